This design comes from an exercise in tuning for a short achievable clock period and few clock cycles on the open sky130 flow, not from production work. Only simulation tests tie the RTL to the original design; equivalence was not proved. Order is by start time. A run may have started before the one above it ended, and the first run may already hold edits. Not every run is shown, and edits may drop behaviour that the tests do not exercise.

$ cat design/flow/design.v
`default_nettype none
package rv_isa_pkg;
	typedef enum logic [6:0] {
		opc_lui    = 7'b0110111,
		opc_auipc  = 7'b0010111,
		opc_jal    = 7'b1101111,
		opc_jalr   = 7'b1100111,
		opc_branch = 7'b1100011,
		opc_load   = 7'b0000011,
		opc_store  = 7'b0100011,
		opc_op_imm = 7'b0010011,
		opc_op     = 7'b0110011
	} opcode_e;
	typedef enum logic [3:0] {
		alu_add  = 4'd0,  
		alu_sub  = 4'd1,
		alu_sll  = 4'd2,
		alu_slt  = 4'd3,
		alu_sltu = 4'd4,
		alu_xor  = 4'd5,
		alu_srl  = 4'd6,
		alu_sra  = 4'd7,
		alu_or   = 4'd8,
		alu_and  = 4'd9
	} alu_op_e;
	typedef enum logic [1:0] {
		wb_alu   = 2'd0,
		wb_load  = 2'd1,
		wb_link  = 2'd2,  
		wb_upper = 2'd3   
	} wb_sel_e;
	typedef struct packed {
		logic [6:0] funct7;
		logic [4:0] rs2;
		logic [4:0] rs1;
		logic [2:0] funct3;
		logic [4:0] rd;
		opcode_e    opcode;
	} insn_fields_t;
	typedef struct packed {
		logic                   uses_rs1;
		logic                   uses_rs2;
		logic                   writes_rd;
		alu_op_e                alu_op;
		logic                   imm_b;      
		logic                   is_load;
		logic                   is_store;
		logic                   is_branch;
		logic                   is_jal;
		logic                   is_jalr;
		wb_sel_e                wb_sel;
		logic [2:0]             funct3;     
		logic [32-1:0] imm;        
	} decode_t;
endpackage
`default_nettype wire
`default_nettype none
package core_bus_pkg;
	typedef logic [$clog2(32)-1:0] reg_addr_t;
	typedef struct packed {
		logic                   valid;
		logic [32-1:0] addr;
		logic [32-1:0] wdata;
		logic [3:0]             wstrb;
		logic [3:0]             rmask;
	} mem_req_t;
	typedef struct packed {
		logic                   en;
		reg_addr_t              addr;
		logic [32-1:0] data;
	} rf_write_t;
endpackage
`default_nettype wire
`timescale 1ns/1ns
`default_nettype none
import rv_isa_pkg::*;
module insn_decoder (
	input  rv_isa_pkg::insn_fields_t insn,
	output rv_isa_pkg::decode_t      dec,
	output core_bus_pkg::reg_addr_t  rs1_addr,
	output core_bus_pkg::reg_addr_t  rs2_addr,
	output logic                     illegal
);
	logic [31:0] w;
	logic [31:0] i_imm;
	logic [31:0] s_imm;
	logic [31:0] b_imm;
	logic [31:0] j_imm;
	logic [31:0] u_imm;
	assign w     = insn;
	assign i_imm = {{20{w[31]}}, w[31:20]};
	assign s_imm = {{20{w[31]}}, w[31:25], w[11:7]};
	assign b_imm = {{19{w[31]}}, w[31], w[7], w[30:25], w[11:8], 1'b0};
	assign j_imm = {{11{w[31]}}, w[31], w[19:12], w[20], w[30:21], 1'b0};
	assign u_imm = {w[31:12], 12'b0};
	always_comb begin
		dec = '0;
		dec.funct3 = insn.funct3;
		illegal = 1'b1;
		case (insn.opcode)
			opc_lui: begin
				illegal = 1'b0;
				dec.writes_rd = 1'b1;
				dec.imm_b = 1'b1;  
				dec.imm = u_imm;
			end
			opc_auipc: begin
				illegal = 1'b0;
				dec.writes_rd = 1'b1;
				dec.wb_sel = wb_upper;
				dec.imm = u_imm;
			end
			opc_jal: begin
				illegal = 1'b0;
				dec.writes_rd = 1'b1;
				dec.is_jal = 1'b1;
				dec.wb_sel = wb_link;
				dec.imm = j_imm;
			end
			opc_jalr: begin
				illegal = (insn.funct3 != 3'b000);
				dec.uses_rs1 = 1'b1;
				dec.writes_rd = 1'b1;
				dec.imm_b = 1'b1;
				dec.is_jalr = 1'b1;
				dec.wb_sel = wb_link;
				dec.imm = i_imm;
			end
			opc_branch: begin
				illegal = (insn.funct3 == 3'b010) || (insn.funct3 == 3'b011);
				dec.uses_rs1 = 1'b1;
				dec.uses_rs2 = 1'b1;
				dec.is_branch = 1'b1;
				dec.imm = b_imm;
			end
			opc_load: begin
				illegal = (insn.funct3 == 3'b011) || (insn.funct3[2:1] == 2'b11);
				dec.uses_rs1 = 1'b1;
				dec.writes_rd = 1'b1;
				dec.imm_b = 1'b1;
				dec.is_load = 1'b1;
				dec.wb_sel = wb_load;
				dec.imm = i_imm;
			end
			opc_store: begin
				illegal = (insn.funct3[2] || insn.funct3[1:0] == 2'b11);
				dec.uses_rs1 = 1'b1;
				dec.uses_rs2 = 1'b1;
				dec.imm_b = 1'b1;
				dec.is_store = 1'b1;
				dec.imm = s_imm;
			end
			opc_op_imm, opc_op: begin
				dec.uses_rs1 = 1'b1;
				dec.uses_rs2 = (insn.opcode == opc_op);
				dec.writes_rd = 1'b1;
				dec.imm_b = (insn.opcode == opc_op_imm);
				dec.imm = i_imm;
				case (insn.funct3)
					3'b000: begin
						if (dec.imm_b || insn.funct7 == 7'b0000000) begin
							illegal = 1'b0;
						end else if (insn.funct7 == 7'b0100000) begin
							illegal = 1'b0;
							dec.alu_op = alu_sub;
						end
					end
					3'b001: begin
						illegal = (insn.funct7 != 7'b0000000);  
						dec.alu_op = alu_sll;
					end
					3'b101: begin
						illegal = (insn.funct7 != 7'b0000000) && (insn.funct7 != 7'b0100000);
						dec.alu_op = insn.funct7[5] ? alu_sra : alu_srl;
					end
					default: begin
						illegal = !dec.imm_b && (insn.funct7 != 7'b0000000);
						case (insn.funct3)
							3'b010:  dec.alu_op = alu_slt;
							3'b011:  dec.alu_op = alu_sltu;
							3'b100:  dec.alu_op = alu_xor;
							3'b110:  dec.alu_op = alu_or;
							default: dec.alu_op = alu_and;
						endcase
					end
				endcase
			end
			default: illegal = 1'b1;  
		endcase
		if (illegal) begin
			dec = '0;  
		end
	end
	assign rs1_addr = dec.uses_rs1 ? insn.rs1 : '0;
	assign rs2_addr = dec.uses_rs2 ? insn.rs2 : '0;
endmodule
`default_nettype wire
`timescale 1ns/1ns
`default_nettype none
import rv_isa_pkg::*;
module exec_unit (
	input  logic [32-1:0]  pc,
	input  rv_isa_pkg::decode_t     dec,
	input  logic [32-1:0]  rs1_data,
	input  logic [32-1:0]  rs2_data,
	input  core_bus_pkg::reg_addr_t rd_addr,
	input  logic [32-1:0]  mem_rdata,
	output core_bus_pkg::mem_req_t  mem_req,
	output core_bus_pkg::rf_write_t rd_wr,
	output logic [32-1:0]  next_pc,
	output logic                    misaligned
);
	logic [32-1:0] op_b;
	logic [4:0]             shamt;
	logic [32-1:0] alu_out;
	logic                   lt_s;
	logic                   lt_u;
	logic                   take_branch;
	logic [32-1:0] pc_plus4;
	logic [32-1:0] pc_rel;
	logic [3:0]             size_mask;
	logic [32-1:0] load_data;
	assign op_b  = dec.imm_b ? dec.imm : rs2_data;
	assign shamt = op_b[4:0];
	assign lt_s  = $signed(rs1_data) < $signed(op_b);  
	assign lt_u  = rs1_data < op_b;
	always_comb begin
		case (dec.alu_op)
			alu_sub:  alu_out = rs1_data - op_b;
			alu_sll:  alu_out = rs1_data << shamt;
			alu_slt:  alu_out = {31'b0, lt_s};
			alu_sltu: alu_out = {31'b0, lt_u};
			alu_xor:  alu_out = rs1_data ^ op_b;
			alu_srl:  alu_out = rs1_data >> shamt;
			alu_sra:  alu_out = $signed(rs1_data) >>> shamt;
			alu_or:   alu_out = rs1_data | op_b;
			alu_and:  alu_out = rs1_data & op_b;
			default:  alu_out = rs1_data + op_b;
		endcase
	end
	always_comb begin
		case (dec.funct3)
			3'b000:  take_branch = (rs1_data == op_b);
			3'b001:  take_branch = (rs1_data != op_b);
			3'b100:  take_branch = lt_s;
			3'b101:  take_branch = !lt_s;
			3'b110:  take_branch = lt_u;
			3'b111:  take_branch = !lt_u;
			default: take_branch = 1'b0;
		endcase
	end
	assign pc_plus4 = pc + 32'd4;
	assign pc_rel   = pc + dec.imm;  
	always_comb begin
		if (dec.is_jalr) begin
			next_pc = {alu_out[31:1], 1'b0};
		end else if (dec.is_jal || (dec.is_branch && take_branch)) begin
			next_pc = pc_rel;
		end else begin
			next_pc = pc_plus4;
		end
	end
	assign misaligned = |next_pc[1:0];
	always_comb begin
		case (dec.funct3[1:0])
			2'b00:   size_mask = 4'b0001;
			2'b01:   size_mask = 4'b0011;
			default: size_mask = 4'b1111;
		endcase
	end
	always_comb begin
		case (dec.funct3)
			3'b000:  load_data = {{24{mem_rdata[7]}}, mem_rdata[7:0]};
			3'b001:  load_data = {{16{mem_rdata[15]}}, mem_rdata[15:0]};
			3'b100:  load_data = {24'b0, mem_rdata[7:0]};
			3'b101:  load_data = {16'b0, mem_rdata[15:0]};
			default: load_data = mem_rdata;
		endcase
	end
	always_comb begin
		mem_req.valid = dec.is_load || dec.is_store;
		mem_req.addr  = alu_out;
		mem_req.wdata = dec.is_store ? rs2_data : '0;
		mem_req.wstrb = dec.is_store ? size_mask : 4'b0000;
		mem_req.rmask = dec.is_load ? size_mask : 4'b0000;
	end
	always_comb begin
		rd_wr.en   = dec.writes_rd;
		rd_wr.addr = rd_addr;
		case (dec.wb_sel)
			wb_load:  rd_wr.data = load_data;
			wb_link:  rd_wr.data = pc_plus4;
			wb_upper: rd_wr.data = pc_rel;
			default:  rd_wr.data = alu_out;
		endcase
	end
endmodule
`default_nettype wire
`timescale 1ns/1ns
`default_nettype none
module reg_file (
	input  logic                    clk,
	input  logic                    resetn,
	input  core_bus_pkg::reg_addr_t rs1_addr,
	input  core_bus_pkg::reg_addr_t rs2_addr,
	output logic [32-1:0]  rs1_data,
	output logic [32-1:0]  rs2_data,
	input  core_bus_pkg::rf_write_t wr
);
	logic [32-1:0] regs [32];
	always_ff @(posedge clk) begin
		if (!resetn) begin
			regs[2] <= 32'h0001_0000;  
		end else if (wr.en && wr.addr != '0) begin
			regs[wr.addr] <= wr.data;
		end
	end
	assign rs1_data = (rs1_addr == '0) ? '0 : regs[rs1_addr];
	assign rs2_data = (rs2_addr == '0) ? '0 : regs[rs2_addr];
endmodule
`default_nettype wire
`timescale 1ns/1ns
`default_nettype none
import rv_isa_pkg::*;
import core_bus_pkg::*;
module minrv_core (
	input  logic                   clk,
	input  logic                   resetn,
	output logic [32-1:0] insn_addr,
	input  logic [32-1:0] insn,
	output logic                   mem_valid,
	output logic                   mem_instr,
	input  logic                   mem_ready,
	output logic [32-1:0] mem_addr,
	output logic [32-1:0] mem_wdata,
	output logic [3:0]             mem_wstrb,
	output logic [3:0]             mem_rmask,
	input  logic [32-1:0] mem_rdata,
	output logic                   trap
);
	logic [32-1:0] pc;
	logic [32-1:0] next_pc;
	logic                   halted;
	logic                   illegal;
	logic                   misaligned;
	logic                   complete;
	logic                   commit;
	rv_isa_pkg::insn_fields_t           insn_f;
	rv_isa_pkg::decode_t                dec;
	core_bus_pkg::reg_addr_t              rs1_addr;
	core_bus_pkg::reg_addr_t              rs2_addr;
	logic [32-1:0] rs1_data;
	logic [32-1:0] rs2_data;
	core_bus_pkg::mem_req_t               mem_req;
	core_bus_pkg::rf_write_t              rd_prop;
	core_bus_pkg::rf_write_t              rd_wr;
	assign insn_f    = insn;
	assign insn_addr = pc;
	assign complete = !mem_req.valid || mem_ready;  
	assign trap     = halted || illegal || misaligned;
	assign commit   = complete && !trap;
	always_ff @(posedge clk) begin
		if (!resetn) begin
			pc     <= 32'h0001_0000;
			halted <= 1'b0;
		end else begin
			if (trap) begin
				halted <= 1'b1;  
			end
			if (commit) begin
				pc <= next_pc;
			end
		end
	end
	insn_decoder u_decoder (
		.insn     (insn_f),
		.dec      (dec),
		.rs1_addr (rs1_addr),
		.rs2_addr (rs2_addr),
		.illegal  (illegal)
	);
	reg_file u_regs (
		.clk      (clk),
		.resetn   (resetn),
		.rs1_addr (rs1_addr),
		.rs2_addr (rs2_addr),
		.rs1_data (rs1_data),
		.rs2_data (rs2_data),
		.wr       (rd_wr)
	);
	exec_unit u_exec (
		.pc         (pc),
		.dec        (dec),
		.rs1_data   (rs1_data),
		.rs2_data   (rs2_data),
		.rd_addr    (insn_f.rd),
		.mem_rdata  (mem_rdata),
		.mem_req    (mem_req),
		.rd_wr      (rd_prop),
		.next_pc    (next_pc),
		.misaligned (misaligned)
	);
	always_comb begin
		rd_wr    = rd_prop;
		rd_wr.en = rd_prop.en && commit;
	end
	assign mem_valid = mem_req.valid;
	assign mem_instr = 1'b0;  
	assign mem_addr  = mem_req.addr;
	assign mem_wdata = mem_req.wdata;
	assign mem_wstrb = commit ? mem_req.wstrb : 4'b0000;  
	assign mem_rmask = mem_req.rmask;
endmodule
`default_nettype wire
$ cat design/flow/run.sh
#!/bin/bash
# synth_recipe.tcl (not shown) runs the flow's synth.tcl, then flattens the netlist and writes it again
# the make line also repeats each setting of config.mk as NAME=value (left out here)
make -C /OpenROAD-flow-scripts/flow DESIGN_CONFIG=/design/flow/config.mk WORK_HOME=/design/flow/orfs CLKGATE_MAP_FILE= SYNTH_SCRIPT=/design/flow/synth_recipe.tcl finish
$ cat design/flow/config.mk
export PLATFORM = sky130hd
export DESIGN_NAME = minrv_core
export DESIGN_NICKNAME = minrv_core
export VERILOG_FILES = /design/flow/design.v
export SDC_FILE = /design/flow/constraint.sdc
export NUM_CORES = 4
export LEC_CHECK = 0
export CAP_MARGIN = 20
export CORE_MARGIN = 2
export CORE_UTILIZATION = 30
export SETUP_SLACK_MARGIN = 0.2
export SLEW_MARGIN = 20
$ cat design/flow/constraint.sdc
create_clock -name core_clock -period 16.5 [get_ports {clk}]
set_input_delay 3.3000 -clock core_clock [delete_from_list [all_inputs] [get_ports {clk}]]
set_output_delay 3.3000 -clock core_clock [all_outputs]
set_load 0.01 [all_outputs]
==> flow_metrics.py, run 1 <==
metrics = {
    "hold_path": {
        "min_path_cells": 2,
        "hold_class": "reg2reg",
    },
    "sta": {
        "skew_ps": 94.93,
        "rsz0062_at_grt": "false",
        "period_minus_slack_ps": 16120,
        "setup_viol": 0,
        "worst_slew_pin_slew_ps": 1281,
        "fmax_ghz": 0.06204,
        "fin_crit_sh_pct": 97.69,
        "finalMaxSlewViolations": 0,
        "hold_viol": 0,
        "maxSlewHeadroom_pct": 13.82,
    },
    "worst_setup_path": {
        "cp-start-kind": "input port",
        "crit_cells": 30,
        "crit_path_max_incr_delay_ps": 730,
        "crit_required_ps": 13200,
        "critPathKind": "in2out",
        "cp.arrival_ps": 12820,
        "cp_num_buf_inv": 6,
        "crit_slowest_cell": "clkdlybuf4s50_1",
        "path_max_fanout": 30,
        "endpoint_kind": "output pin",
        "path_delay_family": "compound AO/OA/AOI/OAI gates",
        "reg2reg_depth": 26,
    },
    "finish": {
        "n_fill_cell": 21217,
        "syn_to_final_growth_pct": 16.24,
        "most-common-layout-cells": "edfxtp_1 (1024), nand2_1 (824), a21oi_1 (563)",
        "nNetsFinal": 6822,
        "drive_gt1_share_pct": 12.76,
        "final_cells": 9567,
        "final_common_cell": "edfxtp_1",
    },
    "route": {
        "drtIter0Drc": 10081,
        "wl_um": 335100,
        "drc": 0,
        "drt_pass1_iterations": 9,
        "routedWlPerCell_um": 35.03,
        "via_per_inst": 6.426,
        "ant_nets": 0,
        "vias": 61477,
    },
    "grt": {
        "grt_pass1_wl_um": 454600,
        "grt-ovfl-total": 0,
        "antenna_found_initial": 18,
        "grt_pass1_vias": 56946,
        "grt_max_degree": 117,
        "track_usage_pct": 29.11,
    },
    "clock_tree": {
        "cts_root_buf": "clkbuf_16",
        "h-tree-depth": 3,
        "tritoncts": "built",
        "postCtsHoldBufs": 0,
        "numCtsBuffers": 113,
        "clock-sinks": 1057,
        "cts_max_path_buffers": 3,
        "insertion_delay_ps": 800,
        "path_clk_slew_ps": 70,
    },
    "yosys": {
        "yosys_register_bits": 1057,
        "ys_types": 121,
        "avgSynthCellArea_um2": 10.01,
        "async_flop_share_pct": 0,
        "synth_edf_count": 1024,
        "yosysWarnings": 4,
        "ys_seq_area_share_pct": 48.47,
        "synthCells": 6472,
        "netlist_area_um2": 64800,
        "ys.flop_type": "edfxtp_1",
    },
    "flow_run": {
        "maxCapViolations": 0,
    },
    "run_status": {
        "outcome": "timing/DRC/antenna clean",
    },
    "placed_design": {
        "hpwl_um": 222900,
        "globalplace.congestion": 1.002,
        "io_buffers": 172,
        "placed_cells": 9331,
    },
    "die": {
        "rows": 170,
        "initial_core_util_pct": 30.19,
        "ios": 174,
        "core-area_um2": 214600,
        "chipWidth_um": 468.8,
        "dieArea_um2": 219700,
        "die_y_um": 468.8,
    },
}
-- final cells by class --
type | count | area, µm² | area share, %
Antenna cell | 6 | 15.01 | 0.01993
Timing Repair Buffer | 541 | 4772 | 6.335
Multi-Input combinational cell | 4762 | 31320 | 41.57
Clock buffer | 137 | 2918 | 3.874
Clock inverter | 78 | 789.5 | 1.048
Sequential cell | 1057 | 31410 | 41.70
Tap cell | 2838 | 3551 | 4.714
Inverter | 148 | 555.5 | 0.7375
-- cells in the mapped netlist (all sizes together) (114+ instances only) --
cell | number | area (µm²)
edfxtp | 1024 | 30750
nand2 | 830 | 3115
a21oi | 567 | 2857
nor2 | 493 | 1851
mux2i | 400 | 4016
clkbuf | 340 | 1276
o21ai | 274 | 1371
nand3 | 261 | 1324
a211oi | 213 | 1624
buf | 200 | 1070
nor3 | 163 | 853.3
inv | 143 | 536.8
ha | 129 | 1614
a221oi | 115 | 1013
mux2 | 114 | 1284
-- state kept, by name, summed over array words and instances, names as in the netlist --
register,count
halted,1
pc,32
u_regs.regs,1024
-- layer usage --
layer	routed length [µm]	GRT usage, %
met1	124200	37.37
met2	139800	42.70
met3	45240	8.514
met4	25820	18.55
met5	142	0
-- cells by family after synthesis --
logic type	synth area share, %
and+or+nand+nor	14.57
AOI/OAI and AO/OA	19.85
DFF	48.47
buffers and inverters	4.478
muxes	8.979
adders and majority gates	2.584
xor gates and xnor gates	1.068
other	0.005787
-- worst register-to-register path, delay by kind of cell, from the launching register on --
family / cells / cell delay, ps
AO/OA/AOI/OAI: 10 / 2520
adder cells (fa/ha/maj): 1 / 320
buffers and inverters: 3 / 1080
flip-flops: 1 / 410
multiplexers: 2 / 700
AND/OR/NAND/NOR: 10 / 4070
-- metrics by stage --
stage	setup slack [ps]	util (%)	instance area [µm²]	hold WS, ps	setup TNS [ps]
2_1_floorplan	2800	-	64920	511.7	0
3_3_place_gp	-149.3	33.26	71380	544.4	-149.3
3_5_place_dp	-251.6	33.28	71420	536.9	-366.5
4_1_cts	442.0	35.02	75160	551.7	0
5_1_grt	198.9	35.09	75320	577.7	0
6_report	381.3	35.10	75330	579.7	0
-- worst paths after layout --
check	start	to	slack (ps)
min reg2reg	pc[0]	pc[0]	580
max	insn[31]	mem_addr[29]	380
max reg2reg	u_regs.regs[29][2]	u_regs.regs[6][0]	6960
min	pc[0]	pc[0]	580
-- timing repair --
item,4_1_cts,5_1_grt
gates cloned,1,2
endpoints found under the setup margin,4,7
endpoints found under the hold margin,0,0
gates resized for setup,3,10
pin swaps,1,4
setup buffers,0,12
Testbench counts, summed over its fixed seeds: cycles 34,694.
Power of run 1 is not shown: the default activity estimate is doubtful for this run.
==> run 2: changes to the inputs <==
==> design/flow/design.v (replaced) <==
`timescale 1ns/1ns
`default_nettype none
module minrv_core (
	input  logic                   clk,
	input  logic                   resetn,
	output logic [32-1:0] insn_addr,
	input  logic [32-1:0] insn,
	output logic                   mem_valid,
	output logic                   mem_instr,
	input  logic                   mem_ready,
	output logic [32-1:0] mem_addr,
	output logic [32-1:0] mem_wdata,
	output logic [3:0]             mem_wstrb,
	output logic [3:0]             mem_rmask,
	input  logic [32-1:0] mem_rdata,
	output logic                   trap
);
	localparam int BN = 32;  
	localparam int TW = 6;   
	logic [31:0] pc_f;
	logic        v_d;
	logic [31:0] insn_d;
	logic [31:0] pc_d;
	logic        pt_d;      
	logic        hit_d;     
	logic [1:0]  ctr_d;
	logic [29:0] ptgt_d;
	logic        v_e;
	logic [31:0] pc_e;
	logic [31:0] rv1_e, rv2_e;
	logic [4:0]  rs1_e, rs2_e, rd_e;
	logic [31:0] imm_e;
	logic [31:0] pre_e;     
	logic [31:0] pc4_e;
	logic [31:0] pct_e;     
	logic        tok_e;     
	logic        pt_e, hit_e;
	logic [1:0]  ctr_e;
	logic [29:0] ptgt_e;
	logic [2:0]  f3_e;
	logic        alt_e, bimm_e, usepre_e, we_e;
	logic        ld_e, st_e, br_e, jal_e, jalr_e, ill_e;
	logic        mv_m;      
	logic [31:0] addr_m, wdata_m;
	logic [3:0]  wstrb_m, rmask_m;
	logic        we_m, ld_m;
	logic [4:0]  rd_m;
	logic [2:0]  f3_m;
	logic [31:0] res_m;
	logic        trap_q;
	logic [BN-1:0]      btb_v;
	logic [BN*TW-1:0]   btb_tag;
	logic [BN*30-1:0]   btb_tgt;
	logic [BN*2-1:0]    btb_ctr;
	assign insn_addr = pc_f;
	assign mem_valid = mv_m;
	assign mem_instr = 1'b0;
	assign mem_addr  = addr_m;
	assign mem_wdata = wdata_m;
	assign mem_wstrb = wstrb_m;
	assign mem_rmask = rmask_m;
	assign trap      = trap_q;
	logic        mstall;
	logic [31:0] ldv_m;
	logic [31:0] wbv_m;
	assign mstall = mv_m && !mem_ready;
	always_comb begin
		case (f3_m)
			3'b000:  ldv_m = {{24{mem_rdata[7]}}, mem_rdata[7:0]};
			3'b001:  ldv_m = {{16{mem_rdata[15]}}, mem_rdata[15:0]};
			3'b100:  ldv_m = {24'b0, mem_rdata[7:0]};
			3'b101:  ldv_m = {16'b0, mem_rdata[15:0]};
			default: ldv_m = mem_rdata;
		endcase
	end
	assign wbv_m = ld_m ? ldv_m : res_m;
	logic [32*32-1:0] rf;
	assign rf[31:0] = 32'b0;
	for (genvar i = 1; i < 32; i++) begin : g_rf
		logic [31:0] q;
		always_ff @(posedge clk) begin
			if (i == 2 && !resetn) begin
				q <= 32'h0001_0000;
			end else if (we_m && rd_m == i) begin
				q <= wbv_m;
			end
		end
		assign rf[32*i +: 32] = q;
	end
	logic [4:0]    bidx_f;
	logic [TW-1:0] btag_f;
	logic          bhit_f, btake_f;
	logic [29:0]   btgt_f;
	logic [1:0]    bctr_f;
	logic [31:0]   npc_f;
	assign bidx_f  = pc_f[6:2];
	assign btag_f  = pc_f[7+TW-1:7];
	assign btgt_f  = btb_tgt[30*bidx_f +: 30];
	assign bctr_f  = btb_ctr[2*bidx_f +: 2];
	assign bhit_f  = btb_v[bidx_f] && (btb_tag[TW*bidx_f +: TW] == btag_f);
	assign btake_f = bhit_f && bctr_f[1];
	assign npc_f   = btake_f ? {btgt_f, 2'b00} : pc_f + 32'd4;
	logic [6:0]  opc_d;
	logic [2:0]  f3_d;
	logic [6:0]  f7_d;
	logic [4:0]  rs1_d, rs2_d, rd_d;
	logic        lui_d, auipc_d, jal_d, jalr_d, br_d, ld_d, st_d, opi_d, op_d;
	logic        ill_d;
	logic        alt_d;
	logic        use1_d, use2_d, wr_d;
	logic [31:0] imm_d;
	logic [31:0] pct_d, pc4_d, pre_d;
	logic [31:0] rv1_d, rv2_d;
	logic        lu_stall;
	assign opc_d = insn_d[6:0];
	assign f3_d  = insn_d[14:12];
	assign f7_d  = insn_d[31:25];
	assign rs1_d = insn_d[19:15];
	assign rs2_d = insn_d[24:20];
	assign rd_d  = insn_d[11:7];
	assign lui_d   = opc_d == 7'b0110111;
	assign auipc_d = opc_d == 7'b0010111;
	assign jal_d   = opc_d == 7'b1101111;
	assign jalr_d  = opc_d == 7'b1100111;
	assign br_d    = opc_d == 7'b1100011;
	assign ld_d    = opc_d == 7'b0000011;
	assign st_d    = opc_d == 7'b0100011;
	assign opi_d   = opc_d == 7'b0010011;
	assign op_d    = opc_d == 7'b0110011;
	always_comb begin
		ill_d = 1'b0;
		if (jalr_d) ill_d = f3_d != 3'b000;
		else if (br_d) ill_d = f3_d[2:1] == 2'b01;
		else if (ld_d) ill_d = f3_d == 3'b011 || f3_d[2:1] == 2'b11;
		else if (st_d) ill_d = f3_d[2] || f3_d[1:0] == 2'b11;
		else if (opi_d || op_d) begin
			case (f3_d)
				3'b000:  ill_d = op_d && f7_d != 7'h00 && f7_d != 7'h20;
				3'b001:  ill_d = f7_d != 7'h00;
				3'b101:  ill_d = f7_d != 7'h00 && f7_d != 7'h20;
				default: ill_d = op_d && f7_d != 7'h00;
			endcase
		end else if (!(lui_d || auipc_d || jal_d)) ill_d = 1'b1;
	end
	assign alt_d  = insn_d[30] && (op_d || f3_d == 3'b101);
	assign use1_d = jalr_d || br_d || ld_d || st_d || opi_d || op_d;
	assign use2_d = br_d || st_d || op_d;
	assign wr_d   = (lui_d || auipc_d || jal_d || jalr_d || ld_d || opi_d || op_d) && rd_d != 5'd0;
	always_comb begin
		if (lui_d || auipc_d)  imm_d = {insn_d[31:12], 12'b0};
		else if (jal_d)        imm_d = {{12{insn_d[31]}}, insn_d[19:12], insn_d[20], insn_d[30:21], 1'b0};
		else if (br_d)         imm_d = {{20{insn_d[31]}}, insn_d[7], insn_d[30:25], insn_d[11:8], 1'b0};
		else if (st_d)         imm_d = {{21{insn_d[31]}}, insn_d[30:25], insn_d[11:7]};
		else                   imm_d = {{21{insn_d[31]}}, insn_d[30:20]};
	end
	assign pct_d = pc_d + imm_d;
	assign pc4_d = pc_d + 32'd4;
	assign pre_d = lui_d ? imm_d : auipc_d ? pct_d : pc4_d;
	assign rv1_d = (we_m && rd_m == rs1_d) ? wbv_m : rf[32*rs1_d +: 32];
	assign rv2_d = (we_m && rd_m == rs2_d) ? wbv_m : rf[32*rs2_d +: 32];
	assign lu_stall = v_d && v_e && ld_e && we_e &&
		((use1_d && rs1_d == rd_e) || (use2_d && rs2_d == rd_e));
	logic [31:0] a_e, b_e, ob_e;
	logic [31:0] alu_e, addr_e, res_e;
	logic        eq_e, lt_e, ltu_e, take_e;
	logic        slt_e, sltu_e;
	logic [31:0] npc_e;
	logic        misp_e, misal_e, trap_e;
	logic        redirect;
	logic        fwd1, fwd2;
	logic [3:0]  mask_e;
	assign fwd1 = we_m && rd_m == rs1_e;
	assign fwd2 = we_m && rd_m == rs2_e;
	assign a_e  = fwd1 ? res_m : rv1_e;
	assign b_e  = fwd2 ? res_m : rv2_e;
	assign ob_e = bimm_e ? imm_e : b_e;
	logic [31:0] sra_e;
	assign sra_e = $signed(a_e) >>> ob_e[4:0];
	assign eq_e  = a_e == b_e;
	assign lt_e  = $signed(a_e) < $signed(b_e);
	assign ltu_e = a_e < b_e;
	assign slt_e  = $signed(a_e) < $signed(ob_e);
	assign sltu_e = a_e < ob_e;
	always_comb begin
		case (f3_e)
			3'b000:  take_e = eq_e;
			3'b001:  take_e = !eq_e;
			3'b100:  take_e = lt_e;
			3'b101:  take_e = !lt_e;
			3'b110:  take_e = ltu_e;
			default: take_e = !ltu_e;
		endcase
	end
	always_comb begin
		case (f3_e)
			3'b000:  alu_e = alt_e ? a_e - ob_e : a_e + ob_e;
			3'b001:  alu_e = a_e << ob_e[4:0];
			3'b010:  alu_e = {31'b0, slt_e};
			3'b011:  alu_e = {31'b0, sltu_e};
			3'b100:  alu_e = a_e ^ ob_e;
			3'b101:  alu_e = alt_e ? sra_e : a_e >> ob_e[4:0];
			3'b110:  alu_e = a_e | ob_e;
			default: alu_e = a_e & ob_e;
		endcase
	end
	assign addr_e = a_e + imm_e;
	assign res_e  = usepre_e ? pre_e : alu_e;
	always_comb begin
		npc_e   = pc4_e;
		misp_e  = pt_e;
		misal_e = 1'b0;
		if (jalr_e) begin
			npc_e   = {addr_e[31:1], 1'b0};
			misp_e  = !pt_e || addr_e[31:2] != ptgt_e;
			misal_e = addr_e[1];
		end else if (jal_e) begin
			npc_e   = pct_e;
			misp_e  = !pt_e || !tok_e;
			misal_e = pct_e[1];
		end else if (br_e && take_e) begin
			npc_e   = pct_e;
			misp_e  = !pt_e || !tok_e;
			misal_e = pct_e[1];
		end
	end
	assign trap_e   = v_e && (ill_e || misal_e);
	assign redirect = v_e && !trap_e && misp_e;
	always_comb begin
		case (f3_e[1:0])
			2'b00:   mask_e = 4'b0001;
			2'b01:   mask_e = 4'b0011;
			default: mask_e = 4'b1111;
		endcase
	end
	logic go_e;  
	assign go_e = v_e && !trap_e && !trap_q;
	always_ff @(posedge clk) begin
		if (!resetn) begin
			pc_f <= 32'h0001_0000;
			v_d  <= 1'b0;
		end else if (!mstall) begin
			if (trap_e || trap_q) begin
				v_d <= 1'b0;
			end else if (redirect) begin
				pc_f <= npc_e;
				v_d  <= 1'b0;
			end else if (!lu_stall) begin
				pc_f <= npc_f;
				v_d  <= 1'b1;
			end
		end
	end
	always_ff @(posedge clk) begin
		if (!mstall && !lu_stall) begin
			insn_d <= insn;
			pc_d   <= pc_f;
			pt_d   <= btake_f;
			hit_d  <= bhit_f;
			ctr_d  <= bctr_f;
			ptgt_d <= btgt_f;
		end
	end
	always_ff @(posedge clk) begin
		if (!resetn) begin
			v_e <= 1'b0;
		end else if (!mstall) begin
			v_e <= v_d && !lu_stall && !redirect && !trap_e && !trap_q;
		end
	end
	always_ff @(posedge clk) begin
		if (!mstall) begin
			pc_e     <= pc_d;
			rv1_e    <= rv1_d;
			rv2_e    <= rv2_d;
			rs1_e    <= rs1_d;
			rs2_e    <= rs2_d;
			rd_e     <= rd_d;
			imm_e    <= imm_d;
			pre_e    <= pre_d;
			pc4_e    <= pc4_d;
			pct_e    <= pct_d;
			tok_e    <= pct_d[31:2] == ptgt_d;
			pt_e     <= pt_d;
			hit_e    <= hit_d;
			ctr_e    <= ctr_d;
			ptgt_e   <= ptgt_d;
			f3_e     <= f3_d;
			alt_e    <= alt_d;
			bimm_e   <= !(op_d || br_d);
			usepre_e <= lui_d || auipc_d || jal_d || jalr_d;
			we_e     <= wr_d && !ill_d;
			ld_e     <= ld_d && !ill_d;
			st_e     <= st_d && !ill_d;
			br_e     <= br_d && !ill_d;
			jal_e    <= jal_d;
			jalr_e   <= jalr_d && !ill_d;
			ill_e    <= ill_d;
		end
	end
	always_ff @(posedge clk) begin
		if (!resetn) begin
			mv_m   <= 1'b0;
			we_m   <= 1'b0;
			trap_q <= 1'b0;
		end else if (!mstall) begin
			mv_m   <= go_e && (ld_e || st_e);
			we_m   <= go_e && we_e;
			trap_q <= trap_q || trap_e;
		end
	end
	always_ff @(posedge clk) begin
		if (!mstall) begin
			addr_m  <= addr_e;
			wdata_m <= b_e;
			wstrb_m <= st_e ? mask_e : 4'b0000;
			rmask_m <= ld_e ? mask_e : 4'b0000;
			ld_m    <= ld_e;
			rd_m    <= rd_e;
			f3_m    <= f3_e;
			res_m   <= res_e;
		end
	end
	logic [4:0]    bidx_e;
	logic [TW-1:0] btag_e;
	logic          cf_e, tk_e;
	logic [1:0]    nctr_e;
	assign bidx_e = pc_e[6:2];
	assign btag_e = pc_e[7+TW-1:7];
	assign cf_e   = jal_e || jalr_e || br_e;
	assign tk_e   = jal_e || jalr_e || (br_e && take_e);
	always_comb begin
		if (!hit_e) nctr_e = tk_e ? 2'd2 : 2'd1;
		else if (tk_e) nctr_e = (ctr_e == 2'd3) ? 2'd3 : ctr_e + 2'd1;
		else nctr_e = (ctr_e == 2'd0) ? 2'd0 : ctr_e - 2'd1;
	end
	for (genvar j = 0; j < BN; j++) begin : g_btb
		logic upd;
		assign upd = v_e && !trap_e && bidx_e == j && (tk_e || hit_e);
		always_ff @(posedge clk) begin
			if (!resetn) begin
				btb_v[j] <= 1'b0;
			end else if (upd) begin
				btb_v[j] <= cf_e;
			end
		end
		always_ff @(posedge clk) begin
			if (upd) begin
				btb_tag[TW*j +: TW] <= btag_e;
				btb_ctr[2*j +: 2]   <= nctr_e;
				if (tk_e) begin
					btb_tgt[30*j +: 30] <= npc_e[31:2];
				end
			end
		end
	end
endmodule
`default_nettype wire
==> run 2 against run 1 <==
  * Die area grew 99%
  * Synthesized cell count grew 23%
  * Design area grew 98%
  * Clock skew grew 16 ps
  * Sequential cell count grew 1695
  * Sequential share of layout area grew 13 points
  * Final cell count grew 47%
  * Non-clock buffer count shrank 128
  * Via count grew 29%
  * Synthesized area grew 100%
  * Utilization shrank 0.42 points
  * Register-to-register slack gained 210 ps
==> flow_metrics.py, run 2 <==
metrics = {
    "yosys": {
        "netlist.area_leader.share_pct": 61.47,
        "synthCells": 7936,
        "ys_types": 91,
        "yosys_register_bits": 2752,
        "async_flop_share_pct": 0,
        "yosysTopAreaCell": "edfxtp_1",
        "ys.flop_type": "edfxtp_1",
        "yosysWarnings": 1,
        "yosysMostFrequentCell": "edfxtp_1",
        "ys_top_cells_by_count": "edfxtp_1 (2651), mux4_2 (978), nand2_1 (510)",
        "synth_area_leaders": "edfxtp_1 (61%), mux4_2 (17%), mux2i_1 (2.3%)",
        "netlist_area_um2": 129500,
        "synth_edf_count": 2651,
        "ys_seq_area_share_pct": 63.03,
        "avgSynthCellArea_um2": 16.32,
    },
    "worst_setup_path": {
        "cp-start-kind": "flip-flop",
        "path_max_fanout": 37,
        "crit_path_max_incr_delay_ps": 1110,
        "path_delay_family": "simple AND/OR/NAND/NOR gates",
        "crit_slowest_cell": "nor2_4",
        "cp_common_cell": "buf_4",
        "cp.arrival_ps": 9910,
        "worstPathCellList": "xor2_1 -> nor4_1 -> and3_2 -> buf_4 -> mux2i_1 -> inv_1 -> ha_1 -> nand4_1 -> or4_1 -> a21oi_1 -> nor4_1 -> buf_4 -> o31ai_4 -> xor2_1 -> a311oi_2 -> nor2_4 -> buf_4 -> or2_1 -> o21ai_1 -> nor2_1 -> nand3_1 -> nor2_4",
        "endpoint_kind": "flip-flop",
        "reg2reg_slack_ps": 7170,
        "critPathKind": "reg2reg",
        "cp_num_buf_inv": 4,
        "crit_required_ps": 17080,
    },
    "clock_tree": {
        "numCtsBuffers": 301,
        "h-tree-depth": 5,
        "cts_root_buf": "clkbuf_16",
        "cts_setup_buffers": 0,
        "postCtsHoldBufs": 0,
        "insertion_delay_ps": 980,
        "path_clk_slew_ps": 60,
        "tritoncts": "built",
        "cts_max_path_buffers": 4,
        "cts_resized": 0,
        "clock-sinks": 2752,
    },
    "finish": {
        "final_common_cell": "edfxtp_1",
        "multi_input_area_um2": 45990,
        "largest_reg_flops": 992,
        "ff_latch_area_um2": 81650,
        "largest_register": "g_rf.q",
        "n_fill_cell": 40262,
        "nNetsFinal": 8385,
        "reg_top3": "g_rf.q x992, btb_tgt x960, btb_tag x192",
        "syn_to_final_growth_pct": 15.22,
        "most-common-layout-cells": "edfxtp_1 (2651), mux4_2 (978), nand2_1 (509)",
        "drive_gt1_share_pct": 23.83,
    },
    "route": {
        "wl_met3_um": 37780,
        "drt_pass1_iterations": 6,
        "drtIter0Drc": 10830,
        "routedWlPerCell_um": 31.74,
        "ant_nets": 0,
        "wl_um": 447000,
        "drc": 0,
        "vias": 79255,
        "met2WireLength_um": 204400,
        "via_per_inst": 5.628,
        "met1_length_um": 179400,
        "topRoutingLayerUsed": "met5",
    },
    "grt": {
        "antenna_found_initial": 28,
        "grt_pass1_wl_um": 620900,
        "grt_pass1_vias": 78682,
        "track_usage_pct": 19.93,
        "grt_max_degree": 150,
        "grt-ovfl-total": 0,
    },
    "sta": {
        "hold_viol": 0,
        "setup_viol": 0,
        "maxSlewHeadroom_pct": 19.71,
        "period_minus_slack_ps": 9333,
        "finalMaxSlewViolations": 0,
        "setup_ws_ps": 7167,
        "fin_crit_sh_pct": 56.56,
        "skew_ps": 111.1,
        "fin_setup_tns_ps": 0,
        "fmax_ghz": 0.1072,
        "worst_slew_pin_slew_ps": 1204,
        "timing.hold.ws_ps": 418.9,
        "rsz0062_at_grt": "false",
    },
    "die": {
        "dieArea_um2": 436900,
        "rows": 241,
        "die_y_um": 661.0,
        "ios": 174,
        "initial_core_util_pct": 30.10,
        "core-area_um2": 430300,
        "chipWidth_um": 661.0,
    },
    "placed_design": {
        "hpwl_um": 296800,
        "globalplace.congestion": 0.9526,
        "io_buffers": 172,
        "post-place-ws_ps": 7165,
    },
    "flow_run": {
        "maxCapViolations": 0,
    },
    "run_status": {
        "outcome": "timing/DRC/antenna clean",
    },
    "hold_path": {
        "hold_class": "reg2reg",
    },
}
-- run 2: cell types whose count changed after synthesis, sizes merged, moves of 68 or more --
cell	previous run	this run
edfxtp	1024	2651
mux4	23	978
nand2	830	510
a211oi	213	52
nand3	261	102
a21oi	567	418
mux2i	400	292
nor3	163	68
a221oi	115	23
xnor2	47	120
o22ai	86	14
dfxtp	33	101
-- run 2: area by class of cell --
type	count	share of cell area, %
antenna	14	0.02348
clock buffer	380	5.474
timing repair buffer	413	2.563
clock inverter	160	1.120
inverter	191	0.4872
multi-input combinational	4462	30.82
tap	5710	4.788
sequential	2752	54.72
-- run 2: logic make-up after synthesis --
| group | synth area share, % |
|---|---|
| multiplexers | 20.50 |
| AND/OR/NAND/NOR | 4.841 |
| adder cells (fa/ha/maj) | 1.934 |
| AO/OA/AOI/OAI | 6.020 |
| flip-flops | 63.03 |
| XOR/XNOR | 1.499 |
| buffers and inverters | 2.169 |
| other | 0.002896 |
-- run 2: stage by stage --
| step | instances | cell area, µm² | util (%) |
|---|---|---|---|
| 4_1_cts | 14055 | 148900 | 34.59 |
| 5_1_grt | 14074 | 149200 | 34.67 |
| 3_3_place_gp | 13513 | 139000 | 32.30 |
| 3_5_place_dp | 13515 | 139000 | 32.31 |
| 6_report | 14082 | 149200 | 34.67 |
| 2_1_floorplan | 7936 | 129500 | - |
-- run 2: metal layers --
layer  global-route usage (%)  vias to the layer above
met5                        0                        -
met4                    9.584                        8
met3                    3.326                      858
met2                    31.15                     4298
met1                    26.99                    41795
li1                         -                    32296
-- run 2: worst paths after layout --
path,cells past startpoint,to,startpoint
worst max-delay path,22,btb_tgt[619],rd_m[2]
worst min-delay path,0,pt_e,pt_d
worst max register to register,22,btb_tgt[619],rd_m[2]
worst min register to register,0,pt_e,pt_d
Testbench counts for the RTL of run 2, summed over its fixed seeds: cycles 36,902.
Power of run 2 is not shown: the default activity estimate is doubtful for this run.
==> run 3: changes to the inputs <==
--- a/design/flow/design.v
+++ b/design/flow/design.v
@@ -17,6 +17,7 @@
 );
 	localparam int BN = 32;  
 	localparam int TW = 6;   
+	localparam int GW = 11;  
 	logic [31:0] pc_f;
 	logic        v_d;
 	logic [31:0] insn_d;
@@ -28,13 +29,14 @@
 	logic        v_e;
 	logic [31:0] pc_e;
 	logic [31:0] rv1_e, rv2_e;
-	logic [4:0]  rs1_e, rs2_e, rd_e;
+	logic [4:0]  rd_e;
 	logic [31:0] imm_e;
 	logic [31:0] pre_e;     
 	logic [31:0] pc4_e;
 	logic [31:0] pct_e;     
 	logic        tok_e;     
 	logic        pt_e, hit_e;
+	logic        fwd1, fwd2;  
 	logic [1:0]  ctr_e;
 	logic [29:0] ptgt_e;
 	logic [2:0]  f3_e;
@@ -48,9 +50,11 @@
 	logic [2:0]  f3_m;
 	logic [31:0] res_m;
 	logic        trap_q;
+	logic        replay_q;
+	logic [31:0] lostpc;
 	logic [BN-1:0]      btb_v;
 	logic [BN*TW-1:0]   btb_tag;
-	logic [BN*30-1:0]   btb_tgt;
+	logic [BN*GW-1:0]   btb_tgt;
 	logic [BN*2-1:0]    btb_ctr;
 	assign insn_addr = pc_f;
 	assign mem_valid = mv_m;
@@ -95,7 +99,7 @@
 	logic [31:0]   npc_f;
 	assign bidx_f  = pc_f[6:2];
 	assign btag_f  = pc_f[7+TW-1:7];
-	assign btgt_f  = btb_tgt[30*bidx_f +: 30];
+	assign btgt_f  = {pc_f[31:GW+2], btb_tgt[GW*bidx_f +: GW]};
 	assign bctr_f  = btb_ctr[2*bidx_f +: 2];
 	assign bhit_f  = btb_v[bidx_f] && (btb_tag[TW*bidx_f +: TW] == btag_f);
 	assign btake_f = bhit_f && bctr_f[1];
@@ -158,7 +162,13 @@
 	assign pre_d = lui_d ? imm_d : auipc_d ? pct_d : pc4_d;
 	assign rv1_d = (we_m && rd_m == rs1_d) ? wbv_m : rf[32*rs1_d +: 32];
 	assign rv2_d = (we_m && rd_m == rs2_d) ? wbv_m : rf[32*rs2_d +: 32];
-	assign lu_stall = v_d && v_e && ld_e && we_e &&
+	logic        dred;
+	logic        pt_dx;
+	logic [29:0] ptgt_dx;
+	assign dred    = v_d && !hit_d && (jal_d || (br_d && insn_d[31] && !ill_d)) && !pct_d[1];
+	assign pt_dx   = pt_d || dred;
+	assign ptgt_dx = dred ? pct_d[31:2] : ptgt_d;
+	assign lu_stall = v_d && ve && ld_e && we_e &&
 		((use1_d && rs1_d == rd_e) || (use2_d && rs2_d == rd_e));
 	logic [31:0] a_e, b_e, ob_e;
 	logic [31:0] alu_e, addr_e, res_e;
@@ -167,10 +177,11 @@
 	logic [31:0] npc_e;
 	logic        misp_e, misal_e, trap_e;
 	logic        redirect;
-	logic        fwd1, fwd2;
 	logic [3:0]  mask_e;
-	assign fwd1 = we_m && rd_m == rs1_e;
-	assign fwd2 = we_m && rd_m == rs2_e;
+	logic        ve;
+	logic [29:0] jx_e, jy_e, jk_e;
+	logic        jc_e, jok_e;
+	assign ve = v_e && !replay_q;
 	assign a_e  = fwd1 ? res_m : rv1_e;
 	assign b_e  = fwd2 ? res_m : rv2_e;
 	assign ob_e = bimm_e ? imm_e : b_e;
@@ -204,6 +215,11 @@
 		endcase
 	end
 	assign addr_e = a_e + imm_e;
+	assign jx_e  = a_e[31:2];
+	assign jy_e  = imm_e[31:2];
+	assign jc_e  = (a_e[1] && imm_e[1]) || ((a_e[1] || imm_e[1]) && a_e[0] && imm_e[0]);
+	assign jk_e  = {((jx_e[28:0] & jy_e[28:0]) | ((jx_e[28:0] | jy_e[28:0]) & ~ptgt_e[28:0])), jc_e};
+	assign jok_e = &(~(jx_e ^ jy_e ^ ptgt_e ^ jk_e));
 	assign res_e  = usepre_e ? pre_e : alu_e;
 	always_comb begin
 		npc_e   = pc4_e;
@@ -211,7 +227,7 @@
 		misal_e = 1'b0;
 		if (jalr_e) begin
 			npc_e   = {addr_e[31:1], 1'b0};
-			misp_e  = !pt_e || addr_e[31:2] != ptgt_e;
+			misp_e  = !pt_e || !jok_e;
 			misal_e = addr_e[1];
 		end else if (jal_e) begin
 			npc_e   = pct_e;
@@ -223,8 +239,8 @@
 			misal_e = pct_e[1];
 		end
 	end
-	assign trap_e   = v_e && (ill_e || misal_e);
-	assign redirect = v_e && !trap_e && misp_e;
+	assign trap_e   = ve && (ill_e || misal_e);
+	assign redirect = ve && !trap_e && misp_e;
 	always_comb begin
 		case (f3_e[1:0])
 			2'b00:   mask_e = 4'b0001;
@@ -233,25 +249,38 @@
 		endcase
 	end
 	logic go_e;  
-	assign go_e = v_e && !trap_e && !trap_q;
+	assign go_e = ve && !trap_e && !trap_q;
+	always_ff @(posedge clk) begin
+		if (!resetn) begin
+			replay_q <= 1'b0;
+		end else begin
+			replay_q <= mstall;
+		end
+	end
+	always_ff @(posedge clk) begin
+		if (!replay_q) begin
+			lostpc <= ve ? pc_e : v_d ? pc_d : pc_f;
+		end
+	end
 	always_ff @(posedge clk) begin
 		if (!resetn) begin
 			pc_f <= 32'h0001_0000;
 			v_d  <= 1'b0;
-		end else if (!mstall) begin
-			if (trap_e || trap_q) begin
-				v_d <= 1'b0;
-			end else if (redirect) begin
-				pc_f <= npc_e;
-				v_d  <= 1'b0;
-			end else if (!lu_stall) begin
-				pc_f <= npc_f;
-				v_d  <= 1'b1;
-			end
+		end else if (replay_q) begin
+			pc_f <= lostpc;
+			v_d  <= 1'b0;
+		end else if (trap_e || trap_q) begin
+			v_d <= 1'b0;
+		end else if (redirect) begin
+			pc_f <= npc_e;
+			v_d  <= 1'b0;
+		end else if (!lu_stall) begin
+			pc_f <= dred ? pct_d : npc_f;
+			v_d  <= !dred;
 		end
 	end
 	always_ff @(posedge clk) begin
-		if (!mstall && !lu_stall) begin
+		if (!lu_stall) begin
 			insn_d <= insn;
 			pc_d   <= pc_f;
 			pt_d   <= btake_f;
@@ -263,39 +292,37 @@
 	always_ff @(posedge clk) begin
 		if (!resetn) begin
 			v_e <= 1'b0;
-		end else if (!mstall) begin
-			v_e <= v_d && !lu_stall && !redirect && !trap_e && !trap_q;
+		end else begin
+			v_e <= v_d && !replay_q && !lu_stall && !redirect && !trap_e && !trap_q;
 		end
 	end
 	always_ff @(posedge clk) begin
-		if (!mstall) begin
-			pc_e     <= pc_d;
-			rv1_e    <= rv1_d;
-			rv2_e    <= rv2_d;
-			rs1_e    <= rs1_d;
-			rs2_e    <= rs2_d;
-			rd_e     <= rd_d;
-			imm_e    <= imm_d;
-			pre_e    <= pre_d;
-			pc4_e    <= pc4_d;
-			pct_e    <= pct_d;
-			tok_e    <= pct_d[31:2] == ptgt_d;
-			pt_e     <= pt_d;
-			hit_e    <= hit_d;
-			ctr_e    <= ctr_d;
-			ptgt_e   <= ptgt_d;
-			f3_e     <= f3_d;
-			alt_e    <= alt_d;
-			bimm_e   <= !(op_d || br_d);
-			usepre_e <= lui_d || auipc_d || jal_d || jalr_d;
-			we_e     <= wr_d && !ill_d;
-			ld_e     <= ld_d && !ill_d;
-			st_e     <= st_d && !ill_d;
-			br_e     <= br_d && !ill_d;
-			jal_e    <= jal_d;
-			jalr_e   <= jalr_d && !ill_d;
-			ill_e    <= ill_d;
-		end
+		pc_e     <= pc_d;
+		rv1_e    <= rv1_d;
+		rv2_e    <= rv2_d;
+		fwd1     <= go_e && we_e && rd_e == rs1_d;
+		fwd2     <= go_e && we_e && rd_e == rs2_d;
+		rd_e     <= rd_d;
+		imm_e    <= imm_d;
+		pre_e    <= pre_d;
+		pc4_e    <= pc4_d;
+		pct_e    <= pct_d;
+		tok_e    <= dred || pct_d[31:2] == ptgt_d;
+		pt_e     <= pt_dx;
+		hit_e    <= hit_d;
+		ctr_e    <= ctr_d;
+		ptgt_e   <= ptgt_dx;
+		f3_e     <= f3_d;
+		alt_e    <= alt_d;
+		bimm_e   <= !(op_d || br_d);
+		usepre_e <= lui_d || auipc_d || jal_d || jalr_d;
+		we_e     <= wr_d && !ill_d;
+		ld_e     <= ld_d && !ill_d;
+		st_e     <= st_d && !ill_d;
+		br_e     <= br_d && !ill_d;
+		jal_e    <= jal_d;
+		jalr_e   <= jalr_d && !ill_d;
+		ill_e    <= ill_d;
 	end
 	always_ff @(posedge clk) begin
 		if (!resetn) begin
@@ -320,12 +347,13 @@
 			res_m   <= res_e;
 		end
 	end
-	logic [4:0]    bidx_e;
-	logic [TW-1:0] btag_e;
 	logic          cf_e, tk_e;
 	logic [1:0]    nctr_e;
-	assign bidx_e = pc_e[6:2];
-	assign btag_e = pc_e[7+TW-1:7];
+	logic          u_v, u_cf, u_tk;
+	logic [4:0]    u_idx;
+	logic [TW-1:0] u_tag;
+	logic [1:0]    u_ctr;
+	logic [GW-1:0] u_tgt;
 	assign cf_e   = jal_e || jalr_e || br_e;
 	assign tk_e   = jal_e || jalr_e || (br_e && take_e);
 	always_comb begin
@@ -333,22 +361,37 @@
 		else if (tk_e) nctr_e = (ctr_e == 2'd3) ? 2'd3 : ctr_e + 2'd1;
 		else nctr_e = (ctr_e == 2'd0) ? 2'd0 : ctr_e - 2'd1;
 	end
+	always_ff @(posedge clk) begin
+		if (!resetn) begin
+			u_v <= 1'b0;
+		end else begin
+			u_v <= ve && !trap_e && (tk_e || hit_e);
+		end
+	end
+	always_ff @(posedge clk) begin
+		u_cf  <= cf_e;
+		u_tk  <= tk_e;
+		u_idx <= pc_e[6:2];
+		u_tag <= pc_e[7+TW-1:7];
+		u_ctr <= nctr_e;
+		u_tgt <= npc_e[GW+1:2];
+	end
 	for (genvar j = 0; j < BN; j++) begin : g_btb
 		logic upd;
-		assign upd = v_e && !trap_e && bidx_e == j && (tk_e || hit_e);
+		assign upd = u_v && u_idx == j;
 		always_ff @(posedge clk) begin
 			if (!resetn) begin
 				btb_v[j] <= 1'b0;
 			end else if (upd) begin
-				btb_v[j] <= cf_e;
+				btb_v[j] <= u_cf;
 			end
 		end
 		always_ff @(posedge clk) begin
 			if (upd) begin
-				btb_tag[TW*j +: TW] <= btag_e;
-				btb_ctr[2*j +: 2]   <= nctr_e;
-				if (tk_e) begin
-					btb_tgt[30*j +: 30] <= npc_e[31:2];
+				btb_tag[TW*j +: TW] <= u_tag;
+				btb_ctr[2*j +: 2]   <= u_ctr;
+				if (u_tk) begin
+					btb_tgt[GW*j +: GW] <= u_tgt;
 				end
 			end
 		end
==> design/flow/flow/run.sh (new file) <==
#!/bin/bash
# standard synthesis, then the standard layout with timing repair aiming well below the
# clock period (the sdc and the period are unchanged)
set -euo pipefail
bash standard.sh synth > synth.log 2>&1
bash standard.sh SETUP_SLACK_MARGIN=11 TNS_END_PERCENT=30 finish > layout.log 2>&1
==> design/flow/standard.sh (new file) <==
#!/bin/bash
# synth_recipe.tcl (not shown) runs the flow's synth.tcl, then flattens the netlist and writes it again
# the make line also repeats each setting of config.mk as NAME=value (left out here)
make -C /OpenROAD-flow-scripts/flow DESIGN_CONFIG=/design/flow/config.mk WORK_HOME=/design/flow/orfs CLKGATE_MAP_FILE= SYNTH_SCRIPT=/design/flow/synth_recipe.tcl "${@:-finish}"
--- a/design/flow/config.mk
+++ b/design/flow/config.mk
@@ -8,5 +8,4 @@
 export CAP_MARGIN = 20
 export CORE_MARGIN = 2
 export CORE_UTILIZATION = 30
-export SETUP_SLACK_MARGIN = 0.2
 export SLEW_MARGIN = 20
removed: design/flow/run.sh
==> run 3 against run 2 <==
  * Still clean
  * First-iteration DRC count fell by 20%
  * Count of clock-buffer cells in the layout fell by 59
  * Synthesized cell count fell by 5.6%
  * Utilization rose by 0.12 points
  * Clock skew rose by 19 ps
  * Critical path type is now reg2out
  * Highest routed layer unchanged
==> flow_metrics.py, run 3 <==
metrics = {
    "yosys": {
        "yosysTopAreaCell": "edfxtp_1",
        "yosysWarnings": 1,
        "yosysMostFrequentCell": "edfxtp_1",
        "ys_seq_area_share_pct": 58.13,
        "yosys_register_bits": 2196,
        "ys_top_cells_by_count": "edfxtp_1 (1790), mux4_2 (754), nand2_1 (562)",
        "ys.flop_type": "edfxtp_1",
        "netlist_area_um2": 106400,
        "netlist.area_leader.share_pct": 50.49,
        "synthCells": 7488,
        "avgSynthCellArea_um2": 14.22,
        "async_flop_share_pct": 0,
        "synth_area_leaders": "edfxtp_1 (50%), mux4_2 (16%), dfxtp_1 (7.6%)",
        "synth_edf_count": 1790,
        "ys_types": 93,
    },
    "worst_setup_path": {
        "crit_path_max_incr_delay_ps": 600,
        "rr_startpoint": "fwd1",
        "critPathKind": "reg2out",
        "reg2reg_depth": 16,
        "crit_end": "insn_addr[3]",
        "reg2reg_slack_ps": 11060,
        "startpoint": "pc_f[3]",
        "crit_slowest_cell": "clkdlybuf4s50_1",
        "reg2reg_to": "pc_f[31]",
        "endpoint_kind": "output pin",
        "crit_required_ps": 13200,
        "cp-start-kind": "flip-flop",
        "worstPathCellList": "buf_12 -> clkdlybuf4s50_1",
        "cp.arrival_ps": 2230,
        "path_max_fanout": 38,
    },
    "placed_design": {
        "globalplace.congestion": 0.9970,
        "io_buffers": 172,
        "placed_cells": 12053,
        "hpwl_um": 243200,
    },
    "finish": {
        "ff_latch_area_um2": 61920,
        "final_common_cell": "edfxtp_1",
        "final_cells": 12564,
        "drive_gt1_share_pct": 20.24,
        "syn_to_final_growth_pct": 15.37,
        "largest_register": "g_rf.q",
        "n_fill_cell": 33813,
        "multi_input_area_um2": 42480,
        "nNetsFinal": 7938,
        "largest_reg_flops": 992,
        "most-common-layout-cells": "edfxtp_1 (1790), mux4_2 (754), nand2_1 (560)",
        "reg_top3": "g_rf.q x992, btb_tgt x352, btb_tag x192",
    },
    "clock_tree": {
        "postCtsHoldBufs": 0,
        "cts_root_buf": "clkbuf_16",
        "tritoncts": "built",
        "insertion_delay_ps": 960,
        "path_clk_slew_ps": 60,
        "numCtsBuffers": 238,
        "clock-sinks": 2196,
        "cts_max_path_buffers": 4,
        "h-tree-depth": 4,
    },
    "sta": {
        "fin_crit_sh_pct": 33.54,
        "maxSlewHeadroom_pct": 21.09,
        "skew_ps": 130.0,
        "period_minus_slack_ps": 5535,
        "fin_setup_tns_ps": 0,
        "setup_viol": 0,
        "worst_slew_pin_slew_ps": 1181,
        "fmax_ghz": 0.1807,
        "rsz0062_at_grt": "true",
        "finalMaxSlewViolations": 0,
        "hold_viol": 0,
    },
    "grt": {
        "grt_max_degree": 148,
        "grt_pass1_wl_um": 522100,
        "grt_pass1_vias": 69335,
        "grt-ovfl-total": 0,
        "track_usage_pct": 20.20,
        "antenna_found_initial": 30,
    },
    "die": {
        "ios": 174,
        "die_y_um": 599.7,
        "chipWidth_um": 599.7,
        "core-area_um2": 353000,
        "dieArea_um2": 359600,
        "rows": 218,
        "initial_core_util_pct": 30.16,
    },
    "run_status": {
        "outcome": "timing/DRC/antenna clean",
    },
    "hold_path": {
        "hold_class": "reg2reg",
    },
    "route": {
        "drt_pass1_iterations": 6,
        "via_per_inst": 5.543,
        "drc": 0,
        "ant_nets": 0,
        "wl_um": 373900,
        "drtIter0Drc": 8657,
        "routedWlPerCell_um": 29.76,
        "vias": 69647,
    },
    "flow_run": {
        "maxCapViolations": 0,
    },
}
-- run 3: cell count changes after synthesis, sizes merged, moves of 33 or more --
cell / before / now
edfxtp: 2651 / 1790
a21oi: 418 / 506
dfxtp: 101 / 406
a22o: 47 / 14
mux4: 978 / 754
nand2: 510 / 562
a21o: 49 / 105
mux2: 142 / 59
o21ai: 286 / 412
inv: 185 / 251
-- run 3: area by class of cell --
class / instances / area share, %
inverter: 259 / 0.8018
clock inverter: 117 / 0.8426
clock buffer: 321 / 5.268
multi-input combinational: 4515 / 34.59
antenna: 21 / 0.04279
timing repair buffer: 405 / 3.212
sequential: 2196 / 50.42
tap: 4730 / 4.819
-- run 3: cell families after synthesis --
family	after synthesis	share of synthesized area (%)
flops	2196	58.13
compound gates	1480	8.466
simple gates	1431	5.905
mux	1125	19.51
buf+inv	777	2.903
fa+ha+maj	256	3.242
xor+xnor	222	1.839
other cells	1	0.003523
-- run 3: how the worst min path moves through the flow --
stage	from	end	slack, ps	cells past startpoint
floorplan	ctr_d[0]	ctr_e[0]	320	0
global placement	ctr_d[1]	ctr_e[1]	330	0
detailed placement	ctr_d[0]	ctr_e[0]	330	0
CTS	pc_e[6]	u_idx[4]	320	0
global route	pc_e[6]	u_idx[4]	330	0
finish	pc_e[6]	u_idx[4]	320	0
-- run 3: critical path, delay by kind of cell, from the launching register on --
kind | cells | cell delay (ps)
buf+inv | 2 | 880
flops | 1 | 400
-- run 3: per-stage QoR --
stage          area (µm²)  util [%]  setup slack, ps  hold WS (ps)
3_5_place_dp       113900     32.28             9637         330.7
4_1_cts            121900     34.53            10840         315.9
5_1_grt            122800     34.79            10860         329.2
3_3_place_gp       113900     32.26             9581         327.2
6_report           122800     34.79            10970         321.4
2_1_floorplan      106500         -            10920         323.3
-- run 3: what timing repair did --
item,CTS,global route
cloned,1,6
pin swaps,3,14
setup endpoints to repair,105,71
gates resized for setup,70,87
setup buffers,8,37
-- run 3: metal layers --
layer / vias to the layer above / GRT usage, % / wire length, µm
met4: 18 / 11.50 / 24560
met3: 833 / 3.242 / 30850
met2: 3658 / 31.72 / 170800
met1: 35809 / 26.56 / 147600
li1: 29329 / - / -
met5: - / 0 / 114
Testbench counts for the RTL of run 3, summed over its fixed seeds: cycles 36,555.
Power of run 3 is not shown: the default activity estimate is doubtful for this run.
==> run 4: changes to the inputs <==
==> design/flow/run.sh (new file) <==
#!/bin/bash
# synth_recipe.tcl (not shown) runs the flow's synth.tcl, then flattens the netlist and writes it again
# the make line also repeats each setting of config.mk as NAME=value (left out here)
make -C /OpenROAD-flow-scripts/flow DESIGN_CONFIG=/design/flow/config.mk WORK_HOME=/design/flow/orfs CLKGATE_MAP_FILE= SYNTH_SCRIPT=/design/flow/synth_recipe.tcl finish
--- a/design/flow/config.mk
+++ b/design/flow/config.mk
@@ -8,4 +8,5 @@
 export CAP_MARGIN = 20
 export CORE_MARGIN = 2
 export CORE_UTILIZATION = 30
+export SETUP_SLACK_MARGIN = 5
 export SLEW_MARGIN = 20
removed: design/flow/flow/run.sh
removed: design/flow/standard.sh
==> run 4 against run 3 <==
  * Still clean
  * Via count hardly changed
  * Sequential share of layout area is 0.48 points higher
  * Count of clock-buffer cells in the layout is 11 lower
  * Largest cell class unchanged
==> flow_metrics.py, run 4 <==
metrics = {
    "route": {
        "vias": 69716,
        "met1_length_um": 146600,
        "drt_pass1_iterations": 6,
        "wl_met3_um": 30860,
        "topRoutingLayerUsed": "met5",
        "drc": 0,
        "routedWlPerCell_um": 29.65,
        "wl_um": 371500,
        "drtIter0Drc": 8228,
        "met2WireLength_um": 172800,
        "ant_nets": 0,
        "via_per_inst": 5.564,
    },
    "finish": {
        "syn_to_final_growth_pct": 14.27,
        "largest_reg_flops": 992,
        "largest_register": "g_rf.q",
        "drive_gt1_share_pct": 19.06,
        "final_common_cell": "edfxtp_1",
        "reg_top3": "g_rf.q x992, btb_tgt x352, btb_tag x192",
        "nNetsFinal": 7892,
        "stdcell_area_um2": 121600,
        "n_fill_cell": 33871,
        "most-common-layout-cells": "edfxtp_1 (1790), mux4_2 (754), nand2_1 (562)",
        "fin_util_pct": 34.46,
    },
    "worst_setup_path": {
        "crit_required_ps": 17100,
        "critPathKind": "reg2reg",
        "reg2reg_slack_ps": 9150,
        "rr_startpoint": "fwd2",
        "cp-start-kind": "flip-flop",
        "reg2reg_depth": 19,
        "endpoint_kind": "flip-flop",
        "reg2reg_to": "res_m[30]",
        "path_max_fanout": 59,
        "cp.arrival_ps": 7950,
    },
    "sta": {
        "fin_crit_sh_pct": 44.55,
        "fmax_ghz": 0.1361,
        "rsz0062_at_grt": "false",
        "maxSlewHeadroom_pct": 18.44,
        "setup_viol": 0,
        "hold_viol": 0,
        "fin_setup_tns_ps": 0,
        "period_minus_slack_ps": 7350,
        "skew_ps": 98.60,
        "worst_slew_pin_slew_ps": 1208,
        "finalMaxSlewViolations": 0,
    },
    "yosys": {
        "synth_area_leaders": "edfxtp_1 (50%), mux4_2 (16%), dfxtp_1 (7.6%)",
        "yosysTopAreaCell": "edfxtp_1",
        "avgSynthCellArea_um2": 14.22,
        "synthCells": 7488,
        "yosysWarnings": 1,
        "ys_seq_area_share_pct": 58.13,
        "ys_top_cells_by_count": "edfxtp_1 (1790), mux4_2 (754), nand2_1 (562)",
        "netlist.area_leader.share_pct": 50.49,
        "ys.flop_type": "edfxtp_1",
        "ys_types": 93,
        "yosys_register_bits": 2196,
        "async_flop_share_pct": 0,
        "synth_edf_count": 1790,
        "yosysMostFrequentCell": "edfxtp_1",
        "netlist_area_um2": 106400,
    },
    "die": {
        "ios": 174,
        "initial_core_util_pct": 30.16,
        "die_y_um": 599.7,
        "core-area_um2": 353000,
        "dieArea_um2": 359600,
        "chipWidth_um": 599.7,
        "rows": 218,
    },
    "hold_path": {
        "worstHoldEndpoint": "ctr_e[1]",
        "min_path_cells": 0,
        "min_from": "ctr_d[1]",
        "hold_class": "reg2reg",
    },
    "clock_tree": {
        "cts_setup_buffers": 0,
        "cts_max_path_buffers": 4,
        "numCtsBuffers": 232,
        "insertion_delay_ps": 960,
        "clock-sinks": 2196,
        "path_clk_slew_ps": 70,
        "postCtsHoldBufs": 0,
        "cts_resized": 0,
        "tritoncts": "built",
        "h-tree-depth": 4,
        "cts_root_buf": "clkbuf_16",
    },
    "grt": {
        "antenna_found_initial": 37,
        "grt_pass1_wl_um": 521400,
        "track_usage_pct": 20.17,
        "grt_pass1_vias": 68973,
        "grt-ovfl-total": 0,
        "grt_max_degree": 109,
    },
    "run_status": {
        "outcome": "timing/DRC/antenna clean",
    },
    "placed_design": {
        "io_buffers": 172,
        "globalplace.congestion": 0.9840,
        "dpl-instance-area_um2": 114000,
        "hpwl_um": 246600,
    },
    "flow_run": {
        "maxCapViolations": 0,
    },
}
## run 4: cell counts after synthesis
No cell type changed its count.
## run 4: cells by family after synthesis
| group | Yosys count | synth area share (%) |
|---|---|---|
| buffers and inverters | 777 | 2.903 |
| multiplexers | 1125 | 19.51 |
| AND/OR/NAND/NOR | 1431 | 5.905 |
| other | 1 | 0.003523 |
| flip-flops | 2196 | 58.13 |
| adder cells (fa/ha/maj) | 256 | 3.242 |
| XOR/XNOR | 222 | 1.839 |
| AO/OA/AOI/OAI | 1480 | 8.466 |
## run 4: worst max path at each step
stage              start        end  slack, ps  depth (start not counted)
2_1_floorplan  mem_ready  addr_m[0]       9950                          1
3_3_place_gp        fwd1   pc_f[14]       9150                         17
3_5_place_dp        fwd1   pc_f[14]       9020                         17
4_1_cts             fwd1   pc_f[27]       9080                         17
5_1_grt             fwd1   pc_f[26]       8790                         17
6_report            fwd2  res_m[30]       9150                         19
## run 4: area by class of cell
cell class	count	area (µm²)	area share, %
inverter	259	977.2	0.8033
timing repair buffer	365	3216	2.643
clock buffer	310	6312	5.189
clock inverter	127	1206	0.9916
sequential	2196	61920	50.91
multi-input combinational	4515	42020	34.55
tap	4730	5918	4.865
antenna	27	67.56	0.05554
## run 4: worst max-delay path, stage by stage (launching register included)
cell and delay (ps):
dfxtp_2 310, buf_4 460, mux2_2 460, mux2i_4 150, buf_4 590, clkinv_1 320
ha_1 330, fa_1 460, a21o_1 200, a311o_1 420, a21bo_2 270, a2111oi_0 1010
o41ai_1 390, a221oi_1 680, o21ai_0 160, a2111oi_0 450, a211oi_1 100, xnor2_1 160
nand2_1 70, a21oi_1 60
## run 4: metal layers
metal	vias up	global-route usage, %
met5	-	0
met4	16	10.50
met3	727	3.312
met2	3753	32.10
met1	35990	26.52
li1	29230	-
## run 4: per-stage QoR
stage / instances / hold slack [ps] / worst slack [ps]
after floorplan: 7488 / 323.3 / 9951
final: 12529 / 342.7 / 9150
after CTS: 12502 / 340.9 / 9076
after detailed placement: 12065 / 326.9 / 9019
after global routing: 12523 / 343.1 / 8792
after global placement: 12065 / 327.1 / 9154
Power of run 4 is not shown: the default activity estimate is doubtful for this run.
==> run 5: changes to the inputs <==
--- a/design/flow/design.v
+++ b/design/flow/design.v
@@ -168,6 +168,12 @@
 	assign dred    = v_d && !hit_d && (jal_d || (br_d && insn_d[31] && !ill_d)) && !pct_d[1];
 	assign pt_dx   = pt_d || dred;
 	assign ptgt_dx = dred ? pct_d[31:2] : ptgt_d;
+	logic [29:0] tx_d, ty_d, tk_d;
+	logic        tok_d;
+	assign tx_d  = pc_d[31:2];
+	assign ty_d  = imm_d[31:2];
+	assign tk_d  = {((tx_d[28:0] & ty_d[28:0]) | ((tx_d[28:0] | ty_d[28:0]) & ~ptgt_d[28:0])), 1'b0};
+	assign tok_d = &(~(tx_d ^ ty_d ^ ptgt_d ^ tk_d));
 	assign lu_stall = v_d && ve && ld_e && we_e &&
 		((use1_d && rs1_d == rd_e) || (use2_d && rs2_d == rd_e));
 	logic [31:0] a_e, b_e, ob_e;
@@ -307,7 +313,7 @@
 		pre_e    <= pre_d;
 		pc4_e    <= pc4_d;
 		pct_e    <= pct_d;
-		tok_e    <= dred || pct_d[31:2] == ptgt_d;
+		tok_e    <= dred || tok_d;
 		pt_e     <= pt_dx;
 		hit_e    <= hit_d;
 		ctr_e    <= ctr_d;
==> design/flow/flow/run.sh (new file) <==
#!/bin/bash
# standard synthesis, then the standard layout with timing repair aiming well below the
# clock period (the sdc and the period are unchanged)
set -euo pipefail
bash standard.sh synth > synth.log 2>&1
bash standard.sh SETUP_SLACK_MARGIN=11 TNS_END_PERCENT=30 finish > layout.log 2>&1
==> design/flow/standard.sh (new file) <==
#!/bin/bash
# synth_recipe.tcl (not shown) runs the flow's synth.tcl, then flattens the netlist and writes it again
# the make line also repeats each setting of config.mk as NAME=value (left out here)
make -C /OpenROAD-flow-scripts/flow DESIGN_CONFIG=/design/flow/config.mk WORK_HOME=/design/flow/orfs CLKGATE_MAP_FILE= SYNTH_SCRIPT=/design/flow/synth_recipe.tcl "${@:-finish}"
--- a/design/flow/config.mk
+++ b/design/flow/config.mk
@@ -7,6 +7,5 @@
 export LEC_CHECK = 0
 export CAP_MARGIN = 20
 export CORE_MARGIN = 2
-export CORE_UTILIZATION = 30
-export SETUP_SLACK_MARGIN = 5
+export CORE_UTILIZATION = 50
 export SLEW_MARGIN = 20
removed: design/flow/run.sh
==> run 5 against run 4 <==
  * Still clean
  * Design area shrank 0.26%
  * Worst hold slack lost 2.4 ps
  * Count of clock-buffer cells in the layout down 22
  * Via count down 0.89%
  * Sequential share of layout area is 0.13 points higher
  * First-iteration DRC count rose by 8.3%
  * Die area is 39% lower
  * Critical endpoint is now insn_addr[4]
  * Largest cell class unchanged
==> flow_metrics.py, run 5 <==
metrics = {
    "sta": {
        "finalMaxSlewViolations": 0,
        "fin_crit_sh_pct": 33.77,
        "fin_setup_tns_ps": 0,
        "skew_ps": 92.57,
        "rsz0062_at_grt": "true",
        "period_minus_slack_ps": 5571,
        "maxSlewHeadroom_pct": 18.11,
        "setup_viol": 0,
        "hold_viol": 0,
        "worst_slew_pin_slew_ps": 1217,
        "fmax_ghz": 0.1795,
    },
    "worst_setup_path": {
        "crit_required_ps": 13200,
        "rr_startpoint": "fwd1",
        "path_delay_family": "flip-flops",
        "crit_slowest_cell": "dfxtp_4",
        "cp.arrival_ps": 2270,
        "reg2reg_depth": 18,
        "endpoint_kind": "output pin",
        "cp_num_buf_inv": 1,
        "reg2reg_to": "pc_f[31]",
        "cp-start-kind": "flip-flop",
        "worstPathCellList": "clkdlybuf4s50_1",
        "path_max_fanout": 36,
        "crit_path_max_incr_delay_ps": 710,
        "reg2reg_slack_ps": 11170,
        "critPathKind": "reg2out",
    },
    "finish": {
        "fin_util_pct": 56.59,
        "syn_to_final_growth_pct": 12.50,
        "drive_gt1_share_pct": 21.20,
        "nNetsFinal": 7943,
        "largest_register": "g_rf.q",
        "largest_reg_flops": 992,
        "most-common-layout-cells": "edfxtp_1 (1790), mux4_2 (755), nand2_1 (473)",
        "n_fill_cell": 17090,
        "reg_top3": "g_rf.q x992, btb_tgt x352, btb_tag x192",
        "final_cells": 10630,
        "ff_latch_area_um2": 61920,
        "final_common_cell": "edfxtp_1",
        "multi_input_area_um2": 43440,
    },
    "route": {
        "drc": 0,
        "routedWlPerCell_um": 33.38,
        "ant_nets": 0,
        "via_per_inst": 6.500,
        "wl_um": 354900,
        "drtIter0Drc": 8908,
        "drt_pass1_iterations": 6,
        "vias": 69098,
    },
    "die": {
        "ios": 174,
        "core-area_um2": 214400,
        "rows": 170,
        "chipWidth_um": 468.4,
        "die_y_um": 468.4,
        "initial_core_util_pct": 50.30,
        "dieArea_um2": 219400,
    },
    "yosys": {
        "synth_comb_area_leader": "multiplexers",
        "yosysMostFrequentCell": "edfxtp_1",
        "synthXorXnorAreaFrac_pct": 1.990,
        "yosysTopAreaCell": "edfxtp_1",
        "synthAdderAreaFrac_pct": 3.740,
        "ys_top_cells_by_count": "edfxtp_1 (1790), mux4_2 (755), nand2_1 (475)",
        "yosysWarnings": 1,
        "ys.flop_type": "edfxtp_1",
        "ys_types": 91,
        "synthCells": 7496,
        "synthMuxAreaShare_pct": 19.78,
        "netlist_area_um2": 107800,
        "synth_edf_count": 1790,
        "synth_compound_area_share_pct": 8.215,
        "synthSimpleGateAreaFrac_pct": 5.783,
        "async_flop_share_pct": 0,
        "avgSynthCellArea_um2": 14.39,
        "synth_area_leaders": "edfxtp_1 (50%), mux4_2 (16%), dfxtp_1 (7.5%)",
        "yosys_register_bits": 2196,
        "netlist.area_leader.share_pct": 49.84,
        "ys_seq_area_share_pct": 57.38,
    },
    "placed_design": {
        "globalplace.congestion": 0.9955,
        "io_buffers": 172,
        "hpwl_um": 231500,
        "placed_cells": 10182,
    },
    "hold_path": {
        "min_from": "pc_e[3]",
        "min_path_cells": 0,
        "hold_class": "reg2reg",
        "worstHoldEndpoint": "u_idx[1]",
    },
    "clock_tree": {
        "numCtsBuffers": 227,
        "clock-sinks": 2196,
        "cts_max_path_buffers": 3,
        "insertion_delay_ps": 900,
        "tritoncts": "built",
        "cts_root_buf": "clkbuf_16",
        "postCtsHoldBufs": 0,
        "path_clk_slew_ps": 60,
        "h-tree-depth": 4,
    },
    "grt": {
        "grt_pass1_vias": 68011,
        "antenna_found_initial": 12,
        "grt_max_degree": 89,
        "grt-ovfl-total": 0,
        "grt_pass1_wl_um": 501400,
        "track_usage_pct": 32.13,
    },
    "flow_run": {
        "maxCapViolations": 0,
    },
    "run_status": {
        "outcome": "timing/DRC/antenna clean",
    },
}
## run 5: what timing repair did
item,4_1_cts,5_1_grt
setup endpoints to repair,62,65
resized for setup,25,51
pin swaps,1,2
setup buffers,3,3
cloned,1,0
## run 5: cell type report
class | instances | share of cell area, %
sequential | 2196 | 51.03
antenna | 8 | 0.01650
timing repair buffer | 381 | 2.846
clock inverter | 145 | 1.441
inverter | 293 | 0.9116
multi-input combinational | 4481 | 35.80
clock buffer | 288 | 5.021
tap | 2838 | 2.927
## run 5: logic make-up after synthesis
group | count (synthesis)
buffers and inverters | 820
other | 1
multiplexers | 1169
AO/OA/AOI/OAI | 1391
XOR/XNOR | 245
AND/OR/NAND/NOR | 1378
flip-flops | 2196
adder cells (fa/ha/maj) | 296
## run 5: through the flow
step	hold WS (ps)	setup WS (ps)	instance area [µm²]
2_1_floorplan	323.3	10920	107900
3_3_place_gp	327.5	10270	112900
3_5_place_dp	331.8	10260	113000
4_1_cts	326.0	10760	120900
5_1_grt	345.6	10860	121300
6_report	340.3	10930	121300
## run 5: worst max path at each step
stage                     cells past startpoint              to    startpoint  slack [ps]
after floorplan                               3  g_rf[10].q[10]  mem_rdata[7]       10920
after global placement                       18       res_m[30]          fwd2       10270
after detailed placement                     18       res_m[30]          fwd2       10260
after CTS                                     2    insn_addr[6]       pc_f[6]       10760
after global routing                          1    insn_addr[4]       pc_f[4]       10860
final                                         1    insn_addr[4]       pc_f[4]       10930
## run 5: worst reg2reg max path, cell delays in order, from the launching register on
cell,delay [ps]
dfxtp_2,340
buf_12,280
mux2i_4,560
inv_1,280
ha_1,380
nand4_1,210
nor2_1,90
a221o_1,360
o31ai_4,380
nand2_1,120
nand3_1,110
buf_4,370
a21oi_1,160
nand2_1,410
and3_1,230
buf_4,370
a21oi_1,130
a221o_1,360
a31oi_1,140
## run 5: layer usage
metal / wire length (µm) / GRT usage, % / vias up
li1: - / - / 29214
met1: 145100 / 45.63 / 35653
met2: 160000 / 48.59 / 3519
met3: 30340 / 5.274 / 710
met4: 19390 / 15.36 / 2
met5: 20 / 0 / -
Testbench counts for the RTL of run 5, summed over its fixed seeds: cycles 36,555.
Power of run 5 is not shown: the default activity estimate is doubtful for this run.
==> run 6: changes to the inputs <==
--- a/design/flow/design.v
+++ b/design/flow/design.v
@@ -51,6 +51,8 @@
 	logic [31:0] res_m;
 	logic        trap_q;
 	logic        replay_q;
+	logic        jfix_q;    
+	logic [31:0] jtgt_q;
 	logic [31:0] lostpc;
 	logic [BN-1:0]      btb_v;
 	logic [BN*TW-1:0]   btb_tag;
@@ -165,7 +167,7 @@
 	logic        dred;
 	logic        pt_dx;
 	logic [29:0] ptgt_dx;
-	assign dred    = v_d && !hit_d && (jal_d || (br_d && insn_d[31] && !ill_d)) && !pct_d[1];
+	assign dred    = v_d && !hit_d && (jal_d || (br_d && insn_d[31] && !ill_d)) && !imm_d[1];
 	assign pt_dx   = pt_d || dred;
 	assign ptgt_dx = dred ? pct_d[31:2] : ptgt_d;
 	logic [29:0] tx_d, ty_d, tk_d;
@@ -232,7 +234,7 @@
 		misp_e  = pt_e;
 		misal_e = 1'b0;
 		if (jalr_e) begin
-			npc_e   = {addr_e[31:1], 1'b0};
+			npc_e   = pc4_e;  
 			misp_e  = !pt_e || !jok_e;
 			misal_e = addr_e[1];
 		end else if (jal_e) begin
@@ -264,6 +266,14 @@
 		end
 	end
 	always_ff @(posedge clk) begin
+		if (!resetn) begin
+			jfix_q <= 1'b0;
+		end else begin
+			jfix_q <= redirect && jalr_e && !mstall;
+		end
+		jtgt_q <= {addr_e[31:1], 1'b0};
+	end
+	always_ff @(posedge clk) begin
 		if (!replay_q) begin
 			lostpc <= ve ? pc_e : v_d ? pc_d : pc_f;
 		end
@@ -275,6 +285,9 @@
 		end else if (replay_q) begin
 			pc_f <= lostpc;
 			v_d  <= 1'b0;
+		end else if (jfix_q) begin
+			pc_f <= jtgt_q;
+			v_d  <= 1'b0;
 		end else if (trap_e || trap_q) begin
 			v_d <= 1'b0;
 		end else if (redirect) begin
@@ -355,7 +368,7 @@
 	end
 	logic          cf_e, tk_e;
 	logic [1:0]    nctr_e;
-	logic          u_v, u_cf, u_tk;
+	logic          u_v, u_cf, u_tk, u_hit;
 	logic [4:0]    u_idx;
 	logic [TW-1:0] u_tag;
 	logic [1:0]    u_ctr;
@@ -371,20 +384,21 @@
 		if (!resetn) begin
 			u_v <= 1'b0;
 		end else begin
-			u_v <= ve && !trap_e && (tk_e || hit_e);
+			u_v <= ve && (cf_e || hit_e);
 		end
 	end
 	always_ff @(posedge clk) begin
 		u_cf  <= cf_e;
 		u_tk  <= tk_e;
+		u_hit <= hit_e;
 		u_idx <= pc_e[6:2];
 		u_tag <= pc_e[7+TW-1:7];
 		u_ctr <= nctr_e;
-		u_tgt <= npc_e[GW+1:2];
+		u_tgt <= jalr_e ? addr_e[GW+1:2] : pct_e[GW+1:2];
 	end
 	for (genvar j = 0; j < BN; j++) begin : g_btb
 		logic upd;
-		assign upd = u_v && u_idx == j;
+		assign upd = u_v && (u_tk || u_hit) && u_idx == j;
 		always_ff @(posedge clk) begin
 			if (!resetn) begin
 				btb_v[j] <= 1'b0;
==> design/flow/flow/run.sh (replaced) <==
#!/bin/bash
# standard synthesis, then the standard layout with timing repair aiming well below the
# clock period (the sdc and the period are unchanged); ports are buffered with buf_8
set -euo pipefail
bash standard.sh synth > synth.log 2>&1
bash standard.sh SETUP_SLACK_MARGIN=11 TNS_END_PERCENT=30 "BUFFER_PORTS_ARGS=-buffer_cell sky130_fd_sc_hd__buf_8" finish > layout.log 2>&1
--- a/design/flow/config.mk
+++ b/design/flow/config.mk
@@ -7,5 +7,5 @@
 export LEC_CHECK = 0
 export CAP_MARGIN = 20
 export CORE_MARGIN = 2
-export CORE_UTILIZATION = 50
+export CORE_UTILIZATION = 30
 export SLEW_MARGIN = 20
==> run 6 against run 5 <==
  * Still clean
  * Non-clock buffer count rose by 8
  * Synthesized cell count is 1.3% higher
  * Routed wire length increased by 7.4%
  * Critical path depth grew 2
  * Synthesized area up 0.73%
  * Die area increased by 67%
  * Clock skew up 8.8 ps
  * Register-to-register slack worse by 110 ps
  * Count of clock-buffer cells in the layout increased by 17
  * Worst setup slack better by 100 ps
  * Utilization shrank 21 points
  * Critical endpoint unchanged
==> flow_metrics.py, run 6 <==
metrics = {
    "worst_setup_path": {
        "cp.arrival_ps": 2170,
        "cp-start-kind": "flip-flop",
        "path_max_fanout": 37,
        "startpoint": "pc_f[4]",
        "reg2reg_to": "res_m[29]",
        "crit_required_ps": 13200,
        "critPathKind": "reg2out",
        "rr_startpoint": "bimm_e",
        "endpoint_kind": "output pin",
        "reg2reg_depth": 18,
        "reg2reg_slack_ps": 11060,
    },
    "finish": {
        "reg_top3": "g_rf.q x992, btb_tgt x352, btb_tag x192",
        "syn_to_final_growth_pct": 16.25,
        "largest_register": "g_rf.q",
        "most-common-layout-cells": "edfxtp_1 (1790), mux4_2 (756), nand2_1 (478)",
        "drive_gt1_share_pct": 23.32,
        "final_cells": 12695,
        "nNetsFinal": 8066,
        "n_fill_cell": 34038,
        "ff_latch_area_um2": 62580,
        "multi_input_area_um2": 43840,
        "final_common_cell": "edfxtp_1",
        "largest_reg_flops": 992,
    },
    "yosys": {
        "yosysWarnings": 1,
        "netlist.area_leader.share_pct": 49.48,
        "synthCells": 7594,
        "avgSynthCellArea_um2": 14.31,
        "yosys_register_bits": 2229,
        "ys_seq_area_share_pct": 57.57,
        "ys_top_cells_by_count": "edfxtp_1 (1790), mux4_2 (756), nand2_1 (482)",
        "yosysMostFrequentCell": "edfxtp_1",
        "netlist_area_um2": 108600,
        "ys.flop_type": "edfxtp_1",
        "ys_types": 99,
        "yosysTopAreaCell": "edfxtp_1",
        "synth_area_leaders": "edfxtp_1 (49%), mux4_2 (16%), dfxtp_1 (8.1%)",
        "async_flop_share_pct": 0,
        "synth_edf_count": 1790,
    },
    "sta": {
        "fin_setup_tns_ps": 0,
        "setup_viol": 0,
        "timing.hold.ws_ps": 346.4,
        "period_minus_slack_ps": 5470,
        "maxSlewHeadroom_pct": 22.67,
        "hold_viol": 0,
        "skew_ps": 101.4,
        "setup_ws_ps": 11030,
        "fmax_ghz": 0.1828,
        "worst_slew_pin_slew_ps": 1145,
        "rsz0062_at_grt": "true",
        "fin_crit_sh_pct": 33.15,
        "finalMaxSlewViolations": 0,
    },
    "grt": {
        "grt_pass1_wl_um": 534700,
        "grt_max_degree": 114,
        "antenna_found_initial": 15,
        "grt-ovfl-total": 0,
        "track_usage_pct": 20.24,
        "grt_pass1_vias": 70990,
    },
    "die": {
        "dieArea_um2": 367000,
        "core-area_um2": 359800,
        "chipWidth_um": 605.8,
        "rows": 220,
        "die_y_um": 605.8,
        "ios": 174,
        "initial_core_util_pct": 30.20,
    },
    "clock_tree": {
        "clock-sinks": 2229,
        "tritoncts": "built",
        "path_clk_slew_ps": 60,
        "postCtsHoldBufs": 0,
        "insertion_delay_ps": 940,
        "h-tree-depth": 4,
        "numCtsBuffers": 237,
        "cts_max_path_buffers": 4,
        "cts_root_buf": "clkbuf_16",
    },
    "run_status": {
        "outcome": "timing/DRC/antenna clean",
    },
    "route": {
        "routedWlPerCell_um": 30.01,
        "ant_nets": 0,
        "drc": 0,
        "drtIter0Drc": 9143,
        "via_per_inst": 5.607,
        "vias": 71178,
        "wl_um": 381000,
        "drt_pass1_iterations": 6,
    },
    "placed_design": {
        "placed_cells": 12208,
        "post-place-ws_ps": 9665,
        "io_buffers": 172,
        "hpwl_um": 252800,
        "globalplace.congestion": 0.9628,
    },
    "hold_path": {
        "min_from": "ctr_d[0]",
        "worstHoldEndpoint": "ctr_e[0]",
        "min_path_cells": 0,
        "hold_class": "reg2reg",
    },
    "flow_run": {
        "maxCapViolations": 0,
    },
}
-- run 6: cell types whose count changed in the layout (fill, tap and decap cells not counted), sizes merged, moves of 23 or more --
cell / before / now
clkdlybuf4s50: 171 / 0
inv: 297 / 322
a21oi: 366 / 414
nor3: 75 / 100
mux2i: 269 / 315
a22o: 78 / 53
xnor2: 182 / 159
a21boi: 53 / 13
dfxtp: 406 / 439
buf: 209 / 382
nand3: 66 / 114
mux2: 146 / 105
-- run 6: timing repair --
| item | 4_1_cts | 5_1_grt |
|---|---|---|
| setup endpoints to repair | 97 | 78 |
| pin swaps | 1 | 4 |
| gates cloned | 4 | 4 |
| gates resized for setup | 69 | 77 |
| setup buffers | 4 | 17 |
-- run 6: metrics by stage --
step | instance area, µm² | util [%]
global placement | 117100 | 32.54
detailed placement | 117100 | 32.55
floorplan | 108700 | -
finish | 126300 | 35.10
global route | 126300 | 35.10
CTS | 125700 | 34.93
-- run 6: layout make-up --
| class | instances | area share, % |
|---|---|---|
| Antenna cell | 12 | 0.02378 |
| Clock buffer | 305 | 5.065 |
| Clock inverter | 141 | 1.336 |
| Inverter | 304 | 0.9184 |
| Multi-Input combinational cell | 4540 | 34.71 |
| Sequential cell | 2229 | 49.55 |
| Tap cell | 4773 | 4.729 |
| Timing Repair Buffer | 389 | 3.655 |
| Timing Repair inverter | 2 | 0.007926 |
-- run 6: worst max-delay path by stage --
| stage | to | slack [ps] | cells past startpoint |
|---|---|---|---|
| 4_1_cts | rv2_e[26] | 10890 | 9 |
| 6_report | insn_addr[4] | 11030 | 3 |
| 5_1_grt | insn_addr[4] | 10940 | 3 |
| 2_1_floorplan | g_rf[10].q[10] | 10920 | 3 |
| 3_3_place_gp | res_m[30] | 9740 | 20 |
| 3_5_place_dp | pc_f[11] | 9670 | 17 |
-- run 6: worst max-delay path, cell delays in order, from the launching register on --
cell	delay, ps
dfxtp_2	340
buf_6	310
buf_8	390
buf_8	160
-- run 6: per-layer routing --
layer,share of wire (%),GRT usage (%),routed length [µm]
met5,0.0037,0,14
met4,5.7,10.29,21590
met3,8.3,3.102,31660
met2,45,31.29,172200
met1,41,27.60,155500
-- run 6: cell families (layout without fill, tap and decap cells) --
kind of cell | after synthesis | in the layout | share of synthesized area, %
flip-flops | 2229 | 2229 | 57.57
AND/OR/NAND/NOR | 1435 | 1435 | 5.979
AO/OA/AOI/OAI | 1408 | 1408 | 8.236
multiplexers | 1176 | 1176 | 19.66
buffers and inverters | 825 | 1141 | 3.032
adder cells (fa/ha/maj) | 297 | 297 | 3.722
XOR/XNOR | 223 | 223 | 1.798
other | 1 | 13 | 0.003452
Testbench counts for the RTL of run 6, summed over its fixed seeds: cycles 36,711.
Power of run 6 is not shown: the default activity estimate is doubtful for this run.
==> run 7: changes to the inputs <==
--- a/design/flow/design.v
+++ b/design/flow/design.v
@@ -15,10 +15,28 @@
 	input  logic [32-1:0] mem_rdata,
 	output logic                   trap
 );
+	function automatic logic [32:0] ksadd(input logic [31:0] x, input logic [31:0] y, input logic ci);
+		logic [32:0] g, p, gn, pn;
+		g = {x & y, ci};
+		p = {x ^ y, 1'b0};
+		for (int d = 1; d < 33; d = d * 2) begin
+			gn = g;
+			pn = p;
+			for (int i = d; i < 33; i++) begin
+				gn[i] = g[i] | (p[i] & g[i-d]);
+				pn[i] = p[i] & p[i-d];
+			end
+			g = gn;
+			p = pn;
+		end
+		ksadd = {g[32], (x ^ y) ^ g[31:0]};
+	endfunction
 	localparam int BN = 32;  
 	localparam int TW = 6;   
 	localparam int GW = 11;  
 	logic [31:0] pc_f;
+	logic [31:0] pc_o;      
+	logic        mv_o;      
 	logic        v_d;
 	logic [31:0] insn_d;
 	logic [31:0] pc_d;
@@ -26,6 +44,7 @@
 	logic        hit_d;     
 	logic [1:0]  ctr_d;
 	logic [29:0] ptgt_d;
+	logic [31:0] rs1oh_d, rs2oh_d;  
 	logic        v_e;
 	logic [31:0] pc_e;
 	logic [31:0] rv1_e, rv2_e;
@@ -40,11 +59,18 @@
 	logic [1:0]  ctr_e;
 	logic [29:0] ptgt_e;
 	logic [2:0]  f3_e;
-	logic        alt_e, bimm_e, usepre_e, we_e;
+	logic        we_e;
+	logic [31:0] obv_e;     
+	logic        fwdb;      
+	logic        s_add, s_sub, s_sll, s_slt, s_sltu, s_xor, s_srl, s_sra, s_or, s_and, s_pre;
+	logic        b_eq, b_ne, b_lt, b_ge, b_ltu, b_geu;
+	logic        tmis_e;    
 	logic        ld_e, st_e, br_e, jal_e, jalr_e, ill_e;
 	logic        mv_m;      
 	logic [31:0] addr_m, wdata_m;
 	logic [3:0]  wstrb_m, rmask_m;
+	logic [31:0] addr_o, wdata_o;
+	logic [3:0]  wstrb_o, rmask_o;
 	logic        we_m, ld_m;
 	logic [4:0]  rd_m;
 	logic [2:0]  f3_m;
@@ -58,13 +84,13 @@
 	logic [BN*TW-1:0]   btb_tag;
 	logic [BN*GW-1:0]   btb_tgt;
 	logic [BN*2-1:0]    btb_ctr;
-	assign insn_addr = pc_f;
-	assign mem_valid = mv_m;
+	assign insn_addr = pc_o;
+	assign mem_valid = mv_o;
 	assign mem_instr = 1'b0;
-	assign mem_addr  = addr_m;
-	assign mem_wdata = wdata_m;
-	assign mem_wstrb = wstrb_m;
-	assign mem_rmask = rmask_m;
+	assign mem_addr  = addr_o;
+	assign mem_wdata = wdata_o;
+	assign mem_wstrb = wstrb_o;
+	assign mem_rmask = rmask_o;
 	assign trap      = trap_q;
 	logic        mstall;
 	logic [31:0] ldv_m;
@@ -162,8 +188,17 @@
 	assign pct_d = pc_d + imm_d;
 	assign pc4_d = pc_d + 32'd4;
 	assign pre_d = lui_d ? imm_d : auipc_d ? pct_d : pc4_d;
-	assign rv1_d = (we_m && rd_m == rs1_d) ? wbv_m : rf[32*rs1_d +: 32];
-	assign rv2_d = (we_m && rd_m == rs2_d) ? wbv_m : rf[32*rs2_d +: 32];
+	logic [31:0] rr1_d, rr2_d;
+	always_comb begin
+		rr1_d = 32'b0;
+		rr2_d = 32'b0;
+		for (int k = 1; k < 32; k++) begin
+			rr1_d = rr1_d | ({32{rs1oh_d[k]}} & rf[32*k +: 32]);
+			rr2_d = rr2_d | ({32{rs2oh_d[k]}} & rf[32*k +: 32]);
+		end
+	end
+	assign rv1_d = (we_m && rd_m == rs1_d) ? wbv_m : rr1_d;
+	assign rv2_d = (we_m && rd_m == rs2_d) ? wbv_m : rr2_d;
 	logic        dred;
 	logic        pt_dx;
 	logic [29:0] ptgt_dx;
@@ -176,8 +211,20 @@
 	assign ty_d  = imm_d[31:2];
 	assign tk_d  = {((tx_d[28:0] & ty_d[28:0]) | ((tx_d[28:0] | ty_d[28:0]) & ~ptgt_d[28:0])), 1'b0};
 	assign tok_d = &(~(tx_d ^ ty_d ^ ptgt_d ^ tk_d));
-	assign lu_stall = v_d && ve && ld_e && we_e &&
-		((use1_d && rs1_d == rd_e) || (use2_d && rs2_d == rd_e));
+	logic       lu_pre;
+	logic [6:0] opc_f;
+	logic       use1_f, use2_f;
+	assign opc_f  = insn[6:0];
+	assign use1_f = opc_f == 7'b1100111 || opc_f == 7'b1100011 || opc_f == 7'b0000011 ||
+		opc_f == 7'b0100011 || opc_f == 7'b0010011 || opc_f == 7'b0110011;
+	assign use2_f = opc_f == 7'b1100011 || opc_f == 7'b0100011 || opc_f == 7'b0110011;
+	always_ff @(posedge clk) begin
+		if (!lu_stall) begin
+			lu_pre <= ld_d && wr_d && !ill_d &&
+				((use1_f && insn[19:15] == rd_d) || (use2_f && insn[24:20] == rd_d));
+		end
+	end
+	assign lu_stall = v_d && ve && lu_pre;
 	logic [31:0] a_e, b_e, ob_e;
 	logic [31:0] alu_e, addr_e, res_e;
 	logic        eq_e, lt_e, ltu_e, take_e;
@@ -192,43 +239,38 @@
 	assign ve = v_e && !replay_q;
 	assign a_e  = fwd1 ? res_m : rv1_e;
 	assign b_e  = fwd2 ? res_m : rv2_e;
-	assign ob_e = bimm_e ? imm_e : b_e;
+	assign ob_e = fwdb ? res_m : obv_e;
 	logic [31:0] sra_e;
 	assign sra_e = $signed(a_e) >>> ob_e[4:0];
 	assign eq_e  = a_e == b_e;
-	assign lt_e  = $signed(a_e) < $signed(b_e);
-	assign ltu_e = a_e < b_e;
-	assign slt_e  = $signed(a_e) < $signed(ob_e);
-	assign sltu_e = a_e < ob_e;
-	always_comb begin
-		case (f3_e)
-			3'b000:  take_e = eq_e;
-			3'b001:  take_e = !eq_e;
-			3'b100:  take_e = lt_e;
-			3'b101:  take_e = !lt_e;
-			3'b110:  take_e = ltu_e;
-			default: take_e = !ltu_e;
-		endcase
-	end
-	always_comb begin
-		case (f3_e)
-			3'b000:  alu_e = alt_e ? a_e - ob_e : a_e + ob_e;
-			3'b001:  alu_e = a_e << ob_e[4:0];
-			3'b010:  alu_e = {31'b0, slt_e};
-			3'b011:  alu_e = {31'b0, sltu_e};
-			3'b100:  alu_e = a_e ^ ob_e;
-			3'b101:  alu_e = alt_e ? sra_e : a_e >> ob_e[4:0];
-			3'b110:  alu_e = a_e | ob_e;
-			default: alu_e = a_e & ob_e;
-		endcase
-	end
-	assign addr_e = a_e + imm_e;
+	logic [32:0] cmp_e, dif33_e;
+	assign cmp_e   = ksadd(a_e, ~b_e, 1'b1);
+	assign dif33_e = ksadd(a_e, ~ob_e, 1'b1);
+	assign ltu_e  = !cmp_e[32];
+	assign lt_e   = (a_e[31] ^ b_e[31]) ? a_e[31] : !cmp_e[32];
+	assign sltu_e = !dif33_e[32];
+	assign slt_e  = (a_e[31] ^ ob_e[31]) ? a_e[31] : !dif33_e[32];
+	assign take_e = (b_eq && eq_e) || (b_ne && !eq_e) || (b_lt && lt_e) || (b_ge && !lt_e) ||
+		(b_ltu && ltu_e) || (b_geu && !ltu_e);
+	logic [31:0] sum_e, dif_e, sll_e, srl_e;
+	logic [32:0] sum33_e, addr33_e;
+	assign sum33_e = ksadd(a_e, ob_e, 1'b0);
+	assign sum_e = sum33_e[31:0];
+	assign dif_e = dif33_e[31:0];
+	assign sll_e = a_e << ob_e[4:0];
+	assign srl_e = a_e >> ob_e[4:0];
+	assign alu_e = ({32{s_add}} & sum_e) | ({32{s_sub}} & dif_e) | ({32{s_sll}} & sll_e) |
+		{31'b0, s_slt && slt_e} | {31'b0, s_sltu && sltu_e} | ({32{s_xor}} & (a_e ^ ob_e)) |
+		({32{s_srl}} & srl_e) | ({32{s_sra}} & sra_e) | ({32{s_or}} & (a_e | ob_e)) |
+		({32{s_and}} & (a_e & ob_e)) | ({32{s_pre}} & pre_e);
+	assign addr33_e = ksadd(a_e, imm_e, 1'b0);
+	assign addr_e = addr33_e[31:0];
 	assign jx_e  = a_e[31:2];
 	assign jy_e  = imm_e[31:2];
 	assign jc_e  = (a_e[1] && imm_e[1]) || ((a_e[1] || imm_e[1]) && a_e[0] && imm_e[0]);
 	assign jk_e  = {((jx_e[28:0] & jy_e[28:0]) | ((jx_e[28:0] | jy_e[28:0]) & ~ptgt_e[28:0])), jc_e};
 	assign jok_e = &(~(jx_e ^ jy_e ^ ptgt_e ^ jk_e));
-	assign res_e  = usepre_e ? pre_e : alu_e;
+	assign res_e  = alu_e;
 	always_comb begin
 		npc_e   = pc4_e;
 		misp_e  = pt_e;
@@ -240,11 +282,11 @@
 		end else if (jal_e) begin
 			npc_e   = pct_e;
 			misp_e  = !pt_e || !tok_e;
-			misal_e = pct_e[1];
+			misal_e = tmis_e;
 		end else if (br_e && take_e) begin
 			npc_e   = pct_e;
 			misp_e  = !pt_e || !tok_e;
-			misal_e = pct_e[1];
+			misal_e = tmis_e;
 		end
 	end
 	assign trap_e   = ve && (ill_e || misal_e);
@@ -280,6 +322,24 @@
 	end
 	always_ff @(posedge clk) begin
 		if (!resetn) begin
+			pc_o <= 32'h0001_0000;
+		end else if (replay_q) begin
+			pc_o <= lostpc;
+		end else if (jfix_q) begin
+			pc_o <= jtgt_q;
+		end else if (redirect) begin
+			pc_o <= npc_e;
+		end else if (!lu_stall) begin
+			pc_o <= dred ? pct_d : npc_f;
+		end else begin
+			pc_o <= pc_f;
+		end
+	end
+	always_ff @(posedge clk) begin
+		mv_o <= mstall ? mv_m : go_e && (ld_e || st_e);
+	end
+	always_ff @(posedge clk) begin
+		if (!resetn) begin
 			pc_f <= 32'h0001_0000;
 			v_d  <= 1'b0;
 		end else if (replay_q) begin
@@ -301,6 +361,10 @@
 	always_ff @(posedge clk) begin
 		if (!lu_stall) begin
 			insn_d <= insn;
+			for (int k = 0; k < 32; k++) begin
+				rs1oh_d[k] <= insn[19:15] == k;
+				rs2oh_d[k] <= insn[24:20] == k;
+			end
 			pc_d   <= pc_f;
 			pt_d   <= btake_f;
 			hit_d  <= bhit_f;
@@ -321,6 +385,26 @@
 		rv2_e    <= rv2_d;
 		fwd1     <= go_e && we_e && rd_e == rs1_d;
 		fwd2     <= go_e && we_e && rd_e == rs2_d;
+		fwdb     <= go_e && we_e && rd_e == rs2_d && (op_d || br_d);
+		obv_e    <= (op_d || br_d) ? rv2_d : imm_d;
+		tmis_e   <= imm_d[1];
+		s_pre    <= lui_d || auipc_d || jal_d || jalr_d;
+		s_add    <= !(lui_d || auipc_d || jal_d || jalr_d) && f3_d == 3'b000 && !alt_d;
+		s_sub    <= !(lui_d || auipc_d || jal_d || jalr_d) && f3_d == 3'b000 && alt_d;
+		s_sll    <= !(lui_d || auipc_d || jal_d || jalr_d) && f3_d == 3'b001;
+		s_slt    <= !(lui_d || auipc_d || jal_d || jalr_d) && f3_d == 3'b010;
+		s_sltu   <= !(lui_d || auipc_d || jal_d || jalr_d) && f3_d == 3'b011;
+		s_xor    <= !(lui_d || auipc_d || jal_d || jalr_d) && f3_d == 3'b100;
+		s_srl    <= !(lui_d || auipc_d || jal_d || jalr_d) && f3_d == 3'b101 && !alt_d;
+		s_sra    <= !(lui_d || auipc_d || jal_d || jalr_d) && f3_d == 3'b101 && alt_d;
+		s_or     <= !(lui_d || auipc_d || jal_d || jalr_d) && f3_d == 3'b110;
+		s_and    <= !(lui_d || auipc_d || jal_d || jalr_d) && f3_d == 3'b111;
+		b_eq     <= f3_d == 3'b000;
+		b_ne     <= f3_d == 3'b001;
+		b_lt     <= f3_d == 3'b100;
+		b_ge     <= f3_d == 3'b101;
+		b_ltu    <= f3_d == 3'b110;
+		b_geu    <= f3_d == 3'b111;
 		rd_e     <= rd_d;
 		imm_e    <= imm_d;
 		pre_e    <= pre_d;
@@ -332,9 +416,6 @@
 		ctr_e    <= ctr_d;
 		ptgt_e   <= ptgt_dx;
 		f3_e     <= f3_d;
-		alt_e    <= alt_d;
-		bimm_e   <= !(op_d || br_d);
-		usepre_e <= lui_d || auipc_d || jal_d || jalr_d;
 		we_e     <= wr_d && !ill_d;
 		ld_e     <= ld_d && !ill_d;
 		st_e     <= st_d && !ill_d;
@@ -355,17 +436,29 @@
 		end
 	end
 	always_ff @(posedge clk) begin
-		if (!mstall) begin
+		if (!mstall && (ld_e || st_e)) begin
 			addr_m  <= addr_e;
 			wdata_m <= b_e;
 			wstrb_m <= st_e ? mask_e : 4'b0000;
 			rmask_m <= ld_e ? mask_e : 4'b0000;
+		end
+	end
+	always_ff @(posedge clk) begin
+		if (!mstall) begin
 			ld_m    <= ld_e;
 			rd_m    <= rd_e;
 			f3_m    <= f3_e;
-			res_m   <= res_e;
 		end
 	end
+	always_ff @(posedge clk) begin
+		addr_o  <= mstall ? addr_m : addr_e;
+		wdata_o <= mstall ? wdata_m : b_e;
+		wstrb_o <= mstall ? wstrb_m : st_e ? mask_e : 4'b0000;
+		rmask_o <= mstall ? rmask_m : ld_e ? mask_e : 4'b0000;
+	end
+	always_ff @(posedge clk) begin
+		res_m <= res_e;
+	end
 	logic          cf_e, tk_e;
 	logic [1:0]    nctr_e;
 	logic          u_v, u_cf, u_tk, u_hit;
==> design/flow/flow/run.sh (replaced) <==
#!/bin/bash
# standard synthesis, then the standard layout with timing repair aiming well below the
# clock period (the sdc and the period are unchanged); ports are buffered with buf_8
set -euo pipefail
bash standard.sh synth > synth.log 2>&1
bash standard.sh SETUP_SLACK_MARGIN=12.5 TNS_END_PERCENT=100 "BUFFER_PORTS_ARGS=-buffer_cell sky130_fd_sc_hd__buf_8" finish > layout.log 2>&1
--- a/design/flow/config.mk
+++ b/design/flow/config.mk
@@ -7,5 +7,5 @@
 export LEC_CHECK = 0
 export CAP_MARGIN = 20
 export CORE_MARGIN = 2
-export CORE_UTILIZATION = 30
+export CORE_UTILIZATION = 40
 export SLEW_MARGIN = 20
==> run 7 against run 6 <==
  * Critical path depth shrank 2
  * Clock skew grew 18 ps
  * Non-clock buffer count grew 628
  * Worst setup slack gained 660 ps
  * Global-route usage grew 16 points
  * Sequential share of layout area shrank 1.4 points
  * Via count grew 27%
==> flow_metrics.py, run 7 <==
metrics = {
    "clock_tree": {
        "h-tree-depth": 5,
        "tritoncts": "built",
        "insertion_delay_ps": 950,
        "cts_root_buf": "clkbuf_16",
        "clock-sinks": 2442,
        "postCtsHoldBufs": 0,
        "cts_max_path_buffers": 4,
        "path_clk_slew_ps": 60,
        "numCtsBuffers": 272,
    },
    "yosys": {
        "ys_types": 97,
        "synth_area_leaders": "edfxtp_1 (50%), dfxtp_1 (11%), mux4_2 (3.7%)",
        "async_flop_share_pct": 0,
        "netlist_area_um2": 109500,
        "yosys_register_bits": 2442,
        "ys.flop_type": "edfxtp_1",
        "synthCells": 8644,
        "netlist.area_leader.share_pct": 49.96,
        "yosysWarnings": 1,
        "ys_seq_area_share_pct": 61.32,
        "avgSynthCellArea_um2": 12.66,
        "yosysTopAreaCell": "edfxtp_1",
        "synth_edf_count": 1821,
        "yosysMostFrequentCell": "edfxtp_1",
        "ys_top_cells_by_count": "edfxtp_1 (1821), dfxtp_1 (621), nor2_1 (610)",
    },
    "worst_setup_path": {
        "worstPathCellList": "buf_8",
        "crit_required_ps": 13200,
        "crit_slowest_cell": "dfxtp_4",
        "path_max_fanout": 1,
        "cp.arrival_ps": 1510,
        "cp_num_buf_inv": 1,
        "crit_path_max_incr_delay_ps": 490,
        "reg2reg_to": "pc_f[28]",
        "reg2reg_slack_ps": 11830,
        "rr_startpoint": "insn_d[5]",
        "endpoint_kind": "output pin",
        "path_delay_family": "flip-flops",
        "cp-start-kind": "flip-flop",
        "critPathKind": "reg2out",
        "reg2reg_depth": 21,
    },
    "grt": {
        "antenna_found_initial": 37,
        "track_usage_pct": 36.38,
        "grt_pass1_vias": 85642,
        "grt-ovfl-total": 0,
        "grt_pass1_wl_um": 704900,
        "grt_max_degree": 97,
    },
    "sta": {
        "setup_viol": 0,
        "worst_slew_pin_slew_ps": 1386,
        "maxSlewHeadroom_pct": 6.890,
        "fin_setup_tns_ps": 0,
        "hold_viol": 0,
        "period_minus_slack_ps": 4813,
        "skew_ps": 119.1,
        "fin_crit_sh_pct": 29.17,
        "fmax_ghz": 0.2078,
        "rsz0062_at_grt": "true",
        "finalMaxSlewViolations": 0,
    },
    "hold_path": {
        "hold_class": "reg2reg",
        "worstHoldEndpoint": "ctr_e[1]",
        "min_path_cells": 0,
        "min_from": "ctr_d[1]",
    },
    "finish": {
        "multi_input_area_um2": 45640,
        "nNetsFinal": 9776,
        "fin_util_pct": 51.24,
        "most-common-layout-cells": "edfxtp_1 (1821), nand2_1 (544), buf_4 (509)",
        "largest_register": "g_rf.q",
        "syn_to_final_growth_pct": 27.76,
        "drive_gt1_share_pct": 27.49,
        "ff_latch_area_um2": 67330,
        "largest_reg_flops": 992,
        "n_fill_cell": 22946,
        "final_common_cell": "edfxtp_1",
        "reg_top3": "g_rf.q x992, btb_tgt x352, btb_tag x192",
    },
    "die": {
        "initial_core_util_pct": 40.11,
        "dieArea_um2": 277800,
        "die_y_um": 527.1,
        "chipWidth_um": 527.1,
        "rows": 192,
        "ios": 174,
        "core-area_um2": 272900,
    },
    "route": {
        "ant_nets": 0,
        "drtIter0Drc": 16389,
        "drc": 0,
        "vias": 90359,
        "wl_um": 526300,
        "routedWlPerCell_um": 39.70,
        "via_per_inst": 6.817,
        "drt_pass1_iterations": 14,
    },
    "placed_design": {
        "hpwl_um": 317700,
        "io_buffers": 172,
        "globalplace.congestion": 1.044,
    },
    "flow_run": {
        "maxCapViolations": 0,
    },
    "run_status": {
        "outcome": "timing/DRC/antenna clean",
    },
}
## run 7: changes by cell type in the layout (fill, tap and decap cells not counted), moves of 111 or more
cell	delta
a22oi_1	+400
mux2i_1	-135
buf_4	+329
a22o_1	+243
mux4_2	-576
o21ai_0	-111
buf_6	+145
a221oi_1	+268
## run 7: per-layer routing
metal | routed length, µm | global-route usage, % | vias up
li1 | - | - | 35218
met1 | 187000 | 46.26 | 44733
met2 | 216600 | 52.02 | 7968
met3 | 75170 | 12.69 | 2420
met4 | 47300 | 24.64 | 20
met5 | 202 | 0.1212 | -
## run 7: what timing repair did
item                                    CTS  global route
endpoints found under the hold margin     0             0
setup endpoints to repair              1268          1002
setup buffers                           349           173
pin swaps                               242           240
resized for setup                      1085           470
cloned                                   59            17
## run 7: worst max path at each step
| stage | start | endpoint | slack, ps | cells past startpoint |
|---|---|---|---|---|
| finish | wdata_o[8] | mem_wdata[8] | 11690 | 1 |
| global route | wdata_o[12] | mem_wdata[12] | 11660 | 1 |
| CTS | wdata_o[11] | mem_wdata[11] | 11740 | 1 |
| detailed placement | fwd1 | pc_f[13] | 9660 | 17 |
| global placement | fwd1 | fwd1 | 9220 | 14 |
| floorplan | mem_ready | addr_m[0] | 11450 | 4 |
## run 7: cell type report
type                            count  area share (%)
Tap cell                         3589           3.211
Clock inverter                    146           1.135
Multi-Input combinational cell   5373           32.64
Timing Repair Buffer             1017           8.602
Antenna cell                       30         0.05368
Timing Repair inverter              3         0.01968
Clock buffer                      350           5.280
Sequential cell                  2442           48.15
Inverter                          305          0.9135
## run 7: logic make-up after synthesis
| family | share of synthesized area (%) |
|---|---|
| flip-flops | 61.32 |
| multiplexers | 6.325 |
| adder cells (fa/ha/maj) | 3.676 |
| other | 0.003426 |
| AND/OR/NAND/NOR | 8.464 |
| AO/OA/AOI/OAI | 15.35 |
| XOR/XNOR | 1.784 |
| buffers and inverters | 3.075 |
## run 7: through the flow
step / instances / area [µm²] / hold WS (ps) / worst slack, ps
final: 13255 / 139800 / 347.7 / 11690
after global routing: 13232 / 139800 / 355.1 / 11660
after global placement: 12128 / 117600 / 328.8 / 9224
after floorplan: 8644 / 110800 / 323.3 / 11450
after CTS: 13034 / 135700 / 348.3 / 11740
after detailed placement: 12130 / 117700 / 328.6 / 9658
## run 7: worst reg2reg max path: stages, from the launching register on
cell and delay, ps:
edfxtp_1 390, buf_12 110, nor2b_4 200, nand3_4 110
nor2_4 170, nand2_4 110, and3_4 230, a21oi_4 250
ha_4 260, nor2b_4 130, a221o_1 380, a211o_1 310
a221o_1 400, o41ai_4 320, buf_6 200, o41ai_4 80
buf_4 180, buf_4 140, a21oi_4 180, o311ai_2 170
a21oi_2 230, o31a_1 130
Testbench counts for the RTL of run 7, summed over its fixed seeds: cycles 36,711.
Power of run 7 is not shown: the default activity estimate is doubtful for this run.

afterwards: timing with drivers on the ports:
The results above use ideal ports. As a check the final layouts listed here were re-extracted and re-timed, cells and wires unchanged.
Step 1, drivers: a clkbuf_16 drives clk and a buf_2 each remaining input, both assumed.
Step 2 moves the port delays by t, midway between the first and last clock arrival at a register: inputs arrive t later, outputs are due t later. That takes back most of the time a late clock gives input paths.
a / b / c = ideal / step 1 / step 2; a / b = the first two.
| run | shift t [ns] | slack for setup (ns) | worst register clock-pin slew, ns |
|---|---|---|---|
| run 1 | 0.843 | 0.381 / 0.316 / 0.316 | 0.07 / 0.07 |
| run 2 | 1.045 | 7.167 / 7.167 / 7.167 | 0.07 / 0.07 |
| run 3 | 0.986 | 10.965 / 10.872 / 10.445 | 0.07 / 0.07 |
| run 4 | 1.002 | 9.150 / 9.150 / 9.150 | 0.07 / 0.07 |
| run 5 | 0.946 | 10.929 / 10.842 / 10.322 | 0.08 / 0.08 |
| run 6 | 0.982 | 11.030 / 10.934 / 10.704 | 0.08 / 0.08 |
| run 7 | 1.004 | 11.687 / 11.573 / 11.025 | 0.07 / 0.07 |
After both steps setup and hold are still met in every run listed. The setup slack of run 7, which loses most, moves by -0.114 ns with the drivers and by -0.662 ns with both steps.
